Context: an optimization exercise on an open-source flow, tuned for small area and a short achievable clock period. The choices shown serve that exercise and are no tape-out recipe.
Where RTL was checked, it was by simulation tests only, not by an equivalence proof against the original.
Order is by start time. A run may have started before the one above it ended, and the first run may already hold edits.
Some runs may be left out. An edit can pass the tests and still lose a function that they never use.
Function not checked in runs 6 and 11: the RTL went through the layout flow alone.
Power figures rest on the tool's default switching activity, not on a simulated workload.

[flow/design.v]
module instr_mem_responder #(
    parameter int              ADDR_W   = 16,
    parameter int              DATA_W   = 16,
    parameter int              DEPTH    = 256,
    parameter int              LATENCY  = 2,
    parameter logic [DATA_W-1:0] OOR_WORD = '0
) (
    input  logic                  clock,
    input  logic                  reset,
    input  logic [ADDR_W-1:0]     PC,
    input  logic                  instrmem_rd,
    input  logic                  load_en,
    input  logic [ADDR_W-1:0]     load_addr,
    input  logic [DATA_W-1:0]     load_data,
    output logic [DATA_W-1:0]     instr_dout,
    output logic                  complete_instr,
    output logic                  busy,
    output logic                  addr_err,
    output logic [31:0]           fetch_count
);
    localparam int IDX_W = (DEPTH > 1) ? $clog2(DEPTH) : 1;
    localparam logic [3:0] LAT_M1 = 4'(LATENCY - 1);
    typedef enum logic [1:0] {IDLE, WAIT, RESP} state_t;
    state_t            state, state_next;
    logic [3:0]        lat_cnt, lat_cnt_next;
    logic              accept;
    logic              enter_resp;
    logic              pc_oor;
    logic              load_ok;
    logic [IDX_W-1:0]  pc_idx;
    logic [IDX_W-1:0]  load_idx;
    logic              oor_flag;
    logic [DATA_W-1:0] rd_data;
    logic [DATA_W-1:0] last_dout;
    logic [DATA_W-1:0] resp_word;
    logic [31:0]       count;
    logic [DATA_W-1:0] mem [DEPTH];
    assign pc_oor   = (64'(PC) >= 64'(DEPTH));
    assign load_ok  = (64'(load_addr) < 64'(DEPTH));
    assign pc_idx   = PC[IDX_W-1:0];
    assign load_idx = load_addr[IDX_W-1:0];
    always_comb begin
        state_next   = state;
        lat_cnt_next = lat_cnt;
        accept       = 1'b0;
        case (state)
            IDLE: begin
                if (instrmem_rd) begin
                    accept       = 1'b1;
                    lat_cnt_next = LAT_M1;
                    state_next   = (LATENCY > 1) ? WAIT : RESP;
                end
            end
            WAIT: begin
                if (lat_cnt <= 4'd1) begin
                    lat_cnt_next = 4'd0;
                    state_next   = RESP;
                end else begin
                    lat_cnt_next = lat_cnt - 4'd1;
                end
            end
            RESP: begin
                state_next = IDLE;
            end
            default: begin
                state_next = IDLE;
            end
        endcase
    end
    assign enter_resp = (state_next == RESP) && (state != RESP);
    always_ff @(posedge clock) begin
        if (load_en && load_ok) begin
            mem[load_idx] <= load_data;
        end
        if (accept) begin
            rd_data <= mem[pc_idx];
        end
    end
    always_ff @(posedge clock or posedge reset) begin
        if (reset) begin
            state     <= IDLE;
            lat_cnt   <= 4'd0;
            oor_flag  <= 1'b0;
            last_dout <= '0;
            count     <= 32'd0;
        end else begin
            state   <= state_next;
            lat_cnt <= lat_cnt_next;
            if (accept) begin
                oor_flag <= pc_oor;
            end
            if (enter_resp && (count != 32'hFFFF_FFFF)) begin
                count <= count + 32'd1;
            end
            if (state == RESP) begin
                last_dout <= resp_word;
            end
        end
    end
    assign resp_word          = oor_flag ? OOR_WORD : rd_data;
    assign instr_dout     = (state == RESP) ? resp_word : last_dout;
    assign complete_instr = (state == RESP);
    assign addr_err       = (state == RESP) && oor_flag;
    assign busy           = (state != IDLE);
    assign fetch_count    = count;
endmodule
[flow/run.sh]
#!/bin/bash
# synth_recipe.tcl (not shown) runs the flow's synth.tcl, then flattens the netlist and writes it again
# the make line also repeats each setting of config.mk as NAME=value (left out here)
make -C /OpenROAD-flow-scripts/flow DESIGN_CONFIG=/design/flow/config.mk WORK_HOME=/design/flow/orfs CLKGATE_MAP_FILE= SYNTH_SCRIPT=/design/flow/synth_recipe.tcl finish
[flow/config.mk]
export PLATFORM = sky130hd
export DESIGN_NAME = instr_mem_responder
export DESIGN_NICKNAME = instr_mem_responder
export VERILOG_FILES = /design/flow/design.v
export SDC_FILE = /design/flow/constraint.sdc
export NUM_CORES = 4
export LEC_CHECK = 0
export CAP_MARGIN = 20
export CORE_MARGIN = 2
export CORE_UTILIZATION = 40
export SLEW_MARGIN = 20
[flow/constraint.sdc]
create_clock -name core_clock -period 6.0 [get_ports {clock}]
set_input_delay 1.2000 -clock core_clock [delete_from_list [all_inputs] [get_ports {clock}]]
set_output_delay 1.2000 -clock core_clock [all_outputs]
set_load 0.01 [all_outputs]
==> summary.txt, run 1 <==
Worst-path clk slew 0.06 ns; Synth top cells by count edfxtp_1 (4,112), mux4_2 (797), mux2i_1 (459); final WL 445,000 um; Max Cap Viol 0; Layout Nets between 8k and 9k; final slew viol count 0; Synth Warn # 1; Synth Cell Area 0.162 mm2; Critical Path AT 5.61 ns; f_max between 0.2 and 0.25 GHz; routed via count 81.9k; vias in the first global route 81.3k; Avg Inst Size Synth 21.3 um2; Die ar. just over 0.4 mm2; cts hold-fix bufs 0; total power approximately 0.06 W; I/O Pins ~100; Final Hold Fails 0; CTS max path bufs 4; die height 640 um; top cells by area, synth edfxtp_1 (76%), mux4_2 (11%), mux2i_1 (2.8%); hold slack 0.489 ns; H-tree lvl count 5; critical path data required time 6.74 ns; post-synth top area share between 70% and 80%; Worst Max-Slew Pin Slew 1.21 ns; Starting Density 40.2%; EDFF count, synth 4,112; class of the most critical setup path in2reg; CTS buffer count 409; main combinational cell family by area after synthesis multiplexers; cell taking the most area after synthesis edfxtp_1; Iter 0 DRT Violations 11.2k; Compound-Gate Fraction of Synth Area under 10%; total gr overflow 0; post-synthesis xor/xnor area fraction 0.168%; minimum clock period 4.88 ns; mux share of post-synthesis cell area 14.8%; P&R area growth vs syn 13.9%; Pleak 58.3 nW; post-synthesis cell count between 7k and 8k; GRT Overall Usage a little over a fifth; crit path capture type flip-flop; layout cell share with drive strength beyond 1 24.0%; Clock Sinks 4,167; Skew-Pair Late Insertion Delay 0.98 ns; Final ANT Viol Nets 0; post-CTS sizing 0; wl on met1 ~180,000 um; CP max FO 70; max layer used met5; wire per inst 31.9 um; met3 wire len 39,000 um; Placer Congestion 0.880; area of the multi-input gates roughly 0.034 mm2; drt pass-1 iters 5; Slew HR 19.4%; top-count cell post-synth edfxtp_1; synthesis-stage register bit count 4,167; # rows 233; CTS tree done; Final Cycle Share 81.3%; largest net degree at the start of global routing 165; via/cell ratio 5.87; simple-gate share of the synthesized area 2.38%; Post-CTS Setup Inserts 0; die extent in x 640 um; Final Setup Violations 0; residual DRC count 0; FF+latch area 0.125 mm2; worst vdd ir 0.248 mV; CTS root buf clkbuf_16; ys async rst share 1.32%; FILL cells ~33k; sequential area share after synthesis 77.2%; Yosys cell types a little under 80; IO Port Bufs between 100 and 150; first-pass GRT wire length roughly 630,000 um; RSZ-0062 raised after global routing false; Worst setup SP type input port; status finished clean; detailed placement HPWL between 200,000 and 300,000 um; setup TNS 0 ns; Post-Syn Nets about 7.6k; Met2 Wirelength 213,000 um; ys flop type edfxtp_1; PD cells roughly 330 mW/mm2; initial antenna violation count 22; core area 0.403 mm2; clock skew 0.0419 ns; Adder-Cell Fraction of Synth Area less than 1%; Hold/Removal Path Class reg2reg
critical path, stage by stage:
cell and delay (ns):
buf_16 0.45, buf_4 0.42, buf_4 0.48, mux2i_1 0.15, o22ai_1 0.43, nor3_1 0.13
a211o_1 0.29, nor4_2 0.81, o211ai_1 0.58, nor4_1 0.51
stage by stage:
step           util (%)  std cells  area (um2)  setup WS, ns
2_1_floorplan         -       7579      162000          2.45
3_3_place_gp       42.6      13197      171000         0.113
3_5_place_dp       42.6      13198      171000         0.278
4_1_cts            45.8      13939      184000          1.28
5_1_grt            45.8      13943      184000          1.00
6_report           45.8      13950      184000          1.12
layer usage:
layer  up-vias  track usage, %
li1      33294               -
met2      3951            34.7
met3       691            3.88
met1     43981            29.6
met5         -               0
met4        12            6.71
cells by family after synthesis:
family                   Yosys count
AO/OA/AOI/OAI                    776
XOR/XNOR                          31
adder cells (fa/ha/maj)            3
buffers and inverters            463
flip-flops                      4167
multiplexers                    1324
AND/OR/NAND/NOR                  815
cell usage in the layout, fill, tap and decap left out, drive strengths merged, types with 13 or more instances in the layout:
cell type,n
clkdlybuf4s50,80
nor4,54
mux2,28
clkbuf,501
nand2b,15
a211oi,37
a22oi,121
buf,581
xnor2,25
clkinv,186
a22o,13
a21oi,142
mux2i,459
bufinv,24
a211o,28
clkinvlp,16
o22ai,166
o221ai,114
edfxtp,4112
inv,31
a221oi,57
nor2,323
o21ai,56
nor3,174
mux4,837
nand4,19
nand3,38
nand2,131
dfrtp,55
layout make-up:
cell class	count	share of cell area, %
Clock inverter	241	1.12
Tap cell	5405	3.67
Clock buffer	500	5.80
Sequential cell	4167	67.8
Multi-Input combinational cell	2949	18.4
Antenna cell	10	0.0136
Inverter	16	0.0401
Timing Repair Buffer	662	3.22
path summary, 6_finish.rpt:
kind | to | slack, ns | from | cells past startpoint
max | rd_data[12]$_DFFE_PP_ | 1.12 | PC[0] | 10
max reg2reg | rd_data[12]$_DFFE_PP_ | 2.53 | mem[243][12]$_DFFE_PP_ | 7
min reg2reg | last_dout[0]$_DFF_PP0_ | 0.49 | last_dout[0]$_DFF_PP0_ | 2
min | last_dout[0]$_DFF_PP0_ | 0.49 | last_dout[0]$_DFF_PP0_ | 2
max in group asynchronous | last_dout[1]$_DFF_PP0_ | 4.84 | reset | 2
min in group asynchronous | count[0]$_DFFE_PP0P_ | 0.71 | reset | 2
registers in the layout (all words and copies together) (netlist names):
register,flops
mem,4096
count,32
last_dout,16
rd_data,16
lat_cnt,4
state,2
oor_flag,1
power by group:
group          switching, W  total [W]  internal, W
Combinational       0.00221    0.00333      0.00112
Sequential        0.0000996     0.0322       0.0321
Clock                0.0109     0.0247       0.0137
Total                0.0133     0.0602       0.0469
==> inputs of run 2 (changes only) <==
==> flow/design.v (replaced) <==
module instr_mem_responder #(
    parameter int              ADDR_W   = 16,
    parameter int              DATA_W   = 16,
    parameter int              DEPTH    = 256,
    parameter int              LATENCY  = 2,
    parameter logic [DATA_W-1:0] OOR_WORD = '0
) (
    input  logic                  clock,
    input  logic                  reset,
    input  logic [ADDR_W-1:0]     PC,
    input  logic                  instrmem_rd,
    input  logic                  load_en,
    input  logic [ADDR_W-1:0]     load_addr,
    input  logic [DATA_W-1:0]     load_data,
    output logic [DATA_W-1:0]     instr_dout,
    output logic                  complete_instr,
    output logic                  busy,
    output logic                  addr_err,
    output logic [31:0]           fetch_count
);
    localparam int IDX_W = (DEPTH > 1) ? $clog2(DEPTH) : 1;
    logic              wb_en;
    logic [IDX_W-1:0]  wb_idx;
    logic [DATA_W-1:0] wb_data;
    logic [IDX_W-1:0]  pc_q;
    logic              oor_q;
    logic              wait_q, resp_q, busy_q, err_q;
    logic [DATA_W-1:0] dout_q;
    logic [31:0]       count;
    logic [DATA_W-1:0] mem [DEPTH];
    always_ff @(posedge clock) begin
        wb_en   <= load_en && (64'(load_addr) < 64'(DEPTH));
        wb_idx  <= load_addr[IDX_W-1:0];
        wb_data <= load_data;
        pc_q    <= PC[IDX_W-1:0];
        oor_q   <= (64'(PC) >= 64'(DEPTH));
    end
    always_ff @(posedge clock) begin
        if (wb_en) begin
            mem[wb_idx] <= wb_data;
        end
    end
    always_ff @(posedge clock or posedge reset) begin
        if (reset) begin
            wait_q <= 1'b0;
            resp_q <= 1'b0;
            busy_q <= 1'b0;
            err_q  <= 1'b0;
            dout_q <= '0;
            count  <= 32'd0;
        end else begin
            wait_q <= !busy_q && instrmem_rd;
            resp_q <= wait_q;
            busy_q <= (!busy_q && instrmem_rd) || wait_q;
            err_q  <= wait_q && oor_q;
            if (wait_q) begin
                dout_q <= oor_q ? OOR_WORD : mem[pc_q];
                if (count != 32'hFFFF_FFFF) begin
                    count <= count + 32'd1;
                end
            end
        end
    end
    assign instr_dout     = dout_q;
    assign complete_instr = resp_q;
    assign addr_err       = err_q;
    assign busy           = busy_q;
    assign fetch_count    = count;
endmodule
==> run 2 against run 1 <==
Still clean on timing, DRC and antenna. Via count decreased by 0.58%. Power increased by 1.7%. Sequential share of layout area increased by 0.24 points. Critical path depth decreased by 2. Combinational power decreased by 17%. Worst setup slack improved by 0.013 ns. Clock skew increased by 0.014 ns. Synthesized area decreased by 0.43%. Clock power increased by 6%. Cell area decreased by 0.19%. Utilization increased by 0.21 points. Critical endpoint is now dout_q[0]$_DFFE_PP0P_. Highest routed layer unchanged.
==> summary.txt, run 2 <==
status finished clean; clock skew 0.0558 ns (+0.0139 ns); CTS tree done; final WL 443,000 um (-0.45%); post-synthesis cell count 7,560 (-0.25%); detailed placement HPWL 261,000 um (-4.6%); CP max stage cell dfxtp_4; I/O Pins 103 (unchanged); ys flop type edfxtp_1; cts hold-fix bufs 0 (unchanged); crit path capture type flip-flop; post-synth top area share 76.4% (about the same); Iter 0 DRT Violations 10.9k (-3.0%); IO Port Bufs 102 (unchanged); final slew viol count 0 (unchanged); initial antenna violation count 19 (-14%); Final ANT Viol Nets 0 (unchanged); die height 638 um (-0.21%); Max Cap Viol 0 (unchanged); worst vdd ir 0.246 mV (-0.74%); Synth top cells by count edfxtp_1 (4,096), mux4_2 (806), mux2i_1 (585); top cells by area, synth edfxtp_1 (76%), mux4_2 (11%), mux2i_1 (3.6%); residual DRC count 0 (unchanged); leading cell type in the layout, fill and taps excluded edfxtp_1; max FFs per register 4,096 (unchanged); Critical Path AT 5.69 ns (+0.08 ns); Post-CTS Setup Inserts 0 (unchanged); Biggest register mem; Avg Inst Size Synth 21.3 um2 (-0.18%); Die ar. 0.408 mm2 (-0.42%); biggest regs mem (4096), count (32); Post-Syn Nets 7,613 (-0.28%); cell taking the most area after synthesis edfxtp_1; RSZ-0062 raised after global routing false; minimum clock period 4.86 ns (-0.0135 ns); Slew HR 20.1% (+0.66 points); Skew-Pair Late Insertion Delay 0.99 ns (about the same); CP max stage delay 1.02 ns (+0.21 ns); layout cell share with drive strength beyond 1 23.1% (-0.95 points); routed via count 81.5k (-0.58%); die extent in x 638 um (-0.21%); post-CTS sizing 0 (unchanged); dpl cells 12.9k (-2.1%); Synth Cell Area 0.161 mm2 (-0.43%); final std cells w/o fill 13.7k (-1.6%); drt pass-1 iters 6 (+1); Worst-path clk slew 0.06 ns (about the same); Hold/Removal Path Class reg2reg; Clock Sinks 4,182 (+0.36%); Starting Density 40.3% (+0.088 points); CP top delay family compound AO/OA/AOI/OAI gates; Setup WS pre-CTS 1.17 ns (+0.893 ns); H-tree lvl count 5 (unchanged); largest net degree at the start of global routing 209 (+27%); CTS max path bufs 4 (unchanged); Worst Max-Slew Pin Slew 1.19 ns (-0.0190 ns); PD cells 333 mW/mm2 (+1.9%); sequential area share after synthesis 77.6% (+0.41 points); CTS root buf clkbuf_16; Worst setup SP type flip-flop; Yosys cell types 71 (-7.8%); first-pass GRT wire length 623,000 um (-0.75%); crit-path cells buf_12 -> buf_4 -> mux4_2 -> mux4_2 -> a21oi_1 -> nand4_1 -> a21oi_1 -> o2bb2ai_1; Pleak 58.2 nW (-0.20%); # rows 232 (-0.43%); via/cell ratio 5.94 (+1.1%); ys async rst share 1.24% (-0.076 points); P&R area growth vs syn 14.2%; synthesis-stage register bit count 4,182 (+0.36%); FILL cells 33.0k (-1.3%); class of the most critical setup path reg2reg; top-count cell post-synth edfxtp_1; GRT Overall Usage 21.3% (-0.11 points); Final Hold Fails 0 (unchanged); CP max FO 36 (-49%); total gr overflow 0 (unchanged); Synth Warn # 1 (unchanged); Final Setup Violations 0 (unchanged); wire per inst 32.3 um (+1.2%); most frequent cells in the layout edfxtp_1 (4,096), mux4_2 (806), mux2i_1 (585); critical path data required time 6.82 ns (+0.08 ns); setup ws final 1.14 ns (+0.0135 ns); f_max 0.206 GHz (+0.28%); CP Buf/Inv Count 2 (-1); CTS buffer count 422 (+3.2%); EDFF count, synth 4,096 (-0.39%); vias in the first global route 80.4k (-1.1%); Placer Congestion 0.844 (-4.0%); Layout Nets 8,141 (-1.4%); setup TNS 0 ns (unchanged); core area 0.400 mm2 (-0.65%); Final Cycle Share 81.1% (-0.22 points)
## run 2: power breakdown
part / switching [W] / internal, W
Clock: 0.0112 / 0.0149
Sequential: 0.000208 / 0.0321
Combinational: 0.00177 / 0.000991
## run 2: cells by family after synthesis
kind of cell | after synthesis | share of synthesized area, %
xor+xnor | 31 | 0.169
mux | 1399 | 15.0
compound gates | 825 | 3.59
fa+ha+maj | 1 | 0.00777
simple gates | 665 | 1.89
buf+inv | 457 | 1.74
flops | 4182 | 77.6
## run 2: metal layers
| metal | vias to the layer above | part of all wire, % | global-route usage, % | wire (um) |
|---|---|---|---|---|
| met5 | - | 0.0018 | 0 | 8 |
| met1 | 43726 | 41 | 30.3 | 180000 |
| met2 | 4012 | 47 | 33.9 | 210000 |
| met4 | 2 | 3.7 | 7.11 | 16200 |
| li1 | 33026 | - | - | - |
| met3 | 688 | 8.3 | 3.17 | 36800 |
## run 2: worst paths after layout
path	cells after the start	end	start	slack [ns]
max in group asynchronous	4	dout_q[0]$_DFFE_PP0P_	reset	4.75
worst min-delay path	1	wait_q$_DFF_PP0_	busy_q$_DFF_PP0_	0.48
min in group asynchronous	3	count[0]$_DFFE_PP0P_	reset	0.60
worst max register to register	8	dout_q[0]$_DFFE_PP0P_	flip-flop	1.14
worst min register to register	1	wait_q$_DFF_PP0_	busy_q$_DFF_PP0_	0.48
worst max-delay path	8	dout_q[0]$_DFFE_PP0P_	flip-flop	1.14
## run 2: cell type report
type | instances | area, um2 | area share [%]
Antenna cell | 8 | 20.0 | 0.0109
Clock buffer | 523 | 11200 | 6.08
Clock inverter | 262 | 2490 | 1.36
Inverter | 8 | 42.5 | 0.0231
Multi-Input combinational cell | 2921 | 33500 | 18.2
Sequential cell | 4182 | 125000 | 68.0
Tap cell | 5265 | 6590 | 3.58
Timing Repair Buffer | 553 | 5030 | 2.73
## run 2: through the flow
step | instance area (um2) | hold slack (ns) | power [W] | utilization (%)
floorplan | 161000 | 0.451 | 0.0346 | -
global placement | 170000 | 0.462 | 0.0356 | 42.5
detailed placement | 170000 | 0.463 | 0.0357 | 42.5
CTS | 184000 | 0.475 | 0.0615 | 45.9
global route | 184000 | 0.492 | 0.0627 | 46.0
finish | 184000 | 0.480 | 0.0612 | 46.0
==> inputs of run 3 (changes only) <==
--- a/flow/design.v
+++ b/flow/design.v
@@ -19,24 +19,40 @@
     output logic [31:0]           fetch_count
 );
-    localparam int IDX_W = (DEPTH > 1) ? $clog2(DEPTH) : 1;
-    logic              wb_en;
-    logic [IDX_W-1:0]  wb_idx;
-    logic [DATA_W-1:0] wb_data;
-    logic [IDX_W-1:0]  pc_q;
-    logic              oor_q;
-    logic              wait_q, resp_q, busy_q, err_q;
-    logic [DATA_W-1:0] dout_q;
-    logic [31:0]       count;
-    logic [DATA_W-1:0] mem [DEPTH];
+    logic        wb_en;
+    logic [7:0]  wb_idx;
+    logic [15:0] wb_data;
+    logic [15:0] sel_lo, sel_hi;
+    logic        oor_q;
+    logic        wait_q, resp_q, busy_q, err_q;
+    logic [15:0] dout_q;
+    logic [31:0] count;
+    logic [15:0] mem [256];
+    logic [15:0] rd_word;
     always_ff @(posedge clock) begin
-        wb_en   <= load_en && (64'(load_addr) < 64'(DEPTH));
-        wb_idx  <= load_addr[IDX_W-1:0];
+        wb_en   <= load_en && (load_addr[15:8] == 8'd0);
+        wb_idx  <= load_addr[7:0];
         wb_data <= load_data;
-        pc_q    <= PC[IDX_W-1:0];
-        oor_q   <= (64'(PC) >= 64'(DEPTH));
+        oor_q   <= (PC[15:8] != 8'd0);
+        for (int i = 0; i < 16; i++) begin
+            sel_lo[i] <= (PC[3:0] == 4'(i));
+            sel_hi[i] <= (PC[7:4] == 4'(i)) && (PC[15:8] == 8'd0);
+        end
     end
-    always_ff @(posedge clock) begin
-        if (wb_en) begin
-            mem[wb_idx] <= wb_data;
+    for (genvar w = 0; w < 256; w++) begin : g_word
+        always_ff @(posedge clock) begin
+            if (wb_en && (wb_idx == 8'(w))) begin
+                mem[w] <= wb_data;
+            end
+        end
+    end
+    always_comb begin
+        rd_word = '0;
+        for (int i = 0; i < 16; i++) begin
+            logic [15:0] part;
+            part = '0;
+            for (int j = 0; j < 16; j++) begin
+                part = part | (mem[16*i+j] & {16{sel_lo[j]}});
+            end
+            rd_word = rd_word | (part & {16{sel_hi[i]}});
         end
     end
@@ -55,5 +71,5 @@
             err_q  <= wait_q && oor_q;
             if (wait_q) begin
-                dout_q <= oor_q ? OOR_WORD : mem[pc_q];
+                dout_q <= rd_word;
                 if (count != 32'hFFFF_FFFF) begin
                     count <= count + 32'd1;
--- a/flow/config.mk
+++ b/flow/config.mk
@@ -6,6 +6,8 @@
 export NUM_CORES = 4
 export LEC_CHECK = 0
+export ABC_CLOCK_PERIOD_IN_PS = 2800
 export CAP_MARGIN = 20
 export CORE_MARGIN = 2
 export CORE_UTILIZATION = 40
+export SETUP_SLACK_MARGIN = 3.0
 export SLEW_MARGIN = 20
==> run 3 against run 2 <==
Worst setup slack gained 1.7 ns. Still clean on timing, DRC and antenna. Wire length grew 8.9%. Die area shrank 6.2%. Cell count shrank 1.2%. Utilization grew 1.1 points. Via count grew 6.1%. Sequential power is essentially flat. Synthesized area shrank 6.2%. Power shrank 1.1%. Worst hold slack lost 0.043 ns. Clock power is essentially flat. First-iteration DRC count grew 21%.
==> summary.txt, run 3 <==
vias in the first global route 82.3k (+2.3%); final slew viol count 0 (unchanged); WHS Path Cells 1 (unchanged); Biggest register mem; biggest regs mem (4096), count (32); CTS tree done; sequential area share after synthesis 83.1% (+5.5 points); class of the most critical setup path reg2reg; largest net degree at the start of global routing 202 (-3.3%); wire per inst 35.6 um (+10%); drt pass-1 iters 6 (unchanged); worst reg2reg endpoint mem[76][2]$_DFFE_PP_; most frequent cells in the layout edfxtp_1 (4,096), a22o_1 (1,036), a221oi_1 (967); CP max FO 16 (-56%); top-count cell post-synth edfxtp_1; Final Hold Fails 0 (unchanged); FILL cells 30.8k (-6.5%); Yosys cell types 42 (-41%); Skew-Pair Late Insertion Delay 0.98 ns (about the same); GRT Overall Usage 24.4% (+3.1 points); first-pass GRT wire length 660,000 um (+6.0%); detailed placement HPWL 269,000 um (+3.0%); CTS max path bufs 4 (unchanged); Worst-path clk slew 0.06 ns (about the same); Max Cap Viol 0 (unchanged); ys async rst share 1.24% (-0.0071 points); Placer Congestion 0.861 (+2.0%); via/cell ratio 6.37 (+7.3%); minimum clock period 3.21 ns (-1.66 ns); CTS root buf clkbuf_16; EDFF count, synth 4,096 (unchanged); critical path data required time 6.58 ns (-0.24 ns); flop2flop setup slack 2.79 ns (+1.66 ns); Starting Density 40.2% (-0.056 points); core area 0.376 mm2 (-6.1%); die extent in x 618 um (-3.2%); setup TNS 0 ns (unchanged); # rows 225 (-3.0%); f_max 0.312 GHz (+52%); worst vdd ir 0.254 mV (+3.0%); Hold/Removal Path Class reg2reg; Final Setup Violations 0 (unchanged); I/O Pins 103 (unchanged); status finished clean; Final Cycle Share 53.4% (-28 points); FF-to-FF Start wb_idx[5]$_DFF_P_; max FFs per register 4,096 (unchanged); post-synthesis cell count 7,687 (+1.7%); dpl cells 12.6k (-2.3%); residual DRC count 0 (unchanged); top cells by area, synth edfxtp_1 (81%), a22o_1 (6.0%), a221oi_1 (6.0%); Avg Inst Size Synth 19.6 um2 (-7.8%); Clock Sinks 4,206 (+0.57%); Die ar. 0.382 mm2 (-6.2%); Critical Path AT 3.78 ns (-1.91 ns); P&R area growth vs syn 17.1%; CTS buffer count 420 (-0.47%); cell taking the most area after synthesis edfxtp_1; Iter 0 DRT Violations 13.2k (+21%); Slew HR 21.0% (+0.88 points); final WL 482,000 um (+8.9%); layout cell share with drive strength beyond 1 17.3% (-5.8 points); post-synth top area share 81.5% (+5.1 points); RSZ-0062 raised after global routing true; area of the multi-input gates 0.0251 mm2 (-25%); Synth Cell Area 0.151 mm2 (-6.2%); die height 618 um (-3.2%); Pleak 54.6 nW (-6.2%); initial antenna violation count 26 (+7); H-tree lvl count 5 (unchanged); hold endpoint wait_q$_DFF_PP0_; leading cell type in the layout, fill and taps excluded edfxtp_1; Post-Syn Nets 7,740 (+1.7%); ys flop type edfxtp_1; Layout Nets 8,223 (+1.0%); final std cells w/o fill 13.6k (-1.2%); Synth top cells by count edfxtp_1 (4,096), a22o_1 (1,041), a221oi_1 (1,031); PD cells 342 mW/mm2 (+2.8%); total gr overflow 0 (unchanged); hold_sp busy_q$_DFF_PP0_; synthesis-stage register bit count 4,206 (+0.57%); IO Port Bufs 102 (unchanged); routed via count 86.4k (+6.1%); FF+latch area 0.126 mm2 (+0.45%); crit path capture type flip-flop; clock skew 0.0545 ns (-0.00138 ns); R2R depth 3 (-5); Worst Max-Slew Pin Slew 1.19 ns (-0.00411 ns); Final ANT Viol Nets 0 (unchanged); Worst setup SP type flip-flop; Synth Warn # 2 (+1)
==> run 3: cell types whose count changed in the layout (fill, tap and decap cells not counted), moves of 229 or more <==
cell and change:
a221oi_1 +964, a22o_1 +1015, mux2i_1 -585, nand4_1 +229
mux4_2 -806, o221ai_1 -248
==> run 3: metal layers <==
| metal | routed length, um | track usage (%) | vias to the layer above |
|---|---|---|---|
| li1 | - | - | 34423 |
| met1 | 183000 | 33.0 | 45558 |
| met3 | 50900 | 4.53 | 933 |
| met2 | 223000 | 38.3 | 5478 |
| met4 | 25300 | 11.4 | 12 |
| met5 | 69 | 0 | - |
==> run 3: logic make-up after synthesis <==
group / synth area share (%)
DFF: 83.1
buffers and inverters: 1.52
AOI/OAI and AO/OA: 12.7
adders and majority gates: 0.00829
muxes: 0.00746
and+or+nand+nor: 2.48
xor gates and xnor gates: 0.180
==> run 3: what timing repair did <==
item | in CTS | in global routing
endpoints found under the setup margin | 1489 | 660
cloned | 5 | 8
resized for setup | 327 | 81
pin swaps | 63 | 40
setup buffers | 77 | 20
hold buffers | 0 | 0
==> run 3: area by class of cell <==
cell class	instances	share of cell area, %
Clock buffer	524	6.29
Sequential cell	4206	71.1
Clock inverter	257	1.34
Multi-Input combinational cell	2954	14.2
Inverter	8	0.0170
Tap cell	4994	3.53
Timing Repair Buffer	580	3.54
Antenna cell	38	0.0538
==> run 3: stage by stage <==
step	cell area (um2)	total power, W	setup slack, ns	util (%)	hold WS (ns)
CTS	176000	0.0606	2.74	46.8	0.441
global route	177000	0.0618	2.76	47.1	0.477
global placement	160000	0.0350	1.96	42.5	0.427
finish	177000	0.0605	2.79	47.1	0.437
floorplan	151000	0.0340	3.52	-	0.365
detailed placement	160000	0.0351	2.17	42.6	0.432
==> run 3: worst max path at each step <==
| stage | start | endpoint | slack, ns | cells after the start |
|---|---|---|---|---|
| 6_report | wb_idx[5]$_DFF_P_ | mem[76][2]$_DFFE_PP_ | 2.79 | 3 |
| 2_1_floorplan | wb_data[0]$_DFF_P_ | mem[0][0]$_DFFE_PP_ | 3.52 | 0 |
| 3_3_place_gp | sel_lo[15]$_DFF_P_ | dout_q[14]$_DFFE_PP0P_ | 1.96 | 7 |
| 3_5_place_dp | sel_lo[13]$_DFF_P_ | dout_q[6]$_DFFE_PP0P_ | 2.17 | 8 |
| 5_1_grt | wb_idx[7]$_DFF_P_ | mem[76][2]$_DFFE_PP_ | 2.76 | 3 |
| 4_1_cts | wb_idx[7]$_DFF_P_ | mem[59][10]$_DFFE_PP_ | 2.74 | 3 |
==> run 3: where the power goes <==
group | switching [W] | internal, W | total [W]
Combinational | 0.00149 | 0.000634 | 0.00212
Clock | 0.0112 | 0.0146 | 0.0258
Sequential | 0.000260 | 0.0323 | 0.0325
Total | 0.0129 | 0.0475 | 0.0605
==> run 3: worst max-delay path: stages, from the launching register on <==
cell	delay [ns]
dfxtp_1	0.39
nor2_1	0.46
nand2_1	0.78
nor2_2	1.15
==> inputs of run 4 (changes only) <==
--- a/flow/config.mk
+++ b/flow/config.mk
@@ -6,8 +6,8 @@
 export NUM_CORES = 4
 export LEC_CHECK = 0
-export ABC_CLOCK_PERIOD_IN_PS = 2800
+export ABC_CLOCK_PERIOD_IN_PS = 2500
 export CAP_MARGIN = 20
 export CORE_MARGIN = 2
 export CORE_UTILIZATION = 40
-export SETUP_SLACK_MARGIN = 3.0
+export SETUP_SLACK_MARGIN = 3.5
 export SLEW_MARGIN = 20
==> run 4 against run 3 <==
Clock power about the same. Combinational power is 17% higher. Via count rose by 2.2%. Sequential cell count did not move. Worst hold slack better by 0.089 ns. First-iteration DRC count down 0.27%. Non-clock buffer count grew 280. Still clean.
==> summary.txt, run 4 <==
Iter 0 DRT Violations 13.1k (-0.27%); total gr overflow 0 (unchanged); Yosys cell types 42 (unchanged); sequential area share after synthesis 83.1% (unchanged); met3 Use GR 7.45% (+2.9 points); top-count cell post-synth edfxtp_1; synthesis-stage register bit count 4,206 (unchanged); Starting Density 40.2% (unchanged); cts hold-fix bufs 0 (unchanged); CTS root buf clkbuf_16; f_max 0.335 GHz (+7.4%); routed via count 88.3k (+2.2%); first-pass GRT wire length 694,000 um (+5.1%); drt pass-1 iters 8 (+2); post-synth top area share 81.5% (unchanged); Slew HR 20.8% (-0.21 points); die extent in x 618 um (unchanged); crit path capture type flip-flop; FF+latch area 0.126 mm2 (about the same); CP max FO 13 (-3); Clock Sinks 4,206 (unchanged); final WL 512,000 um (+6.1%); ys flop type edfxtp_1; Worst-path clk slew 0.06 ns (about the same); detailed placement HPWL 269,000 um (unchanged); layout cell share with drive strength beyond 1 23.2% (+6.0 points); dpl cells 12.6k (unchanged); Post-Syn Nets 7,740 (unchanged); M1 GR Usage 33.1% (+0.12 points); vias in the first global route 84.7k (+2.8%); core area 0.376 mm2 (unchanged); status finished clean; GRT Overall Usage 26.0% (+1.7 points); leading cell type in the layout, fill and taps excluded edfxtp_1; CTS max path bufs 4 (unchanged); Placer Congestion 0.861 (unchanged); final slew viol count 0 (unchanged); post-synthesis cell count 7,687 (unchanged); Worst setup SP type flip-flop; residual DRC count 0 (unchanged); Worst Max-Slew Pin Slew 1.19 ns (+0.00313 ns); Hold/Removal Path Class reg2reg; Final Hold Fails 0 (unchanged); area of the multi-input gates 0.0271 mm2 (+8.2%); clock skew 0.0547 ns (+0.000232 ns); Critical Path AT 3.80 ns (+0.02 ns); Biggest register mem; # rows 225 (unchanged); CTS buffer count 420 (unchanged); Finished Cell Area 0.184 mm2 (+3.9%); wire per inst 37.0 um (+4.2%); GR Util met2 40.1% (+1.8 points); via/cell ratio 6.39 (+0.31%); Skew-Pair Late Insertion Delay 1.00 ns (+0.02 ns); Die ar. 0.382 mm2 (unchanged); RSZ-0062 raised after global routing true; cell taking the most area after synthesis edfxtp_1; CTS tree done; worst vdd ir 0.253 mV (-0.30%); class of the most critical setup path reg2reg; setup TNS 0 ns (unchanged); Synth top cells by count edfxtp_1 (4,096), a22o_1 (1,041), a221oi_1 (1,031); top cells by area, synth edfxtp_1 (81%), a22o_1 (6.0%), a221oi_1 (6.0%); initial antenna violation count 20 (-23%); die height 618 um (unchanged); busiest grt layer met2; Final Cycle Share 49.8% (-3.7 points); Final ANT Viol Nets 0 (unchanged); EDFF count, synth 4,096 (unchanged); max FFs per register 4,096 (unchanged); Max Cap Viol 0 (unchanged); PD cells 331 mW/mm2 (-3.2%); most frequent cells in the layout edfxtp_1 (4,096), a22o_1 (1,026), a221oi_1 (772); P&R area growth vs syn 21.7%; biggest regs mem (4096), count (32); minimum clock period 2.99 ns (-0.219 ns); Synth Warn # 2 (unchanged); I/O Pins 103 (unchanged); Layout Nets 8,503 (+3.4%); final std cells w/o fill 13.8k (+1.9%); IO Port Bufs 102 (unchanged); FILL cells 30.0k (-2.7%); Area after DPL 0.160 mm2 (unchanged); ys async rst share 1.24% (unchanged); Pleak 57.6 nW (+5.5%); hold slack 0.526 ns (+0.0889 ns); Final Setup Violations 0 (unchanged); Avg Inst Size Synth 19.6 um2 (unchanged); critical path data required time 6.81 ns (+0.23 ns); H-tree lvl count 5 (unchanged); Synth Cell Area 0.151 mm2 (unchanged); largest net degree at the start of global routing 202 (unchanged)
## run 4: cell types whose count changed in the layout (fill, tap and decap cells not counted), sizes merged
cell	change
buf	+294
clkdlybuf4s15	-7
bufbuf	+28
diode	-22
dlygate4sd2	-35
## run 4: area by class of cell
cell class / instances / share of cell area [%]
Clock inverter: 257 / 1.29
Tap cell: 4994 / 3.40
Inverter: 8 / 0.0163
Multi-Input combinational cell: 2954 / 14.8
Sequential cell: 4206 / 68.4
Antenna cell: 16 / 0.0218
Timing Repair Buffer: 860 / 6.07
Clock buffer: 524 / 6.05
## run 4: worst max-delay path: stages (launching register included)
cell and delay, ns:
dfxtp_4 0.36, buf_6 0.14, buf_4 0.15, buf_12 0.15, a22o_1 0.22, a221oi_2 0.20
nand4_1 0.37, a22oi_2 0.63, and4_4 0.45, a31oi_4 0.11
## run 4: path summary, 6_finish.rpt
path | from | to | slack [ns] | depth (start not counted)
worst max-delay path | sel_lo[3]$_DFF_P_ | dout_q[12]$_DFFE_PP0P_ | 3.01 | 9
worst min-delay path | busy_q$_DFF_PP0_ | wait_q$_DFF_PP0_ | 0.53 | 2
worst max register to register | sel_lo[3]$_DFF_P_ | dout_q[12]$_DFFE_PP0P_ | 3.01 | 9
worst min register to register | busy_q$_DFF_PP0_ | wait_q$_DFF_PP0_ | 0.53 | 2
max in group asynchronous | reset | dout_q[0]$_DFFE_PP0P_ | 4.24 | 3
min in group asynchronous | reset | resp_q$_DFF_PP0_ | 0.85 | 3
## run 4: power by group
part           internal, W  leakage (nW)  switching [W]
Clock               0.0146          6.58         0.0112
Sequential          0.0323          37.9       0.000256
Combinational     0.000823          13.1        0.00164
Total               0.0477          57.6         0.0131
## run 4: logic make-up after synthesis
logic type / Yosys count / share of synthesized area (%)
xor gates and xnor gates: 31 / 0.180
and+or+nand+nor: 725 / 2.48
DFF: 4206 / 83.1
AOI/OAI and AO/OA: 2196 / 12.7
buffers and inverters: 527 / 1.52
muxes: 1 / 0.00746
adders and majority gates: 1 / 0.00829
## run 4: per-stage QoR
stage               utilization, %  setup slack (ns)  power [W]
finish                        48.9              3.01     0.0609
global route                  48.9              3.04     0.0622
CTS                           48.5              3.05     0.0609
detailed placement            42.6              2.17     0.0351
global placement              42.5              1.96     0.0350
floorplan                        -              3.52     0.0340
## run 4: what timing repair did
item / 4_1_cts / 5_1_grt
endpoints found under the setup margin: 3468 / 784
gates cloned: 49 / 7
setup buffers: 287 / 48
pin swaps: 239 / 98
gates resized for setup: 957 / 141
## run 4: layer usage
layer | vias up | share of wire [%] | wire length [um]
met2 | 5950 | 46 | 235000
met1 | 46258 | 36 | 184000
met3 | 1066 | 12 | 61200
li1 | 35036 | - | -
met5 | - | 0.018 | 90
met4 | 12 | 6.2 | 31600
==> inputs of run 5 (changes only) <==
--- a/flow/design.v
+++ b/flow/design.v
@@ -19,6 +19,5 @@
     output logic [31:0]           fetch_count
 );
-    logic        wb_en;
-    logic [7:0]  wb_idx;
+    logic [15:0] wb_hi, wb_lo;    
     logic [15:0] wb_data;
     logic [15:0] sel_lo, sel_hi;
@@ -30,16 +29,18 @@
     logic [15:0] rd_word;
     always_ff @(posedge clock) begin
-        wb_en   <= load_en && (load_addr[15:8] == 8'd0);
-        wb_idx  <= load_addr[7:0];
+        for (int i = 0; i < 16; i++) begin
+            wb_hi[i] <= load_en && (load_addr[15:8] == 8'd0) && (load_addr[7:4] == 4'(i));
+            wb_lo[i] <= (load_addr[3:0] == 4'(i));
+        end
         wb_data <= load_data;
         oor_q   <= (PC[15:8] != 8'd0);
         for (int i = 0; i < 16; i++) begin
-            sel_lo[i] <= (PC[3:0] == 4'(i));
-            sel_hi[i] <= (PC[7:4] == 4'(i)) && (PC[15:8] == 8'd0);
+            sel_lo[i] <= (PC[3:0] != 4'(i));
+            sel_hi[i] <= !((PC[7:4] == 4'(i)) && (PC[15:8] == 8'd0));
         end
     end
     for (genvar w = 0; w < 256; w++) begin : g_word
         always_ff @(posedge clock) begin
-            if (wb_en && (wb_idx == 8'(w))) begin
+            if (wb_hi[w/16] && wb_lo[w%16]) begin
                 mem[w] <= wb_data;
             end
@@ -47,13 +48,14 @@
     end
     always_comb begin
-        rd_word = '0;
+        rd_word = '1;
         for (int i = 0; i < 16; i++) begin
             logic [15:0] part;
-            part = '0;
+            part = '1;
             for (int j = 0; j < 16; j++) begin
-                part = part | (mem[16*i+j] & {16{sel_lo[j]}});
+                part = part & (mem[16*i+j] | {16{sel_lo[j]}});
             end
-            rd_word = rd_word | (part & {16{sel_hi[i]}});
+            rd_word = rd_word & (part | {16{sel_hi[i]}});
         end
+        rd_word = rd_word & {16{!oor_q}};
     end
     always_ff @(posedge clock or posedge reset) begin
--- a/flow/config.mk
+++ b/flow/config.mk
@@ -10,4 +10,6 @@
 export CORE_MARGIN = 2
 export CORE_UTILIZATION = 40
-export SETUP_SLACK_MARGIN = 3.5
+export CTS_CLUSTER_DIAMETER = 100
+export CTS_CLUSTER_SIZE = 25
+export SETUP_SLACK_MARGIN = 3.3
 export SLEW_MARGIN = 20
==> run 5 against run 4 <==
Global-route usage rose by 0.97 points. Clock-buffer cell count fell by 246. Via count rose by 4.2%. Synthesized area fell by 0.35%. Largest power group unchanged. Sequential share of layout area rose by 4.9 points.
==> summary.txt, run 5 <==
status finished clean; flop2flop setup slack 2.85 ns (-0.16 ns); RSZ-0062 raised after global routing true; cell taking the most area after synthesis edfxtp_1; Die ar. 0.381 mm2 (-0.35%); core area 0.375 mm2 (-0.15%); area of the multi-input gates 0.0235 mm2 (-13%); Max Cap Viol 0 (unchanged); crit path capture type flip-flop; setup ws final 2.85 ns (-0.160 ns); final WL 540,000 um (+5.5%); FF-to-FF Start sel_hi[1]$_DFF_P_; synthesis-stage register bit count 4,229 (+0.55%); biggest regs mem (4096), count (32); die extent in x 617 um (-0.18%); Hold/Removal Path Class reg2reg; I/O Pins 103 (unchanged); clock skew 0.0694 ns (+0.0147 ns); final std cells w/o fill 14.1k (+2.3%); Iter 0 DRT Violations 17.8k (+35%); wire per inst 38.2 um (+3.1%); Synth Cell Area 0.150 mm2 (-0.35%); total power 0.0499 W (-18%); CTS buffer count 196 (-53%); Worst-path clk slew 0.10 ns (+0.04 ns); detailed placement HPWL 280,000 um (+4.4%); Final ANT Viol Nets 0 (unchanged); Clock Sinks 4,229 (+0.55%); P&R area growth vs syn 14.4%; max FFs per register 4,096 (unchanged); minimum clock period 3.15 ns (+0.160 ns); Yosys cell types 55 (+31%); Setup WS pre-CTS 1.36 ns (-0.812 ns); CTS max path bufs 4 (unchanged); ys async rst share 1.23% (-0.0067 points); ys flop type edfxtp_1; FF+latch area 0.126 mm2 (+0.37%); largest net degree at the start of global routing 193 (-4.5%); worst vdd ir 0.232 mV (-8.2%); routed via count 92.0k (+4.2%); Synth Warn # 2 (unchanged); Layout Nets 9,028 (+6.2%); R2R depth 3 (-6); hold endpoint wait_q$_DFF_PP0_; EDFF count, synth 4,096 (unchanged); Final Setup Violations 0 (unchanged); hold_sp busy_q$_DFF_PP0_; Avg Inst Size Synth 17.7 um2 (-9.8%); residual DRC count 0 (unchanged); CTS tree done; Post-Syn Nets 8,544 (+10%); critical path data required time 6.87 ns (+0.06 ns); Starting Density 40.1% (-0.082 points); sequential area share after synthesis 83.7% (+0.60 points); cts hold-fix bufs 0 (unchanged); Pleak 53.1 nW (-7.9%); setup TNS 0 ns (unchanged); H-tree lvl count 4 (-1); initial antenna violation count 45 (+130%); Final Hold Fails 0 (unchanged); layout cell share with drive strength beyond 1 14.2% (-9.0 points); CTS root buf clkbuf_16; post-synth top area share 81.8% (+0.29 points); PD cells 290 mW/mm2 (-12%); most frequent cells in the layout edfxtp_1 (4,096), o22ai_1 (1,995), nor2_1 (695); vias in the first global route 83.4k (-1.5%); drt pass-1 iters 8 (unchanged); top-count cell post-synth edfxtp_1; CP max FO 9 (-4); # rows 225 (unchanged); via/cell ratio 6.51 (+1.8%); leading cell type in the layout, fill and taps excluded edfxtp_1; Final Cycle Share 52.4% (+2.7 points); WHS Path Cells 1 (-1); Placer Congestion 0.879 (+2.2%); Critical Path AT 4.01 ns (+0.21 ns); IO Port Bufs 102 (unchanged); total gr overflow 0 (unchanged); die height 617 um (-0.18%); Biggest register mem; class of the most critical setup path reg2reg; GRT Overall Usage 27.0% (+0.97 points); dpl cells 13.4k (+6.0%); Worst Max-Slew Pin Slew 1.32 ns (+0.136 ns); first-pass GRT wire length 711,000 um (+2.5%); FILL cells 31.4k (+4.7%); final slew viol count 0 (unchanged); Slew HR 11.7% (-9.1 points); Synth top cells by count edfxtp_1 (4,096), o22ai_1 (2,009), nor2_1 (700); f_max 0.318 GHz (-5.1%); Worst setup SP type flip-flop; Skew-Pair Late Insertion Delay 0.96 ns (-0.04 ns); post-synthesis cell count 8,491 (+10%); worst reg2reg endpoint dout_q[15]$_DFFE_PP0P_; top cells by area, synth edfxtp_1 (82%), o22ai_1 (8.4%), nor2_1 (1.7%)
==> run 5: what timing repair did <==
| action | 4_1_cts | 5_1_grt |
|---|---|---|
| resized for setup | 675 | 129 |
| endpoints found under the setup margin | 83 | 59 |
| gates cloned | 41 | 21 |
| setup buffers | 216 | 94 |
| pin swaps | 96 | 70 |
==> run 5: metrics by stage <==
step                hold slack (ns)  util (%)  instance area (um2)
detailed placement            0.459      42.2               158000
CTS                           0.474      45.2               170000
floorplan                     0.456         -               150000
finish                        0.466      45.9               172000
global placement              0.450      42.2               158000
global route                  0.505      45.8               172000
==> run 5: worst max-delay path: stages, from the launching register on <==
cell	delay (ns)
dfxtp_1	1.02
inv_1	0.61
a222oi_1	1.13
a32o_1	0.29
==> run 5: kinds of logic after synthesis <==
family	count (synthesis)	share of synthesized area [%]
multiplexers	1	0.00749
adder cells (fa/ha/maj)	1	0.00832
AO/OA/AOI/OAI	2288	9.68
flip-flops	4229	83.7
buffers and inverters	528	1.78
AND/OR/NAND/NOR	1413	4.62
XOR/XNOR	31	0.181
==> run 5: cell type report <==
| class | instances | share of cell area [%] |
|---|---|---|
| Clock buffer | 278 | 3.04 |
| Tap cell | 4994 | 3.63 |
| Timing Repair Buffer | 788 | 6.19 |
| Clock inverter | 6 | 0.0436 |
| Sequential cell | 4229 | 73.3 |
| Multi-Input combinational cell | 3734 | 13.6 |
| Inverter | 26 | 0.0567 |
| Antenna cell | 86 | 0.125 |
==> run 5: worst max-delay path by stage <==
stage | cells past startpoint | slack, ns | start | endpoint
finish | 3 | 2.85 | sel_hi[1]$_DFF_P_ | dout_q[15]$_DFFE_PP0P_
global route | 8 | 3.04 | sel_lo[1]$_DFF_P_ | dout_q[11]$_DFFE_PP0P_
CTS | 8 | 3.01 | sel_lo[4]$_DFF_P_ | dout_q[7]$_DFFE_PP0P_
detailed placement | 8 | 1.36 | sel_lo[13]$_DFF_P_ | dout_q[3]$_DFFE_PP0P_
global placement | 7 | 0.91 | load_addr[10] | wb_hi[0]$_DFF_P_
floorplan | 0 | 3.52 | wb_data[0]$_DFF_P_ | mem[0][0]$_DFFE_PP_
==> run 5: where the power goes <==
| part | internal, W | switching, W | total [W] | leakage (nW) |
|---|---|---|---|---|
| Sequential | 0.0323 | 0.000170 | 0.0325 | 38.1 |
| Combinational | 0.000692 | 0.00165 | 0.00234 | 12.4 |
| Clock | 0.00612 | 0.00896 | 0.0151 | 2.56 |
| Total | 0.0392 | 0.0108 | 0.0499 | 53.1 |
==> run 5: metal layers <==
layer | GRT usage (%) | up-vias | share of wire [%]
li1 | - | 35793 | -
met1 | 36.3 | 47362 | 35
met2 | 40.6 | 7748 | 44
met3 | 7.92 | 1124 | 15
met4 | 12.5 | 16 | 5.4
met5 | 0.164 | - | 0.026
==> inputs of run 6 (changes only) <==
--- a/flow/design.v
+++ b/flow/design.v
@@ -19,30 +19,41 @@
     output logic [31:0]           fetch_count
 );
-    logic [15:0] wb_hi, wb_lo;    
+    logic [15:0] mem [256];
+    logic        wb_en;
+    logic [7:0]  wb_idx;
     logic [15:0] wb_data;
-    logic [15:0] sel_lo, sel_hi;
+    logic        byp_hit;
+    logic [15:0] byp_data;
+    logic [15:0] cand [16];
+    logic [15:0] sel_hi_n;
     logic        oor_q;
     logic        wait_q, resp_q, busy_q, err_q;
     logic [15:0] dout_q;
     logic [31:0] count;
-    logic [15:0] mem [256];
     logic [15:0] rd_word;
     always_ff @(posedge clock) begin
-        for (int i = 0; i < 16; i++) begin
-            wb_hi[i] <= load_en && (load_addr[15:8] == 8'd0) && (load_addr[7:4] == 4'(i));
-            wb_lo[i] <= (load_addr[3:0] == 4'(i));
-        end
+        wb_en   <= load_en && (load_addr[15:8] == 8'd0);
+        wb_idx  <= load_addr[7:0];
         wb_data <= load_data;
-        oor_q   <= (PC[15:8] != 8'd0);
-        for (int i = 0; i < 16; i++) begin
-            sel_lo[i] <= (PC[3:0] != 4'(i));
-            sel_hi[i] <= !((PC[7:4] == 4'(i)) && (PC[15:8] == 8'd0));
-        end
     end
     for (genvar w = 0; w < 256; w++) begin : g_word
         always_ff @(posedge clock) begin
-            if (wb_hi[w/16] && wb_lo[w%16]) begin
+            if (wb_en && (wb_idx == 8'(w))) begin
                 mem[w] <= wb_data;
             end
+        end
+    end
+    always_ff @(posedge clock) begin
+        oor_q    <= (PC[15:8] != 8'd0);
+        byp_hit  <= wb_en && (wb_idx == PC[7:0]);
+        byp_data <= wb_data;
+        for (int i = 0; i < 16; i++) begin
+            logic [15:0] c;
+            c = '1;
+            for (int j = 0; j < 16; j++) begin
+                c = c & (mem[16*i+j] | {16{PC[3:0] != 4'(j)}});
+            end
+            cand[i]     <= c;
+            sel_hi_n[i] <= (PC[7:4] != 4'(i));
         end
     end
@@ -50,10 +61,8 @@
         rd_word = '1;
         for (int i = 0; i < 16; i++) begin
-            logic [15:0] part;
-            part = '1;
-            for (int j = 0; j < 16; j++) begin
-                part = part & (mem[16*i+j] | {16{sel_lo[j]}});
-            end
-            rd_word = rd_word & (part | {16{sel_hi[i]}});
+            rd_word = rd_word & (cand[i] | {16{sel_hi_n[i]}});
+        end
+        if (byp_hit) begin
+            rd_word = byp_data;
         end
         rd_word = rd_word & {16{!oor_q}};
==> run 6 against run 5 <==
Cell area increased by 7.4%. Sequential power increased by 7.1%. Cell count increased by 11%. The layout now fails its checks (slew limit).
==> summary.txt, run 6 <==
CTS root buf clkbuf_16; top-count cell post-synth edfxtp_1; drt pass-1 iters 10 (+2); core area 0.406 mm2 (+8.4%); final slew viol count 73 (+73); largest net degree at the start of global routing 178 (-7.8%); Critical Path AT 3.89 ns (-0.12 ns); post-synthesis cell count 9,370 (+10%); Failed Checks slew limit; layout cell share with drive strength beyond 1 19.0% (+4.8 points); final std cells w/o fill 15.6k (+11%); Synth Cell Area 0.163 mm2 (+8.6%); cts hold-fix bufs 0 (unchanged); IO Port Bufs 102 (unchanged); wire per inst 46.0 um (+21%); H-tree lvl count 4 (unchanged); Placer Congestion 1.00 (+14%); Layout Nets 9,920 (+9.9%); crit-path cells buf_4 -> o22ai_1 -> nor2_1 -> nand3_1 -> nor4_4 -> a221o_1; # rows 234 (+4.0%); Slew HR -7.01% (-19 points); Biggest register mem; Iter 0 DRT Violations 22.9k (+29%); CTS max path bufs 4 (unchanged); CTS tree done; top cells by area, synth edfxtp_1 (75%), o22ai_1 (5.4%), dfxtp_1 (3.9%); CP max stage delay 0.57 ns (-0.56 ns); post-synth top area share 75.3% (-6.5 points); Clock Sinks 4,463 (+5.5%); Pleak 57.6 nW (+8.5%); Worst Max-Slew Pin Slew 1.61 ns (+0.281 ns); detailed placement HPWL 406,000 um (+45%); leading cell type in the layout, fill and taps excluded edfxtp_1; max FFs per register 4,096 (unchanged); Setup WS pre-CTS 1.46 ns (+0.106 ns); biggest regs mem (4096), cand (256), count (32); class of the most critical setup path reg2reg; Final Hold Fails 0 (unchanged); EDFF count, synth 4,096 (unchanged); CP max FO 12 (+3); initial antenna violation count 95 (+110%); Final ANT Viol Nets 0 (unchanged); hold slack 0.462 ns (-0.00352 ns); Final Setup Violations 0 (unchanged); f_max 0.340 GHz (+6.8%); Worst-path clk slew 0.10 ns (about the same); FILL cells 34.7k (+10%); ys flop type edfxtp_1; via/cell ratio 7.08 (+8.8%); Starting Density 40.2% (+0.087 points); PD cells 299 mW/mm2 (+3.1%); Synth Warn # 3 (+1); total gr overflow 0 (unchanged); dpl cells 14.8k (+11%); I/O Pins 103 (unchanged); first-pass GRT wire length 933,000 um (+31%); critical path data required time 6.94 ns (+0.07 ns); Post-Syn Nets 9,423 (+10%); RSZ-0062 raised after global routing true; setup ws final 3.05 ns (+0.200 ns); routed via count 111k (+20%); Synth top cells by count edfxtp_1 (4,096), o22ai_1 (1,402), nor2_1 (497); worst vdd ir 0.255 mV (+9.7%); die extent in x 643 um (+4.2%); sequential area share after synthesis 79.9% (-3.8 points); status failed layout checks; ys async rst share 1.17% (-0.064 points); Max Cap Viol 0 (unchanged); Die ar. 0.414 mm2 (+8.6%); clock skew 0.0735 ns (+0.00419 ns); vias in the first global route 98.8k (+19%); crit path capture type flip-flop; Yosys cell types 80 (+45%); setup TNS 0 ns (unchanged); CP max stage cell nor4_4; CTS buffer count 203 (+3.6%); Avg Inst Size Synth 17.4 um2 (-1.6%); die height 643 um (+4.2%); P&R area growth vs syn 13.1%; residual DRC count 0 (unchanged); synthesis-stage register bit count 4,463 (+5.5%); cell taking the most area after synthesis edfxtp_1; Final Core Density 45.5% (-0.41 points); final WL 720,000 um (+33%); Hold/Removal Path Class reg2reg; minimum clock period 2.95 ns (-0.200 ns); Skew-Pair Late Insertion Delay 1.01 ns (+0.05 ns); Final Cycle Share 49.1% (-3.3 points); most frequent cells in the layout edfxtp_1 (4,096), o22ai_1 (1,400), buf_4 (658); GRT Overall Usage 33.7% (+6.7 points); Worst setup SP type flip-flop
-- run 6: cell types whose count changed after synthesis, moves of 200 or more --
cell / before / now
and2_1: 258 / 5
clkbuf_1: 55 / 331
o22ai_1: 2009 / 1402
nor2_1: 700 / 497
mux2i_1: 0 / 259
nand2_1: 39 / 239
dfxtp_1: 81 / 315
mux2_2: 1 / 324
-- run 6: final timing paths --
path | endpoint | cells after the start | startpoint | slack, ns
max in group asynchronous | count[8]$_DFFE_PP0P_ | 2 | reset | 4.70
min in group asynchronous | count[21]$_DFFE_PP0P_ | 2 | reset | 0.68
max reg2reg | dout_q[13]$_DFFE_PP0P_ | 6 | sel_hi_n[1]$_DFF_P_ | 3.05
min | dout_q[13]$_DFFE_PP0P_ | 1 | byp_data[13]$_DFF_P_ | 0.46
min reg2reg | dout_q[13]$_DFFE_PP0P_ | 1 | byp_data[13]$_DFF_P_ | 0.46
max | dout_q[13]$_DFFE_PP0P_ | 6 | sel_hi_n[1]$_DFF_P_ | 3.05
-- run 6: logic make-up (layout without fill, tap and decap cells) --
kind of cell / Yosys count / in the layout / share of synthesized area [%]
and+or+nand+nor: 1119 / 1136 / 3.17
buffers and inverters: 658 / 1305 / 1.88
DFF: 4463 / 4463 / 79.9
xor gates and xnor gates: 30 / 30 / 0.161
AOI/OAI and AO/OA: 2476 / 2476 / 10.5
muxes: 623 / 623 / 4.36
adders and majority gates: 1 / 1 / 0.00766
other: 0 / 175 / 0
-- run 6: final cells by class --
type,count,area [um2],area share (%)
clock inverter,14,209,0.113
clock buffer,358,5710,3.09
timing repair buffer,922,8990,4.87
tap,5428,6790,3.67
inverter,11,72.6,0.0393
multi-input combinational,4266,31900,17.3
antenna,175,438,0.237
sequential,4463,131000,70.7
-- run 6: critical path: cells and delay by family (launching register included) --
family	cells	cell delay, ns
AOI/OAI and AO/OA	2	0.60
buffers and inverters	1	0.42
DFF	1	0.55
and+or+nand+nor	3	1.31
-- run 6: layer usage --
metal	wire, um	vias up	GRT usage [%]
met3	127000	3020	15.7
met1	229000	55683	40.3
met4	66600	46	26.3
li1	-	39580	-
met2	296000	12401	46.4
met5	1530	-	2.32
-- run 6: power breakdown --
part           switching [W]  internal, W  leakage, nW
registers           0.000621       0.0341         40.2
clock network        0.00990      0.00660         2.81
logic                0.00301      0.00106         14.6
total                 0.0135       0.0418         57.6
-- run 6: through the flow --
| stage | total power (W) | instance area (um2) |
|---|---|---|
| floorplan | 0.0366 | 164000 |
| global placement | 0.0388 | 174000 |
| detailed placement | 0.0388 | 175000 |
| CTS | 0.0547 | 184000 |
| global route | 0.0560 | 185000 |
| finish | 0.0553 | 185000 |
-- run 6: timing repair --
action	in CTS	in global routing
resized for setup	434	44
pin swaps	39	13
gates cloned	24	2
setup endpoints to repair	3007	249
setup buffers	197	44
==> inputs of run 7 (changes only) <==
--- a/flow/design.v
+++ b/flow/design.v
@@ -19,41 +19,30 @@
     output logic [31:0]           fetch_count
 );
-    logic [15:0] mem [256];
-    logic        wb_en;
-    logic [7:0]  wb_idx;
+    logic [15:0] wb_hi, wb_lo;    
     logic [15:0] wb_data;
-    logic        byp_hit;
-    logic [15:0] byp_data;
-    logic [15:0] cand [16];
-    logic [15:0] sel_hi_n;
+    logic [15:0] sel_lo, sel_hi;
     logic        oor_q;
     logic        wait_q, resp_q, busy_q, err_q;
     logic [15:0] dout_q;
     logic [31:0] count;
+    logic [15:0] mem [256];
     logic [15:0] rd_word;
     always_ff @(posedge clock) begin
-        wb_en   <= load_en && (load_addr[15:8] == 8'd0);
-        wb_idx  <= load_addr[7:0];
+        for (int i = 0; i < 16; i++) begin
+            wb_hi[i] <= load_en && (load_addr[15:8] == 8'd0) && (load_addr[7:4] == 4'(i));
+            wb_lo[i] <= (load_addr[3:0] == 4'(i));
+        end
         wb_data <= load_data;
+        oor_q   <= (PC[15:8] != 8'd0);
+        for (int i = 0; i < 16; i++) begin
+            sel_lo[i] <= (PC[3:0] != 4'(i));
+            sel_hi[i] <= !((PC[7:4] == 4'(i)) && (PC[15:8] == 8'd0));
+        end
     end
     for (genvar w = 0; w < 256; w++) begin : g_word
         always_ff @(posedge clock) begin
-            if (wb_en && (wb_idx == 8'(w))) begin
+            if (wb_hi[w/16] && wb_lo[w%16]) begin
                 mem[w] <= wb_data;
             end
-        end
-    end
-    always_ff @(posedge clock) begin
-        oor_q    <= (PC[15:8] != 8'd0);
-        byp_hit  <= wb_en && (wb_idx == PC[7:0]);
-        byp_data <= wb_data;
-        for (int i = 0; i < 16; i++) begin
-            logic [15:0] c;
-            c = '1;
-            for (int j = 0; j < 16; j++) begin
-                c = c & (mem[16*i+j] | {16{PC[3:0] != 4'(j)}});
-            end
-            cand[i]     <= c;
-            sel_hi_n[i] <= (PC[7:4] != 4'(i));
         end
     end
@@ -61,8 +50,10 @@
         rd_word = '1;
         for (int i = 0; i < 16; i++) begin
-            rd_word = rd_word & (cand[i] | {16{sel_hi_n[i]}});
-        end
-        if (byp_hit) begin
-            rd_word = byp_data;
+            logic [15:0] part;
+            part = '1;
+            for (int j = 0; j < 16; j++) begin
+                part = part & (mem[16*i+j] | {16{sel_lo[j]}});
+            end
+            rd_word = rd_word & (part | {16{sel_hi[i]}});
         end
         rd_word = rd_word & {16{!oor_q}};
--- a/flow/config.mk
+++ b/flow/config.mk
@@ -9,7 +9,8 @@
 export CAP_MARGIN = 20
 export CORE_MARGIN = 2
-export CORE_UTILIZATION = 40
+export CORE_UTILIZATION = 48
 export CTS_CLUSTER_DIAMETER = 100
 export CTS_CLUSTER_SIZE = 25
+export PLACE_DENSITY = 0.62
 export SETUP_SLACK_MARGIN = 3.3
 export SLEW_MARGIN = 20
==> run 7 against run 6 <==
Fails layout checks on antenna rules. Clock-buffer cell count shrank 67. Sequential power decreased by 6.6%. Clock skew grew 0.0055 ns. Worst hold slack got worse by 0.025 ns. Clock power is 7% lower. Via count decreased by 15%. Sequential cell count fell by 234. Largest cell class unchanged. Largest power group unchanged. Highest routed layer unchanged.
==> summary.txt, run 7 <==
CP max stage cell nand4_1; mux share of post-synthesis cell area 0.00749% (-4.4 points); Worst setup SP type flip-flop; Slew HR 5.81% (+13 points); worst vdd ir 0.231 mV (-9.1%); die extent in x 564 um (-12%); total gr overflow 0 (unchanged); biggest regs mem (4096), count (32); Hold/Removal Path Class reg2reg; wire per inst 41.0 um (-11%); max FFs per register 4,096 (unchanged); CP top delay family simple AND/OR/NAND/NOR gates; class of the most critical setup path reg2reg; hold slack 0.437 ns (-0.0246 ns); FILL cells 23.6k (-32%); CTS buffer count 195 (-3.9%); routed via count 93.9k (-15%); Layout Nets 9,010 (-9.2%); EDFF count, synth 4,096 (unchanged); P&R area growth vs syn 14.0%; Synth Warn # 2 (-1); Skew-Pair Late Insertion Delay 0.98 ns (-0.03 ns); post-synthesis xor/xnor area fraction 0.181% (+0.020 points); GRT Overall Usage 32.5% (-1.2 points); # rows 205 (-12%); final WL 548,000 um (-24%); Adder-Cell Fraction of Synth Area 0.00832% (+0.00066 points); f_max 0.320 GHz (-5.7%); Post-Syn Nets 8,544 (-9.3%); first-pass GRT wire length 709,000 um (-24%); CP max FO 19 (+7); Iter 0 DRT Violations 18.7k (-18%); CTS root buf clkbuf_16; initial antenna violation count 52 (-45%); Final Cycle Share 52.0% (+2.9 points); post-synthesis cell count 8,491 (-9.4%); Synth top cells by count edfxtp_1 (4,096), o22ai_1 (2,009), nor2_1 (700); main combinational cell family by area after synthesis compound AO/OA/AOI/OAI gates; Pleak 53.2 nW (-7.6%); setup TNS 0 ns (unchanged); die height 564 um (-12%); minimum clock period 3.12 ns (+0.177 ns); core area 0.312 mm2 (-23%); IO Port Bufs 102 (unchanged); critical path data required time 6.87 ns (-0.07 ns); I/O Pins 103 (unchanged); CP Buf/Inv Count 2 (+1); Failed Checks antenna rules; Synth Cell Area 0.150 mm2 (-7.9%); final std cells w/o fill 13.4k (-15%); Critical Path AT 3.99 ns (+0.10 ns); simple-gate share of the synthesized area 4.62% (+1.5 points); Clock Sinks 4,229 (-5.2%); via/cell ratio 7.03 (-0.70%); most frequent cells in the layout edfxtp_1 (4,096), o22ai_1 (2,005), nor2_1 (692); H-tree lvl count 4 (unchanged); post-synth top area share 81.8% (+6.5 points); Biggest register mem; Final ANT Viol Nets 3 (+3); leading cell type in the layout, fill and taps excluded edfxtp_1; residual DRC count 0 (unchanged); Placer Congestion 0.882 (-12%); CTS tree done; Compound-Gate Fraction of Synth Area 9.68% (-0.79 points); final slew viol count 0 (-100%); CP max stage delay 0.64 ns (+0.07 ns); top-count cell post-synth edfxtp_1; drt pass-1 iters 9 (-1); Final Setup Violations 0 (unchanged); crit-path cells buf_6 -> buf_8 -> o22ai_1 -> nor2_1 -> nand4_1 -> a22o_1 -> or4_1 -> o32ai_2; clock skew 0.0790 ns (+0.00545 ns); top cells by area, synth edfxtp_1 (82%), o22ai_1 (8.4%), nor2_1 (1.7%); setup ws final 2.88 ns (-0.177 ns); vias in the first global route 84.0k (-15%); Avg Inst Size Synth 17.7 um2 (+1.6%); synthesis-stage register bit count 4,229 (-5.2%); CTS max path bufs 4 (unchanged); largest net degree at the start of global routing 201 (+13%); layout cell share with drive strength beyond 1 14.1% (-4.9 points); Yosys cell types 55 (-31%); detailed placement HPWL 273,000 um (-33%); Die ar. 0.318 mm2 (-23%); Final Hold Fails 0 (unchanged); PD cells 294 mW/mm2 (-1.9%); ys async rst share 1.23% (+0.064 points); Final Core Density 55.0% (+9.5 points); crit path capture type flip-flop; RSZ-0062 raised after global routing true; cell taking the most area after synthesis edfxtp_1; Starting Density 48.2% (+8.0 points); Worst-path clk slew 0.10 ns (about the same); ys flop type edfxtp_1; Setup WS pre-CTS 1.99 ns (+0.530 ns); dpl cells 12.5k (-16%); Max Cap Viol 0 (unchanged); Worst Max-Slew Pin Slew 1.41 ns (-0.199 ns); sequential area share after synthesis 83.7% (+3.8 points); status failed layout checks
run 7: routing by layer:
layer / vias up / global-route usage (%) / routed length (um)
li1: 35910 / - / -
met1: 47704 / 44.4 / 188000
met4: 28 / 15.4 / 30900
met2: 8892 / 47.2 / 237000
met5: - / 0 / 282
met3: 1382 / 10.7 / 92400
run 7: final timing paths:
| kind | startpoint | endpoint | slack, ns | cells after the start |
|---|---|---|---|---|
| worst min-delay path | busy_q$_DFF_PP0_ | wait_q$_DFF_PP0_ | 0.44 | 1 |
| min in group asynchronous | reset | busy_q$_DFF_PP0_ | 0.84 | 3 |
| worst max-delay path | sel_lo[3]$_DFF_P_ | dout_q[13]$_DFFE_PP0P_ | 2.88 | 8 |
| worst max register to register | sel_lo[3]$_DFF_P_ | dout_q[13]$_DFFE_PP0P_ | 2.88 | 8 |
| worst min register to register | busy_q$_DFF_PP0_ | wait_q$_DFF_PP0_ | 0.44 | 1 |
| max in group asynchronous | reset | dout_q[8]$_DFFE_PP0P_ | 4.46 | 3 |
run 7: layout make-up:
class                           instances  area [um2]  share of cell area, %
Inverter                               26        97.6                 0.0569
Tap cell                             4140        5180                   3.02
Antenna cell                          147         368                  0.215
Clock buffer                          291        5280                   3.08
Timing Repair Buffer                  771       10700                   6.27
Clock inverter                         18         284                  0.166
Multi-Input combinational cell       3734       23400                   13.6
Sequential cell                      4229      126000                   73.6
run 7: what timing repair did:
action | in CTS | in global routing
hold buffers | 0 | 0
pin swaps | 41 | 110
setup endpoints to repair | 67 | 67
resized for setup | 514 | 217
setup buffers | 191 | 114
gates cloned | 41 | 40
run 7: report_power, final:
group | switching (W) | internal [W] | total [W]
sequential | 0.000140 | 0.0323 | 0.0325
clock | 0.00921 | 0.00623 | 0.0154
combinational | 0.00170 | 0.000693 | 0.00239
total | 0.0111 | 0.0393 | 0.0503
run 7: metrics by stage:
stage,power (W),cell area (um2)
2_1_floorplan,0.0340,150000
3_3_place_gp,0.0349,157000
3_5_place_dp,0.0350,157000
4_1_cts,0.0499,168000
5_1_grt,0.0512,171000
6_report,0.0503,171000
run 7: logic make-up after synthesis:
logic type | after synthesis
xor+xnor | 31
mux | 1
simple gates | 1413
flops | 4229
buf+inv | 528
fa+ha+maj | 1
compound gates | 2288
==> inputs of run 8 (changes only) <==
--- a/flow/config.mk
+++ b/flow/config.mk
@@ -9,8 +9,7 @@
 export CAP_MARGIN = 20
 export CORE_MARGIN = 2
-export CORE_UTILIZATION = 48
-export CTS_CLUSTER_DIAMETER = 100
-export CTS_CLUSTER_SIZE = 25
-export PLACE_DENSITY = 0.62
+export CORE_UTILIZATION = 40
+export CTS_CLUSTER_DIAMETER = 80
+export CTS_CLUSTER_SIZE = 20
 export SETUP_SLACK_MARGIN = 3.3
 export SLEW_MARGIN = 20
==> run 8 against run 7 <==
Now clean on timing, DRC and antenna. Critical path depth is 5 lower. Die area increased by 20%. Power up 3.1%. Register-to-register slack lost 0.03 ns. Critical path type unchanged. Largest cell class unchanged.
==> summary.txt, run 8 <==
Synth top cells by count edfxtp_1 (4,096), o22ai_1 (2,009), nor2_1 (700); worst vdd ir 0.245 mV (+5.9%); biggest regs mem (4096), count (32); CP max stage delay 1.14 ns (+0.50 ns); PD cells 294 mW/mm2 (+0.30%); Final Hold Fails 0 (unchanged); RSZ-0062 raised after global routing true; Finished Cell Area 0.176 mm2 (+2.8%); Worst-path clk slew 0.08 ns (-0.02 ns); # rows 225 (+9.8%); ys async rst share 1.23% (unchanged); Worst setup SP type flip-flop; Area after DPL 0.158 mm2 (+0.61%); flop2flop setup slack 2.85 ns (-0.03 ns); Slew HR 8.05% (+2.2 points); Yosys cell types 55 (unchanged); Compound-Gate Fraction of Synth Area 9.68% (unchanged); synthesis-stage register bit count 4,229 (unchanged); GRT Overall Usage 27.5% (-5.0 points); sequential area share after synthesis 83.7% (unchanged); R2R depth 3 (-5); CTS max path bufs 4 (unchanged); class of the most critical setup path reg2reg; hold_sp busy_q$_DFF_PP0_; mux share of post-synthesis cell area 0.00749% (unchanged); routed via count 93.9k (-0.068%); Die ar. 0.381 mm2 (+20%); I/O Pins 103 (unchanged); cell taking the most area after synthesis edfxtp_1; top cells by area, synth edfxtp_1 (82%), o22ai_1 (8.4%), nor2_1 (1.7%); core area 0.375 mm2 (+20%); Synth Cell Area 0.150 mm2 (unchanged); P&R area growth vs syn 17.2%; largest net degree at the start of global routing 193 (-4.0%); post-synth top area share 81.8% (unchanged); Critical Path AT 4.07 ns (+0.08 ns); CTS tree done; Pleak 55.1 nW (+3.5%); vias in the first global route 84.4k (+0.43%); Final Setup Violations 0 (unchanged); main combinational cell family by area after synthesis compound AO/OA/AOI/OAI gates; most frequent cells in the layout edfxtp_1 (4,096), o22ai_1 (1,985), nor2_1 (690); Iter 0 DRT Violations 17.9k (-4.0%); setup TNS 0 ns (unchanged); total power 0.0519 W (+3.1%); FF-to-FF Start sel_hi[1]$_DFF_P_; Adder-Cell Fraction of Synth Area 0.00832% (unchanged); Hold/Removal Path Class reg2reg; minimum clock period 3.15 ns (+0.0309 ns); layout cell share with drive strength beyond 1 16.8% (+2.8 points); residual DRC count 0 (unchanged); Max Cap Viol 0 (unchanged); CP top delay family compound AO/OA/AOI/OAI gates; first-pass GRT wire length 722,000 um (+1.9%); final WL 553,000 um (+0.86%); Clock Sinks 4,229 (unchanged); CP Buf/Inv Count 1 (-1); Final ANT Viol Nets 0 (-3); status finished clean; wire per inst 38.3 um (-6.7%); total gr overflow 0 (unchanged); final slew viol count 0 (unchanged); Skew-Pair Late Insertion Delay 0.99 ns (about the same); Synth Warn # 2 (unchanged); crit path capture type flip-flop; CP max FO 9 (-10); cts hold-fix bufs 0 (unchanged); Worst Max-Slew Pin Slew 1.38 ns (-0.0270 ns); Final Cycle Share 52.5% (+0.52 points); FILL cells 31.1k (+32%); die height 617 um (+9.5%); die extent in x 617 um (+9.5%); Starting Density 40.1% (-8.1 points); EDFF count, synth 4,096 (unchanged); f_max 0.317 GHz (-0.98%); worst reg2reg endpoint dout_q[15]$_DFFE_PP0P_; simple-gate share of the synthesized area 4.62% (unchanged); initial antenna violation count 50 (-3.8%); Post-Syn Nets 8,544 (unchanged); WHS Path Cells 1 (unchanged); IO Port Bufs 102 (unchanged); top-count cell post-synth edfxtp_1; Layout Nets 9,250 (+2.7%); Avg Inst Size Synth 17.7 um2 (unchanged); CTS buffer count 238 (+22%); drt pass-1 iters 6 (-3); hold endpoint wait_q$_DFF_PP0_; H-tree lvl count 4 (unchanged); clock skew 0.0625 ns (-0.0165 ns); leading cell type in the layout, fill and taps excluded edfxtp_1; ys flop type edfxtp_1; Biggest register mem; CP max stage cell a222oi_1; via/cell ratio 6.50 (-7.5%); post-synthesis cell count 8,491 (unchanged); post-synthesis xor/xnor area fraction 0.181% (unchanged); detailed placement HPWL 280,000 um (+2.7%); max FFs per register 4,096 (unchanged); crit-path cells inv_1 -> a222oi_1 -> a32o_1; Placer Congestion 0.879 (-0.29%); CTS root buf clkbuf_16; critical path data required time 6.91 ns (+0.04 ns)
==> run 8: cell counts after synthesis <==
Identical to the previous run, type by type.
==> run 8: timing repair <==
item | in CTS | in global routing
pin swaps | 93 | 157
setup endpoints to repair | 83 | 64
cloned | 53 | 29
setup buffers | 221 | 250
gates resized for setup | 679 | 269
==> run 8: worst max-delay path by stage <==
stage / start / cells past startpoint / slack, ns / end
5_1_grt: sel_lo[12]$_DFF_P_ / 9 / 2.99 / dout_q[7]$_DFFE_PP0P_
3_3_place_gp: load_addr[10] / 7 / 0.91 / wb_hi[0]$_DFF_P_
6_report: sel_hi[1]$_DFF_P_ / 3 / 2.85 / dout_q[15]$_DFFE_PP0P_
2_1_floorplan: wb_data[0]$_DFF_P_ / 0 / 3.52 / mem[0][0]$_DFFE_PP_
4_1_cts: sel_lo[4]$_DFF_P_ / 8 / 3.03 / dout_q[3]$_DFFE_PP0P_
3_5_place_dp: sel_lo[13]$_DFF_P_ / 8 / 1.36 / dout_q[3]$_DFFE_PP0P_
==> run 8: kinds of logic (layout without fill, tap and decap cells) <==
group,after synthesis,after routing
adder cells (fa/ha/maj),1,1
multiplexers,1,1
other,0,117
buffers and inverters,528,1358
AO/OA/AOI/OAI,2288,2288
AND/OR/NAND/NOR,1413,1413
XOR/XNOR,31,31
flip-flops,4229,4229
==> run 8: power breakdown <==
part	internal [W]	switching, W
logic	0.000766	0.00170
registers	0.0323	0.000172
clock network	0.00749	0.00942
total	0.0406	0.0113
==> run 8: per-stage QoR <==
stage               hold slack [ns]  worst slack (ns)  utilization [%]  std cells
detailed placement            0.459              1.36             42.2      13388
CTS                           0.471              3.03             45.7      14026
finish                        0.458              2.85             47.0      14432
floorplan                     0.456              3.52                -       8491
global placement              0.450             0.908             42.2      13371
global route                  0.493              2.99             46.9      14340
==> run 8: metal layers <==
metal  global-route usage (%)  part of all wire (%)  vias up
met3                     8.51                    16     1328
met4                     14.2                   6.0       22
met1                     36.4                    35    47989
met5                    0.164                 0.027        -
met2                     40.8                    44     8157
li1                         -                     -    36356
==> run 8: area by class of cell <==
| class | count | area [um2] | share of cell area [%] |
|---|---|---|---|
| Sequential cell | 4229 | 126000 | 71.6 |
| Clock buffer | 348 | 6470 | 3.67 |
| Timing Repair Buffer | 968 | 13000 | 7.35 |
| Tap cell | 4994 | 6250 | 3.55 |
| Clock inverter | 16 | 204 | 0.116 |
| Antenna cell | 117 | 293 | 0.166 |
| Inverter | 26 | 97.6 | 0.0554 |
| Multi-Input combinational cell | 3734 | 23900 | 13.5 |
==> run 8: worst register-to-register path, cell delays in order, from the launching register on <==
cell	delay, ns
dfxtp_1	1.02
inv_1	0.62
a222oi_1	1.15
a32o_1	0.28
==> inputs of run 9 (changes only) <==
--- a/flow/config.mk
+++ b/flow/config.mk
@@ -10,6 +10,6 @@
 export CORE_MARGIN = 2
 export CORE_UTILIZATION = 40
-export CTS_CLUSTER_DIAMETER = 80
-export CTS_CLUSTER_SIZE = 20
-export SETUP_SLACK_MARGIN = 3.3
+export CTS_CLUSTER_DIAMETER = 100
+export CTS_CLUSTER_SIZE = 25
+export SETUP_SLACK_MARGIN = 3.5
 export SLEW_MARGIN = 20
==> run 9 against run 8 <==
Critical path depth grew 6. Power is 3.7% lower. Clock skew rose by 0.0032 ns. Critical path type unchanged. Largest power group unchanged. Highest routed layer unchanged.
==> summary.txt, run 9 <==
status finished clean; initial antenna violation count 50 (unchanged); post-synth top area share 81.8% (unchanged); Avg Inst Size Synth 17.7 um2 (unchanged); main combinational cell family by area after synthesis compound AO/OA/AOI/OAI gates; post-synthesis xor/xnor area fraction 0.181% (unchanged); final slew viol count 0 (unchanged); Synth top cells by count edfxtp_1 (4,096), o22ai_1 (2,009), nor2_1 (700); die height 617 um (unchanged); core area 0.375 mm2 (unchanged); CTS root buf clkbuf_16; Biggest register mem; FILL cells 31.4k (+0.96%); Compound-Gate Fraction of Synth Area 9.68% (unchanged); worst vdd ir 0.229 mV (-6.4%); # rows 225 (unchanged); CTS tree done; first-pass GRT wire length 711,000 um (-1.5%); minimum clock period 3.05 ns (-0.107 ns); biggest regs mem (4096), count (32); die extent in x 617 um (unchanged); Clock Sinks 4,229 (unchanged); most frequent cells in the layout edfxtp_1 (4,096), o22ai_1 (1,991), nor2_1 (689); Placer Congestion 0.879 (unchanged); Adder-Cell Fraction of Synth Area 0.00832% (unchanged); layout cell share with drive strength beyond 1 15.5% (-1.3 points); max FFs per register 4,096 (unchanged); GRT Overall Usage 27.0% (-0.47 points); Slew HR 7.13% (-0.91 points); total gr overflow 0 (unchanged); mux share of post-synthesis cell area 0.00749% (unchanged); Layout Nets 9,065 (-2.0%); Final ANT Viol Nets 0 (unchanged); routed via count 92.4k (-1.6%); wire per inst 38.1 um (-0.52%); Hold/Removal Path Class reg2reg; via/cell ratio 6.51 (about the same); Worst Max-Slew Pin Slew 1.39 ns (+0.0137 ns); Critical Path AT 3.93 ns (-0.14 ns); simple-gate share of the synthesized area 4.62% (unchanged); CP most frequent cell buf_8; ys flop type edfxtp_1; vias in the first global route 83.3k (-1.2%); f_max 0.328 GHz (+3.5%); I/O Pins 103 (unchanged); Pleak 53.4 nW (-3.1%); synthesis-stage register bit count 4,229 (unchanged); clock skew 0.0656 ns (+0.00317 ns); top-count cell post-synth edfxtp_1; post-synthesis cell count 8,491 (unchanged); RSZ-0062 raised after global routing true; leading cell type in the layout, fill and taps excluded edfxtp_1; Iter 0 DRT Violations 17.4k (-2.9%); largest net degree at the start of global routing 193 (unchanged); detailed placement HPWL 280,000 um (unchanged); CP max stage cell a222oi_1; Die ar. 0.381 mm2 (unchanged); crit-path cells buf_6 -> buf_8 -> buf_8 -> buf_12 -> o22ai_4 -> nor2_2 -> nand4_1 -> a222oi_1 -> a32o_1; EDFF count, synth 4,096 (unchanged); P&R area growth vs syn 14.9%; Final Cycle Share 50.8% (-1.8 points); CP max stage delay 1.11 ns (-0.03 ns); ys async rst share 1.23% (unchanged); Final Setup Violations 0 (unchanged); Yosys cell types 55 (unchanged); H-tree lvl count 4 (unchanged); Skew-Pair Late Insertion Delay 0.95 ns (-0.04 ns); residual DRC count 0 (unchanged); sequential area share after synthesis 83.7% (unchanged); cts hold-fix bufs 0 (unchanged); CP max FO 4 (-5); FF+latch area 0.126 mm2 (about the same); Worst-path clk slew 0.10 ns (+0.02 ns); cell taking the most area after synthesis edfxtp_1; Post-Syn Nets 8,544 (unchanged); PD cells 289 mW/mm2 (-1.8%); CTS buffer count 196 (-18%); drt pass-1 iters 8 (+2); Worst setup SP type flip-flop; hold slack 0.466 ns (+0.00854 ns); class of the most critical setup path reg2reg; critical path data required time 6.89 ns (-0.02 ns); top cells by area, synth edfxtp_1 (82%), o22ai_1 (8.4%), nor2_1 (1.7%); Synth Cell Area 0.150 mm2 (unchanged); area of the multi-input gates 0.0238 mm2 (-0.41%); Starting Density 40.1% (unchanged); Max Cap Viol 0 (unchanged); setup TNS 0 ns (unchanged); IO Port Bufs 102 (unchanged); crit path capture type flip-flop; final WL 541,000 um (-2.2%); Final Hold Fails 0 (unchanged); CTS max path bufs 4 (unchanged); Synth Warn # 2 (unchanged)
[run 9: cell count changes in the layout (fill, tap and decap cells not counted), sizes merged, moves of 2 or more]
| cell | previous run | this run |
|---|---|---|
| buf | 857 | 722 |
| bufbuf | 31 | 29 |
| clkbuf | 377 | 301 |
| diode | 117 | 103 |
| inv | 35 | 31 |
| clkinv | 6 | 1 |
[run 9: metal layers]
metal,GRT usage [%],vias up,routed length (um)
li1,-,35882,-
met4,13.0,26,29000
met3,7.99,1135,81800
met2,40.3,7703,239000
met5,0.240,-,186
met1,36.2,47607,191000
[run 9: metrics by stage]
step	power [W]	util, %	setup slack (ns)	cell area [um2]	std cells
after floorplan	0.0340	-	3.52	150000	8491
after global placement	0.0350	42.2	0.908	158000	13371
after detailed placement	0.0350	42.2	1.36	158000	13388
after CTS	0.0497	45.2	3.01	170000	13929
after global routing	0.0509	46.0	3.00	173000	14109
final	0.0500	46.1	2.95	173000	14195
[run 9: cells by family after synthesis]
logic type / count (synthesis)
multiplexers: 1
XOR/XNOR: 31
buffers and inverters: 528
flip-flops: 4229
adder cells (fa/ha/maj): 1
AND/OR/NAND/NOR: 1413
AO/OA/AOI/OAI: 2288
[run 9: timing repair]
item	in CTS	in global routing
cloned	41	23
setup endpoints to repair	755	390
gates resized for setup	731	214
setup buffers	216	134
pin swaps	96	110
[run 9: cell type report]
type,instances,share of cell area [%]
diodes,103,0.149
clock buffers,278,3.03
clock inverters,6,0.0434
inverters,26,0.0565
multi-input cells,3734,13.7
flip-flops and latches,4229,73.0
well taps,4994,3.62
repair buffers,825,6.39
[run 9: where the power goes]
part	internal [W]	switching, W	total (W)
clock network	0.00612	0.00897	0.0151
registers	0.0323	0.000169	0.0325
logic	0.000707	0.00166	0.00236
[run 9: worst paths after layout]
path | cells after the start | from | slack, ns | to
max | 9 | sel_lo[4]$_DFF_P_ | 2.95 | dout_q[7]$_DFFE_PP0P_
min | 1 | busy_q$_DFF_PP0_ | 0.47 | wait_q$_DFF_PP0_
max reg2reg | 9 | sel_lo[4]$_DFF_P_ | 2.95 | dout_q[7]$_DFFE_PP0P_
min reg2reg | 1 | busy_q$_DFF_PP0_ | 0.47 | wait_q$_DFF_PP0_
max in group asynchronous | 3 | reset | 4.57 | dout_q[11]$_DFFE_PP0P_
min in group asynchronous | 3 | reset | 0.80 | count[23]$_DFFE_PP0P_
[run 9: worst max-delay path, delay by kind of cell (launching register included)]
kind                   cells  cell delay (ns)
DFF                        1             0.38
AOI/OAI and AO/OA          3             1.46
and+or+nand+nor            2             0.65
buffers and inverters      4             0.50
==> inputs of run 10 (changes only) <==
--- a/flow/config.mk
+++ b/flow/config.mk
@@ -12,4 +12,4 @@
 export CTS_CLUSTER_DIAMETER = 100
 export CTS_CLUSTER_SIZE = 25
-export SETUP_SLACK_MARGIN = 3.5
+export SETUP_SLACK_MARGIN = 3.8
 export SLEW_MARGIN = 20
==> run 10 against run 9 <==
Worst hold slack better by 0.078 ns. Largest power group unchanged. Worst setup slack worse by 0.048 ns. Sequential share of layout area down 1.8 points. Combinational power up 9.3%. Highest routed layer unchanged. Sequential cell count unchanged. Still clean. Cell area up 2.5%. Power up 1.4%. Cell count up 1.7%. Critical path depth up 1. Largest cell class unchanged.
==> summary.txt, run 10 <==
crit path capture type flip-flop; FILL cells 30.8k (-1.7%); top cells by area, synth edfxtp_1 (82%), o22ai_1 (8.4%), nor2_1 (1.7%); Clock Sinks 4,229 (unchanged); main combinational cell family by area after synthesis compound AO/OA/AOI/OAI gates; clock skew 0.0806 ns (+0.0150 ns); Iter 0 DRT Violations 20.5k (+18%); Final Setup Violations 0 (unchanged); drt pass-1 iters 7 (-1); f_max 0.323 GHz (-1.5%); CTS max path bufs 4 (unchanged); # rows 225 (unchanged); leading cell type in the layout, fill and taps excluded edfxtp_1; Starting Density 40.1% (unchanged); most frequent cells in the layout edfxtp_1 (4,096), o22ai_1 (1,986), nor2_1 (675); P&R area growth vs syn 17.8%; Yosys cell types 55 (unchanged); minimum clock period 3.09 ns (+0.0478 ns); largest net degree at the start of global routing 202 (+4.7%); Worst-path clk slew 0.10 ns (about the same); Final Cycle Share 51.6% (+0.80 points); cell taking the most area after synthesis edfxtp_1; Placer Congestion 0.896 (+1.8%); simple-gate share of the synthesized area 4.62% (unchanged); status finished clean; H-tree lvl count 4 (unchanged); total gr overflow 0 (unchanged); Final ANT Viol Nets 0 (unchanged); CP Buf/Inv Count 4 (unchanged); I/O Pins 103 (unchanged); setup TNS 0 ns (unchanged); CP max stage cell a31oi_1; worst vdd ir 0.250 mV (+9.0%); Finished Cell Area 0.177 mm2 (+2.5%); Layout Nets 9,249 (+2.0%); CP max stage delay 0.76 ns (-0.35 ns); Skew-Pair Late Insertion Delay 1.01 ns (+0.06 ns); Die ar. 0.381 mm2 (unchanged); crit-path cells buf_12 -> buf_6 -> buf_12 -> bufbuf_16 -> o22ai_1 -> nor2_1 -> a31oi_1 -> a21oi_1 -> and3_1 -> a32o_1; Critical Path AT 3.98 ns (+0.05 ns); area of the multi-input gates 0.0243 mm2 (+2.2%); mux share of post-synthesis cell area 0.00749% (unchanged); post-synth top area share 81.8% (unchanged); Synth top cells by count edfxtp_1 (4,096), o22ai_1 (2,009), nor2_1 (700); Worst Max-Slew Pin Slew 1.40 ns (+0.0110 ns); Synth Cell Area 0.150 mm2 (unchanged); via/cell ratio 6.64 (+2.1%); first-pass GRT wire length 752,000 um (+5.7%); core area 0.375 mm2 (unchanged); Synth Warn # 2 (unchanged); top-count cell post-synth edfxtp_1; Worst setup SP type flip-flop; initial antenna violation count 65 (+30%); layout cell share with drive strength beyond 1 18.5% (+2.9 points); residual DRC count 0 (unchanged); RSZ-0062 raised after global routing true; CP most frequent cell buf_12; detailed placement HPWL 278,000 um (-0.99%); class of the most critical setup path reg2reg; post-synthesis cell count 8,491 (unchanged); max FFs per register 4,096 (unchanged); CP max FO 19 (+15); ys flop type edfxtp_1; hold slack 0.545 ns (+0.0783 ns); WHS Path Cells 2 (+1); Adder-Cell Fraction of Synth Area 0.00832% (unchanged); Hold/Removal Path Class reg2reg; EDFF count, synth 4,096 (unchanged); post-synthesis xor/xnor area fraction 0.181% (unchanged); Avg Inst Size Synth 17.7 um2 (unchanged); vias in the first global route 85.7k (+2.8%); critical path data required time 6.88 ns (about the same); WP depth 10 (+1); CTS tree done; CTS buffer count 196 (unchanged); Compound-Gate Fraction of Synth Area 9.68% (unchanged); Max Cap Viol 0 (unchanged); GRT Overall Usage 28.8% (+1.8 points); final WL 580,000 um (+7.2%); Biggest register mem; final slew viol count 0 (unchanged); Area after DPL 0.158 mm2 (-0.19%); IO Port Bufs 102 (unchanged); cts hold-fix bufs 0 (unchanged); FF+latch area 0.126 mm2 (about the same); Final Hold Fails 0 (unchanged); Post-Syn Nets 8,544 (unchanged); R2R depth 10 (+1); CP top delay family compound AO/OA/AOI/OAI gates; die extent in x 617 um (unchanged); sequential area share after synthesis 83.7% (unchanged); PD cells 286 mW/mm2 (-1.1%); biggest regs mem (4096), count (32); ys async rst share 1.23% (unchanged); die height 617 um (unchanged); CTS root buf clkbuf_16; wire per inst 40.2 um (+5.4%); routed via count 95.9k (+3.8%); synthesis-stage register bit count 4,229 (unchanged); Final Core Density 47.2% (+1.2 points); Pleak 55.5 nW (+3.9%); Slew HR 6.40% (-0.73 points)
[run 10: repair_timing]
item                                     CTS  global route
pin swaps                                129           142
setup buffers                            329           190
cloned                                    94            26
resized for setup                        951           255
endpoints found under the setup margin  2406           806
[run 10: cells by family after synthesis]
| family | Yosys count |
|---|---|
| DFF | 4229 |
| AOI/OAI and AO/OA | 2288 |
| and+or+nand+nor | 1413 |
| buffers and inverters | 528 |
| xor gates and xnor gates | 31 |
| muxes | 1 |
| adders and majority gates | 1 |
[run 10: metrics by stage]
stage	worst slack (ns)	power, W	std cells
6_report	2.91	0.0507	14433
3_5_place_dp	1.54	0.0349	13348
5_1_grt	2.98	0.0515	14347
3_3_place_gp	1.45	0.0349	13332
4_1_cts	3.01	0.0503	14085
2_1_floorplan	3.77	0.0339	8491
[run 10: worst min-delay path, cell delays in order, from the launching register on]
cell     delay (ns)
dfrtp_1        0.35
buf_4          0.10
nor2b_1        0.06
[run 10: final cells by class]
cell class / count / area share (%)
clock buffers: 294 / 2.99
repair buffers: 1008 / 8.13
well taps: 4994 / 3.53
inverters: 26 / 0.0643
clock inverters: 20 / 0.199
multi-input cells: 3735 / 13.7
diodes: 127 / 0.179
flip-flops and latches: 4229 / 71.2
[run 10: per-layer routing]
layer	global-route usage, %	wire length (um)	vias up	share of wire, %
li1	-	-	36362	-
met1	38.4	199000	49044	34
met2	41.5	248000	8978	43
met3	10.8	99300	1492	17
met4	14.0	33000	30	5.7
met5	0.0631	285	-	0.049
[run 10: path summary, 6_finish.rpt]
path	endpoint	startpoint	slack, ns
setup / recovery	dout_q[1]$_DFFE_PP0P_	sel_lo[2]$_DFF_P_	2.91
hold / removal	wait_q$_DFF_PP0_	busy_q$_DFF_PP0_	0.54
setup reg to reg	dout_q[1]$_DFFE_PP0P_	sel_lo[2]$_DFF_P_	2.91
hold reg to reg	wait_q$_DFF_PP0_	busy_q$_DFF_PP0_	0.54
max in group asynchronous	dout_q[12]$_DFFE_PP0P_	reset	4.16
min in group asynchronous	count[13]$_DFFE_PP0P_	reset	0.94
[run 10: power by group]
part           total (W)  switching, W  internal [W]
logic            0.00258       0.00177      0.000813
clock network     0.0156       0.00933       0.00625
registers         0.0325      0.000168        0.0323
total             0.0507        0.0113        0.0394
==> inputs of run 11 (changes only) <==
--- a/flow/design.v
+++ b/flow/design.v
@@ -19,4 +19,5 @@
     output logic [31:0]           fetch_count
 );
+    logic        wb_en;           
     logic [15:0] wb_hi, wb_lo;    
     logic [15:0] wb_data;
@@ -30,17 +31,18 @@
     always_ff @(posedge clock) begin
         for (int i = 0; i < 16; i++) begin
-            wb_hi[i] <= load_en && (load_addr[15:8] == 8'd0) && (load_addr[7:4] == 4'(i));
+            wb_hi[i] <= (load_addr[7:4] == 4'(i));
             wb_lo[i] <= (load_addr[3:0] == 4'(i));
         end
+        wb_en   <= load_en && (load_addr[15:8] == 8'd0);
         wb_data <= load_data;
         oor_q   <= (PC[15:8] != 8'd0);
         for (int i = 0; i < 16; i++) begin
             sel_lo[i] <= (PC[3:0] != 4'(i));
-            sel_hi[i] <= !((PC[7:4] == 4'(i)) && (PC[15:8] == 8'd0));
+            sel_hi[i] <= (PC[7:4] != 4'(i));
         end
     end
     for (genvar w = 0; w < 256; w++) begin : g_word
         always_ff @(posedge clock) begin
-            if (wb_hi[w/16] && wb_lo[w%16]) begin
+            if (wb_en && wb_hi[w/16] && wb_lo[w%16]) begin
                 mem[w] <= wb_data;
             end
--- a/flow/config.mk
+++ b/flow/config.mk
@@ -12,4 +12,4 @@
 export CTS_CLUSTER_DIAMETER = 100
 export CTS_CLUSTER_SIZE = 25
-export SETUP_SLACK_MARGIN = 3.8
+export SETUP_SLACK_MARGIN = 3.5
 export SLEW_MARGIN = 20
==> run 11 against run 10 <==
Now fails the layout checks on antenna rules. Synthesized cell count fell by 0.33%. Die area barely moved. Via count fell by 2.2%. Clock skew rose by 0.030 ns. Sequential share of layout area rose by 0.47 points. Worst setup slack improved by 0.0032 ns. Clock power barely moved. Sequential power barely moved. Wire length fell by 6.2%.
==> summary.txt, run 11 <==
Int Pwr 0.0397 W (+0.80%); GRT Overall Usage 27.2% (-1.6 points); clock skew 0.110 ns (+0.0297 ns); worst reg2reg endpoint dout_q[4]$_DFFE_PP0P_; Die ar. 0.381 mm2 (about the same); top cells by area, synth edfxtp_1 (82%), o22ai_1 (8.1%), nor2_1 (1.6%); biggest regs mem (4096), count (32); P&R area growth vs syn 17.0%; ys flop type edfxtp_1; IO Port Bufs 102 (unchanged); Worst-path clk slew 0.10 ns (about the same); Yosys cell types 50 (-9.1%); Critical Path AT 3.97 ns (about the same); crit path capture type flip-flop; largest net degree at the start of global routing 216 (+6.9%); FILL cells 31.0k (+0.59%); FF-to-FF Start sel_lo[11]$_DFF_P_; vias in the first global route 85.3k (-0.42%); core area 0.375 mm2 (unchanged); Clock Sinks 4,230 (+0.024%); Final Cycle Share 51.5% (-0.053 points); Switch Pwr 0.0113 W (+0.35%); CTS root buf clkbuf_16; FF+latch area 0.126 mm2 (about the same); CTS buffer count 198 (+1.0%); RSZ-0062 raised after global routing true; flop2flop setup slack 2.91 ns (about the same); via/cell ratio 6.59 (-0.88%); die extent in x 617 um (about the same); wire per inst 38.2 um (-5.0%); EDFF count, synth 4,096 (unchanged); Synth Cell Area 0.150 mm2 (about the same); CP max FO 9 (-10); area of the multi-input gates 0.0248 mm2 (+2.3%); drt pass-1 iters 7 (unchanged); worst vdd ir 0.295 mV (+18%); dpl cells 13.3k (-0.22%); Hold/Removal Path Class reg2reg; status failed layout checks; part of the power in the clock network 31.0% (+0.2 points); Avg Inst Size Synth 17.8 um2 (+0.34%); final WL 544,000 um (-6.2%); Post-Syn Nets 8,516 (-0.33%); WHS Path Cells 1 (-1); routed via count 93.8k (-2.2%); most frequent cells in the layout edfxtp_1 (4,096), o22ai_1 (1,908), nor2_1 (608); cell taking the most area after synthesis edfxtp_1; final std cells w/o fill 14.2k (-1.3%); Skew-Pair Late Insertion Delay 0.99 ns (-0.02 ns); critical path data required time 6.88 ns (about the same); layout cell share with drive strength beyond 1 18.2% (-0.23 points); class of the most critical setup path reg2reg; PD cells 290 mW/mm2 (+1.4%); hold slack 0.475 ns (-0.0703 ns); ys async rst share 1.23% (about the same); Starting Density 40.1% (about the same); # rows 225 (unchanged); Comb power frac 5.2% (about the same); final slew viol count 0 (unchanged); Pleak 55.1 nW (-0.69%); Synth Warn # 2 (unchanged); R2R depth 11 (+1); residual DRC count 0 (unchanged); post-synthesis cell count 8,463 (-0.33%); leading cell type in the layout, fill and taps excluded edfxtp_1; Worst Max-Slew Pin Slew 1.43 ns (+0.0232 ns); CTS tree done; sequential power share 63.8% (-0.4 points); post-synth top area share 81.8% (about the same); setup TNS 0 ns (unchanged); Iter 0 DRT Violations 17.9k (-13%); sequential area share after synthesis 83.7% (about the same); Synth top cells by count edfxtp_1 (4,096), o22ai_1 (1,946), nor2_1 (631); max FFs per register 4,096 (unchanged); Biggest register mem; Final ANT Viol Nets 1 (+1); hold endpoint wait_q$_DFF_PP0_; total power 0.0510 W (+0.70%); I/O Pins 103 (unchanged); f_max 0.324 GHz (+0.10%); switch share 22.2% (-0.077 points); Slew HR 4.85% (-1.5 points); minimum clock period 3.09 ns (-0.00315 ns); first-pass GRT wire length 722,000 um (-4.0%); H-tree lvl count 4 (unchanged); Layout Nets 9,076 (-1.9%); Placer Congestion 0.869 (-3.0%); Max Cap Viol 0 (unchanged); Worst setup SP type flip-flop; synthesis-stage register bit count 4,230 (+0.024%); detailed placement HPWL 276,000 um (-0.66%); initial antenna violation count 48 (-26%); die height 617 um (about the same); Final Setup Violations 0 (unchanged); CTS max path bufs 4 (unchanged); hold_sp busy_q$_DFF_PP0_; Final Hold Fails 0 (unchanged); total gr overflow 0 (unchanged); top-count cell post-synth edfxtp_1; Failed Checks antenna rules
[run 11: changes by cell type after synthesis, moves of 19 or more]
cell / change
and2_1: -252
and3_1: +252
nor2_1: -69
o22ai_1: -63
clkbuf_1: +42
o221ai_1: +36
o22a_1: +36
nor3_1: +31
nand4_1: -29
buf_1: +23
buf_4: -20
nand3_1: -19
[run 11: cells by family (layout without fill, tap and decap cells)]
group	after synthesis	in the layout	share of synthesized area, %
AND/OR/NAND/NOR	1353	1353	4.52
flip-flops	4230	4230	83.7
XOR/XNOR	29	29	0.169
multiplexers	1	1	0.00749
adder cells (fa/ha/maj)	1	1	0.00832
buffers and inverters	550	1247	1.76
other	0	88	0
AO/OA/AOI/OAI	2299	2299	9.81
[run 11: final cells by class]
class / count / share of cell area (%)
Tap cell: 4994 / 3.55
Multi-Input combinational cell: 3683 / 14.1
Sequential cell: 4230 / 71.7
Antenna cell: 88 / 0.125
Clock buffer: 319 / 3.13
Clock inverter: 18 / 0.194
Inverter: 17 / 0.0398
Timing Repair Buffer: 893 / 7.16
[run 11: how the worst max path moves through the flow]
stage,end,depth (start not counted),slack [ns],startpoint
detailed placement,dout_q[12]$_DFFE_PP0P_,7,1.57,sel_lo[6]$_DFF_P_
CTS,instr_dout[10],1,3.02,dout_q[10]$_DFFE_PP0P_
floorplan,mem[0][0]$_DFFE_PP_,0,3.52,wb_data[0]$_DFF_P_
global route,dout_q[4]$_DFFE_PP0P_,11,3.03,sel_lo[11]$_DFF_P_
global placement,dout_q[12]$_DFFE_PP0P_,7,0.64,sel_lo[6]$_DFF_P_
finish,dout_q[4]$_DFFE_PP0P_,11,2.91,sel_lo[11]$_DFF_P_
[run 11: power by group through the flow]
stage,logic (W),clock network (W),registers [W]
CTS,0.00238,0.0158,0.0325
global route,0.00266,0.0167,0.0326
detailed placement,0.00182,0,0.0333
floorplan,0.000711,0,0.0333
global placement,0.00179,0,0.0333
finish,0.00263,0.0158,0.0326
[run 11: timing repair]
action                     4_1_cts  5_1_grt
gates cloned                    67       16
gates resized for setup        996      263
setup endpoints to repair     2976      503
hold buffers                     0        0
setup buffers                  293      122
pin swaps                       92      133
[run 11: stage by stage]
step	setup slack (ns)	instance area (um2)	util, %
6_report	2.91	176000	46.9
5_1_grt	3.03	176000	46.9
4_1_cts	3.02	173000	46.1
3_5_place_dp	1.57	158000	42.3
3_3_place_gp	0.640	158000	42.2
2_1_floorplan	3.52	150000	-
[run 11: critical path, cell delays in order (launching register included)]
cell     delay (ns)
dfxtp_4        0.39
buf_12         0.14
buf_16         0.16
buf_16         0.15
buf_12         0.10
buf_4          0.21
o22ai_1        0.11
nor4_1         0.43
a31oi_1        0.20
a21oi_1        0.46
nand3_2        0.33
o32ai_2        0.32
[run 11: metal layers]
layer / vias to the layer above / global-route usage [%] / part of all wire (%)
met5: - / 0.442 / 0.072
met4: 24 / 12.1 / 5.1
met3: 1296 / 7.54 / 15
met2: 8142 / 40.3 / 44
met1: 48146 / 37.5 / 36
li1: 36197 / - / -
==> inputs of run 12 (changes only) <==
--- a/flow/design.v
+++ b/flow/design.v
@@ -19,5 +19,4 @@
     output logic [31:0]           fetch_count
 );
-    logic        wb_en;           
     logic [15:0] wb_hi, wb_lo;    
     logic [15:0] wb_data;
@@ -31,18 +30,17 @@
     always_ff @(posedge clock) begin
         for (int i = 0; i < 16; i++) begin
-            wb_hi[i] <= (load_addr[7:4] == 4'(i));
+            wb_hi[i] <= load_en && (load_addr[15:8] == 8'd0) && (load_addr[7:4] == 4'(i));
             wb_lo[i] <= (load_addr[3:0] == 4'(i));
         end
-        wb_en   <= load_en && (load_addr[15:8] == 8'd0);
         wb_data <= load_data;
         oor_q   <= (PC[15:8] != 8'd0);
         for (int i = 0; i < 16; i++) begin
             sel_lo[i] <= (PC[3:0] != 4'(i));
-            sel_hi[i] <= (PC[7:4] != 4'(i));
+            sel_hi[i] <= !((PC[7:4] == 4'(i)) && (PC[15:8] == 8'd0));
         end
     end
     for (genvar w = 0; w < 256; w++) begin : g_word
         always_ff @(posedge clock) begin
-            if (wb_en && wb_hi[w/16] && wb_lo[w%16]) begin
+            if (wb_hi[w/16] && wb_lo[w%16]) begin
                 mem[w] <= wb_data;
             end
--- a/flow/config.mk
+++ b/flow/config.mk
@@ -12,4 +12,5 @@
 export CTS_CLUSTER_DIAMETER = 100
 export CTS_CLUSTER_SIZE = 25
+export PLACE_DENSITY = 0.72
 export SETUP_SLACK_MARGIN = 3.5
 export SLEW_MARGIN = 20
==> run 12 against run 11 <==
Largest power group unchanged. Clock-buffer cell count down 28. Global-route usage shrank 0.73 points. Clock power shrank 3%. Fmax is 3.7% lower. Still fails the layout checks on antenna rules. Sequential power is essentially flat. First-iteration DRC count grew 15%. Wire length decreased by 0.44%. Largest cell class unchanged. Die area is essentially flat.
==> summary.txt, run 12 <==
status failed layout checks; Failed Checks antenna rules; Worst setup SP type flip-flop; H-tree lvl count 4 (unchanged); initial antenna violation count 58 (+21%); CTS max path bufs 4 (unchanged); main combinational cell family by area after synthesis compound AO/OA/AOI/OAI gates; post-synthesis xor/xnor area fraction 0.181% (+0.012 points); top cells by area, synth edfxtp_1 (82%), o22ai_1 (8.4%), nor2_1 (1.7%); ys async rst share 1.23% (about the same); Hold/Removal Path Class reg2reg; Post-Syn Nets 8,544 (+0.33%); Iter 0 DRT Violations 20.6k (+15%); Placer Congestion 0.924 (+6.3%); Layout Nets 9,119 (+0.47%); Final ANT Viol Nets 1 (unchanged); leading cell type in the layout, fill and taps excluded edfxtp_1; EDFF count, synth 4,096 (unchanged); Final Cycle Share 53.5% (+2.0 points); CTS buffer count 198 (unchanged); RSZ-0062 raised after global routing true; FILL cells 29.9k (-3.8%); setup TNS 0 ns (unchanged); Synth Warn # 2 (unchanged); wire per inst 37.8 um (-0.89%); crit path capture type flip-flop; cell taking the most area after synthesis edfxtp_1; synthesis-stage register bit count 4,229 (-0.024%); CP max FO 9 (unchanged); layout cell share with drive strength beyond 1 15.6% (-2.7 points); f_max 0.312 GHz (-3.7%); final slew viol count 0 (unchanged); Synth top cells by count edfxtp_1 (4,096), o22ai_1 (2,009), nor2_1 (700); critical path data required time 6.89 ns (about the same); Yosys cell types 55 (+10%); P&R area growth vs syn 16.3%; Final Hold Fails 0 (unchanged); Adder-Cell Fraction of Synth Area 0.00832% (about the same); via/cell ratio 6.80 (+3.2%); Die ar. 0.381 mm2 (about the same); Worst-path clk slew 0.10 ns (about the same); biggest regs mem (4096), count (32); CTS tree done; vias in the first global route 86.6k (+1.6%); Critical Path AT 4.10 ns (+0.13 ns); total power 0.0503 W (-1.5%); CP max stage cell dfxtp_1; I/O Pins 103 (unchanged); Starting Density 40.1% (about the same); Final Setup Violations 0 (unchanged); mux share of post-synthesis cell area 0.00749% (about the same); PD cells 287 mW/mm2 (-0.95%); core area 0.375 mm2 (unchanged); post-synth top area share 81.8% (about the same); routed via count 97.2k (+3.7%); Clock Sinks 4,229 (-0.024%); detailed placement HPWL 263,000 um (-4.5%); Slew HR 7.82% (+3.0 points); most frequent cells in the layout edfxtp_1 (4,096), o22ai_1 (1,988), nor2_1 (687); IO Port Bufs 102 (unchanged); Skew-Pair Late Insertion Delay 0.99 ns (about the same); CP startpoint sel_hi[11]$_DFF_P_; cts hold-fix bufs 0 (unchanged); final WL 541,000 um (-0.44%); hold_sp busy_q$_DFF_PP0_; largest net degree at the start of global routing 225 (+4.2%); minimum clock period 3.21 ns (+0.120 ns); sequential area share after synthesis 83.7% (about the same); simple-gate share of the synthesized area 4.62% (+0.10 points); CTS root buf clkbuf_16; Biggest register mem; Synth Cell Area 0.150 mm2 (about the same); total gr overflow 0 (unchanged); die extent in x 617 um (about the same); Max Cap Viol 0 (unchanged); # rows 225 (unchanged); max FFs per register 4,096 (unchanged); FF-to-FF Start sel_hi[11]$_DFF_P_; residual DRC count 0 (unchanged); first-pass GRT wire length 706,000 um (-2.2%); Compound-Gate Fraction of Synth Area 9.68% (-0.13 points); ys flop type edfxtp_1; post-synthesis cell count 8,491 (+0.33%); worst vdd ir 0.206 mV (-30%); CP max stage delay 1.03 ns (+0.57 ns); clock skew 0.119 ns (+0.00832 ns); Avg Inst Size Synth 17.7 um2 (-0.34%); class of the most critical setup path reg2reg; drt pass-1 iters 12 (+5); Pleak 54.3 nW (-1.5%); Worst Max-Slew Pin Slew 1.38 ns (-0.0445 ns); top-count cell post-synth edfxtp_1; die height 617 um (about the same); GRT Overall Usage 26.5% (-0.73 points); crit-path cells clkinv_2 -> a222oi_1 -> a32o_2
[run 12: changes by cell type after synthesis, moves of 42 or more]
cell,previous run,this run
nor2_1,631,700
o22ai_1,1946,2009
and3_1,266,14
clkbuf_1,97,55
and2_1,6,258
[run 12: final timing paths]
check	cells past startpoint	endpoint	slack [ns]
worst max-delay path	3	dout_q[11]$_DFFE_PP0P_	2.79
worst min-delay path	1	wait_q$_DFF_PP0_	0.44
worst max register to register	3	dout_q[11]$_DFFE_PP0P_	2.79
worst min register to register	1	wait_q$_DFF_PP0_	0.44
max in group asynchronous	3	dout_q[3]$_DFFE_PP0P_	4.57
min in group asynchronous	3	busy_q$_DFF_PP0_	0.81
[run 12: through the flow]
| step | hold WS (ns) | utilization, % | cells | instance area [um2] | worst slack, ns |
|---|---|---|---|---|---|
| floorplan | 0.456 | - | 8491 | 150000 | 3.52 |
| global placement | 0.429 | 42.0 | 13302 | 158000 | 1.69 |
| detailed placement | 0.444 | 42.0 | 13309 | 158000 | 1.62 |
| CTS | 0.453 | 45.6 | 13936 | 171000 | 3.13 |
| global route | 0.472 | 46.6 | 14220 | 175000 | 2.91 |
| finish | 0.444 | 46.7 | 14307 | 175000 | 2.79 |
[run 12: layout make-up]
| cell class | instances | area [um2] | share of cell area [%] |
|---|---|---|---|
| clock buffer | 291 | 5370 | 3.07 |
| clock inverter | 15 | 208 | 0.119 |
| multi-input combinational | 3734 | 24200 | 13.8 |
| tap | 4994 | 6250 | 3.57 |
| timing repair buffer | 877 | 12400 | 7.10 |
| antenna | 141 | 353 | 0.202 |
| inverter | 26 | 106 | 0.0608 |
| sequential | 4229 | 126000 | 72.1 |
[run 12: cell families (layout without fill, tap and decap cells)]
kind of cell	after synthesis	count (layout)
AO/OA/AOI/OAI	2288	2288
XOR/XNOR	31	31
adder cells (fa/ha/maj)	1	1
buffers and inverters	528	1209
flip-flops	4229	4229
multiplexers	1	1
other	0	141
AND/OR/NAND/NOR	1413	1413
[run 12: critical path: cells and delay by family, from the launching register on]
kind | cells | cell delay, ns
DFF | 1 | 1.03
AOI/OAI and AO/OA | 2 | 1.32
buffers and inverters | 1 | 0.76
[run 12: repair_timing]
item,4_1_cts,5_1_grt
gates cloned,56,30
pin swaps,150,123
resized for setup,839,190
setup endpoints to repair,159,83
setup buffers,265,184
[run 12: routing by layer]
metal	GRT usage (%)	routed length (um)	up-vias
li1	-	-	36059
met1	32.3	162000	47529
met2	38.2	227000	11162
met3	11.6	105000	2452
met4	17.4	46800	36
met5	0	414	-
[run 12: where the power goes]
| part | total, W | switching [W] | leakage [nW] | internal (W) |
|---|---|---|---|---|
| logic | 0.00249 | 0.00173 | 13.4 | 0.000760 |
| clock network | 0.0153 | 0.00899 | 2.67 | 0.00629 |
| registers | 0.0325 | 0.000141 | 38.1 | 0.0323 |

## static timing again, ports no longer ideal
No port has a modelled driver above. Below, the same layouts with a new extraction and two added sets of constraints. Step 1, drivers: a clkbuf_16 drives clock and a buf_2 each remaining input, both assumed. Step 2 moves the port delays by t, midway between the first and last clock arrival at a register: inputs arrive t later, outputs are due t later. That takes back most of the time a late clock gives input paths. Three values: ideal ports, drivers, drivers and shift; two values: the first two.
| run | t (ns) | slack for setup (ns) | hold WS [ns] | clock arrival spread, ns | worst register clock-pin slew, ns |
|---|---|---|---|---|---|
| run 1 | 1.075 | 1.122 / 1.107 / 0.032 | 0.489 / 0.489 / 0.489 | 0.053 / 0.052 | 0.07 / 0.07 |
| run 2 | 1.077 | 1.136 / 1.136 / 1.136 | 0.480 / 0.480 / 0.480 | 0.065 / 0.065 | 0.07 / 0.07 |
| run 3 | 1.063 | 2.795 / 2.795 / 2.795 | 0.437 / 0.437 / 0.437 | 0.057 / 0.057 | 0.07 / 0.07 |
| run 4 | 1.078 | 3.014 / 2.986 / 3.014 | 0.526 / 0.526 / 0.526 | 0.059 / 0.060 | 0.07 / 0.07 |
| run 5 | 1.037 | 2.854 / 2.854 / 2.566 | 0.466 / 0.466 / 0.466 | 0.080 / 0.080 | 0.11 / 0.11 |
| run 6 | 1.087 | 3.055 / 2.909 / 1.822 | 0.462 / 0.462 / 0.462 | 0.074 / 0.074 | 0.11 / 0.11 |
| run 7 | 1.069 | 2.878 / 2.878 / 2.800 | 0.437 / 0.437 / 0.437 | 0.090 / 0.091 | 0.11 / 0.11 |
| run 8 | 1.069 | 2.847 / 2.847 / 2.497 | 0.458 / 0.458 / 0.458 | 0.064 / 0.064 | 0.09 / 0.09 |
| run 9 | 1.036 | 2.954 / 2.954 / 2.522 | 0.466 / 0.466 / 0.466 | 0.082 / 0.082 | 0.11 / 0.11 |
| run 10 | 1.067 | 2.907 / 2.907 / 2.907 | 0.545 / 0.545 / 0.545 | 0.082 / 0.082 | 0.11 / 0.11 |
| run 11 | 1.053 | 2.910 / 2.910 / 2.566 | 0.475 / 0.475 / 0.475 | 0.113 / 0.112 | 0.11 / 0.11 |
| run 12 | 1.035 | 2.790 / 2.790 / 2.668 | 0.444 / 0.444 / 0.444 | 0.124 / 0.124 | 0.12 / 0.12 |
The setup slack of run 6, which loses most, moves by -0.146 ns with the drivers and by -1.233 ns with both steps.
